What follows belongs to an exercise in optimizing a design on an open flow for small area, a short achievable clock period and few clock cycles; a production flow would make more cautious choices. In this exercise RTL edits were held to simulation tests only and were not proved equivalent to the original. The runs stand in the order in which they began. Some may have run side by side, so a run need not build on the results above it, and the first need not be the original design. The series may have gaps, and a smaller design here may also do less where the tests do not look.

$ cat flow/run.sh
#!/bin/bash
# synth_recipe.tcl (not shown) runs the flow's synth.tcl, then flattens the netlist and writes it again
# the make line also repeats each setting of config.mk as NAME=value (left out here)
make -C /OpenROAD-flow-scripts/flow DESIGN_CONFIG=/design/flow/config.mk WORK_HOME=/design/flow/orfs CLKGATE_MAP_FILE= SYNTH_SCRIPT=/design/flow/synth_recipe.tcl finish
$ cat flow/config.mk
export PLATFORM = sky130hd
export DESIGN_NAME = cpu_and_device_burst_scheduler_core
export DESIGN_NICKNAME = cpu_and_device_burst_scheduler_core
export VERILOG_FILES = /design/flow/design.v
export SDC_FILE = /design/flow/constraint.sdc
export NUM_CORES = 4
export LEC_CHECK = 0
export CAP_MARGIN = 20
export CORE_MARGIN = 2
export CORE_UTILIZATION = 40
export SLEW_MARGIN = 20
$ cat flow/constraint.sdc
create_clock -name core_clock -period 6.5 [get_ports {clk}]
set_input_delay 1.3000 -clock core_clock [delete_from_list [all_inputs] [get_ports {clk}]]
set_output_delay 1.3000 -clock core_clock [all_outputs]
set_load 0.01 [all_outputs]
$ cat flow/design.v
`timescale 1ns / 1ps
package bsch_pkg;
  localparam logic [1:0] OP_ADD   = 2'd0;
  localparam logic [1:0] OP_BURST = 2'd1;
  localparam logic [1:0] OP_TICK  = 2'd2;
  localparam logic REG_POLICY     = 1'b0;
  localparam logic REG_TIME_SLICE = 1'b1;
  localparam logic POLICY_RR    = 1'b1;
  localparam logic KIND_RES     = 1'b1;
  localparam logic [7:0] SLICE_RESET = 8'd2;
  localparam logic [7:0] SLICE_SAT   = 8'd255;
  typedef struct packed {
    logic [1:0] operation;
    logic [7:0] process_id;
    logic [3:0] slot;
    logic [9:0] arrival_tick;
    logic       burst_kind;
    logic [7:0] burst_length;
  } in_item_t;
  typedef struct packed {
    logic [7:0] cpu_owner;
    logic [7:0] resource_owner;
    logic [9:0] tick_number;
    logic       all_finished;
    logic       time_overflow;
  } out_item_t;
  typedef struct packed {
    logic nonempty;
    logic full;
  } fifo_stat_t;
  typedef enum logic [3:0] {
    S_IDLE,
    S_SCAN_RD,
    S_SCAN_CMP,
    S_ROUTE_RD,
    S_ROUTE_WR,
    S_RES,
    S_RES_ID,
    S_RES_RUN,
    S_CPU,
    S_CPU_POP,
    S_CPU_ID,
    S_CPU_RUN,
    S_FIN
  } sched_state_t;
endpackage
`timescale 1ns / 1ps
module bsch_ram #(
  parameter int WIDTH = 8,
  parameter int DEPTH = 16
) (
  input  logic                                   clk,
  input  logic                                   we,
  input  logic [(DEPTH > 1 ? $clog2(DEPTH) : 1)-1:0] waddr,
  input  logic [WIDTH-1:0]                       wdata,
  input  logic [(DEPTH > 1 ? $clog2(DEPTH) : 1)-1:0] raddr,
  output logic [WIDTH-1:0]                       rdata
);
  logic [WIDTH-1:0] mem [DEPTH];
  always_ff @(posedge clk) begin
    if (we) begin
      mem[waddr] <= wdata;
    end
    rdata <= mem[raddr];
  end
endmodule
`timescale 1ns / 1ps
import bsch_pkg::*;
module bsch_fifo #(
  parameter int DEPTH = 16,
  parameter int W     = 4
) (
  input  logic         clk,
  input  logic         rst,
  input  logic         push,
  input  logic [W-1:0] push_data,
  input  logic         pop,
  output logic [W-1:0] head_data,
  output logic [1:0]   stat_bits
);
  bsch_pkg::fifo_stat_t stat;
  assign stat_bits = stat;
  localparam int PW = DEPTH > 1 ? $clog2(DEPTH) : 1;
  localparam int CW = $clog2(DEPTH + 1);
  logic [W-1:0]  mem [DEPTH];
  logic [PW-1:0] head;
  logic [CW-1:0] count;
  logic [CW:0]   tail_sum;
  logic [PW-1:0] tail;
  logic          do_push;
  logic          do_pop;
  assign tail_sum = (CW + 1)'(head) + (CW + 1)'(count);
  assign tail = (tail_sum >= (CW + 1)'(DEPTH)) ? PW'(tail_sum - (CW + 1)'(DEPTH))
                                               : PW'(tail_sum);
  assign stat.full     = (count == CW'(DEPTH));
  assign stat.nonempty = (count != '0);
  assign head_data     = mem[head];
  assign do_push = push && !stat.full;
  assign do_pop  = pop && stat.nonempty;
  always_ff @(posedge clk) begin
    if (do_push) begin
      mem[tail] <= push_data;
    end
  end
  always_ff @(posedge clk) begin
    if (rst) begin
      head  <= '0;
      count <= '0;
    end else begin
      if (do_pop) begin
        head <= (head == PW'(DEPTH - 1)) ? '0 : head + 1'b1;
      end
      case ({do_push, do_pop})
        2'b10:   count <= count + 1'b1;
        2'b01:   count <= count - 1'b1;
        default: count <= count;
      endcase
    end
  end
endmodule
`timescale 1ns / 1ps
import bsch_pkg::*;
module cpu_and_device_burst_scheduler_core #(
  parameter int PROC_SLOTS      = 16,
  parameter int BURSTS_PER_PROC = 8,
  parameter int MAX_TICKS       = 1024
) (
  input  logic      clk,
  input  logic      rst,
  input  logic      in_valid,
  output logic      in_ready,
  input  logic [32:0] in_data,
  output logic      out_valid,
  input  logic      out_ready,
  output logic [27:0] out_data,
  input  logic      cfg_write,
  input  logic      cfg_index,
  input  logic [7:0] cfg_data
);
  bsch_pkg::in_item_t  in_it;
  bsch_pkg::out_item_t out_it;
  assign in_it    = bsch_pkg::in_item_t'(in_data);
  assign out_data = out_it;
  localparam int SLOT_W   = PROC_SLOTS > 1 ? $clog2(PROC_SLOTS) : 1;
  localparam int CNT_W    = $clog2(PROC_SLOTS + 1);
  localparam int BC_W     = $clog2(BURSTS_PER_PROC + 1);
  localparam int BT_DEPTH = PROC_SLOTS * BURSTS_PER_PROC;
  localparam int BT_AW    = BT_DEPTH > 1 ? $clog2(BT_DEPTH) : 1;
  localparam int TICK_W   = $clog2(MAX_TICKS + 1);
  localparam int SCMP_W   = CNT_W > 4 ? CNT_W : 4;
  localparam int ACMP_W   = TICK_W > 10 ? TICK_W : 10;
  bsch_pkg::sched_state_t state, state_next, ret_state;
  logic [BC_W-1:0]   burst_counts [PROC_SLOTS];
  logic [BC_W-1:0]   burst_cursor [PROC_SLOTS];
  logic [7:0]        ticks_left   [PROC_SLOTS];
  logic [SLOT_W-1:0] cpu_holder, resource_holder, route_slot, sel;
  logic              cpu_valid, resource_valid;
  logic [7:0]        slice_used;
  logic [TICK_W-1:0] current_tick;
  logic [CNT_W-1:0]  loaded_count, finished_count, scan_idx;
  logic              overflow_flag, active, policy;
  logic [7:0]        time_slice;
  logic [7:0]        cpu_id, res_id;
  logic [9:0]        tick_out;
  logic              accept, table_full, burst_ok, pre_ovf, fin_go, ovf_set, unfinished;
  logic [BC_W-1:0]   cnt_sel, cur_sel;
  logic [7:0]        tl_sel, tl_dec, route_len;
  logic              ended, more, arrival_match, slice_out;
  logic [TICK_W-1:0] tick_inc;
  logic [7:0]        proc_rdata;
  logic [9:0]        arr_rdata;
  logic [8:0]        bt_rdata, bt_wdata;
  logic [SLOT_W-1:0] proc_raddr;
  logic [BT_AW-1:0]  bt_waddr, bt_raddr;
  logic              tbl_we, bt_we;
  logic              rq_push, rq_pop, sq_push, sq_pop;
  logic [SLOT_W-1:0] rq_push_data, rq_head, sq_head;
  bsch_pkg::fifo_stat_t        rq_stat, sq_stat;
  always_comb begin
    unique case (state)
      S_IDLE:                 sel = (in_it.operation == OP_ADD) ? SLOT_W'(loaded_count)
                                                                  : SLOT_W'(in_it.slot);
      S_SCAN_CMP:             sel = SLOT_W'(scan_idx);
      S_RES_RUN:              sel = resource_holder;
      S_CPU_RUN:              sel = cpu_holder;
      default:                sel = route_slot;
    endcase
  end
  assign cnt_sel = burst_counts[sel];
  assign cur_sel = burst_cursor[sel];
  assign tl_sel  = ticks_left[sel];
  assign tl_dec  = (tl_sel == '0) ? '0 : tl_sel - 1'b1;
  assign ended   = (tl_dec == '0);
  assign more    = ((BC_W + 1)'(cur_sel) + 1'b1) < (BC_W + 1)'(cnt_sel);
  assign accept     = in_valid && in_ready;
  assign table_full = (loaded_count == CNT_W'(PROC_SLOTS));
  assign burst_ok   = (SCMP_W'(in_it.slot) < SCMP_W'(loaded_count)) &&
                      (cnt_sel < BC_W'(BURSTS_PER_PROC));
  assign unfinished = (finished_count < loaded_count);
  assign pre_ovf    = overflow_flag || (unfinished && current_tick >= TICK_W'(MAX_TICKS));
  assign arrival_match = (ACMP_W'(arr_rdata) == ACMP_W'(current_tick));
  assign slice_out  = (slice_used >= time_slice);
  assign route_len  = (bt_rdata[7:0] == '0) ? 8'd1 : bt_rdata[7:0];
  assign fin_go     = !out_valid || out_ready;
  assign tick_inc   = current_tick + 1'b1;
  assign ovf_set    = active && unfinished && (tick_inc >= TICK_W'(MAX_TICKS));
  always_comb begin
    state_next = state;
    unique case (state)
      S_IDLE: begin
        if (accept && in_it.operation == OP_TICK) begin
          state_next = (!pre_ovf && unfinished) ? S_SCAN_RD : S_FIN;
        end
      end
      S_SCAN_RD:  state_next = (scan_idx == loaded_count) ? S_RES : S_SCAN_CMP;
      S_SCAN_CMP: state_next = (arrival_match && cnt_sel != '0) ? S_ROUTE_RD : S_SCAN_RD;
      S_ROUTE_RD: state_next = S_ROUTE_WR;
      S_ROUTE_WR: state_next = ret_state;
      S_RES:      state_next = S_RES_ID;
      S_RES_ID:   state_next = S_RES_RUN;
      S_RES_RUN:  state_next = (resource_valid && ended && more) ? S_ROUTE_RD : S_CPU;
      S_CPU:      state_next = S_CPU_POP;
      S_CPU_POP:  state_next = S_CPU_ID;
      S_CPU_ID:   state_next = S_CPU_RUN;
      S_CPU_RUN:  state_next = (cpu_valid && ended && more) ? S_ROUTE_RD : S_FIN;
      S_FIN:      state_next = fin_go ? S_IDLE : S_FIN;
      default:    state_next = S_IDLE;
    endcase
  end
  always_comb begin
    in_ready     = 1'b0;
    tbl_we       = 1'b0;
    bt_we        = 1'b0;
    rq_push      = 1'b0;
    rq_pop       = 1'b0;
    sq_push      = 1'b0;
    sq_pop       = 1'b0;
    rq_push_data = route_slot;
    unique case (state)
      S_IDLE: begin
        in_ready = 1'b1;
        tbl_we   = accept && in_it.operation == OP_ADD && !table_full;
        bt_we    = accept && in_it.operation == OP_BURST && burst_ok;
      end
      S_ROUTE_WR: begin
        rq_push = (bt_rdata[8] != KIND_RES);
        sq_push = (bt_rdata[8] == KIND_RES);
      end
      S_RES: sq_pop = !resource_valid;
      S_CPU: begin
        rq_push      = (policy == POLICY_RR) && cpu_valid && slice_out;
        rq_push_data = cpu_holder;
      end
      S_CPU_POP: rq_pop = (policy == POLICY_RR) ? (!cpu_valid || slice_out) : !cpu_valid;
      default: begin
      end
    endcase
  end
  assign proc_raddr = (state == S_RES_ID) ? resource_holder : cpu_holder;
  assign bt_wdata   = {in_it.burst_kind,
                       (in_it.burst_length == '0) ? 8'd1 : in_it.burst_length};
  assign bt_waddr   = BT_AW'(int'(sel) * BURSTS_PER_PROC) + BT_AW'(cnt_sel);
  assign bt_raddr   = BT_AW'(int'(sel) * BURSTS_PER_PROC) + BT_AW'(cur_sel);
  bsch_ram #(.WIDTH(8), .DEPTH(PROC_SLOTS)) u_proc_ids (
    .clk   (clk),
    .we    (tbl_we),
    .waddr (SLOT_W'(loaded_count)),
    .wdata (in_it.process_id),
    .raddr (proc_raddr),
    .rdata (proc_rdata)
  );
  bsch_ram #(.WIDTH(10), .DEPTH(PROC_SLOTS)) u_arrivals (
    .clk   (clk),
    .we    (tbl_we),
    .waddr (SLOT_W'(loaded_count)),
    .wdata (in_it.arrival_tick),
    .raddr (SLOT_W'(scan_idx)),
    .rdata (arr_rdata)
  );
  bsch_ram #(.WIDTH(9), .DEPTH(BT_DEPTH)) u_bursts (
    .clk   (clk),
    .we    (bt_we),
    .waddr (bt_waddr),
    .wdata (bt_wdata),
    .raddr (bt_raddr),
    .rdata (bt_rdata)
  );
  bsch_fifo #(.DEPTH(PROC_SLOTS), .W(SLOT_W)) u_ready_q (
    .clk       (clk),
    .rst       (rst),
    .push      (rq_push),
    .push_data (rq_push_data),
    .pop       (rq_pop),
    .head_data (rq_head),
    .stat_bits (rq_stat)
  );
  bsch_fifo #(.DEPTH(PROC_SLOTS), .W(SLOT_W)) u_res_q (
    .clk       (clk),
    .rst       (rst),
    .push      (sq_push),
    .push_data (route_slot),
    .pop       (sq_pop),
    .head_data (sq_head),
    .stat_bits (sq_stat)
  );
  always_ff @(posedge clk) begin
    if (rst) begin
      state          <= S_IDLE;
      ret_state      <= S_IDLE;
      cpu_valid      <= 1'b0;
      resource_valid <= 1'b0;
      slice_used     <= '0;
      current_tick   <= '0;
      loaded_count   <= '0;
      finished_count <= '0;
      overflow_flag  <= 1'b0;
      active         <= 1'b0;
      policy         <= 1'b0;
      time_slice     <= SLICE_RESET;
      out_valid      <= 1'b0;
      for (int i = 0; i < PROC_SLOTS; i++) begin
        burst_counts[i] <= '0;
        burst_cursor[i] <= '0;
        ticks_left[i]   <= '0;
      end
    end else begin
      state <= state_next;
      if (cfg_write) begin
        unique case (cfg_index)
          REG_POLICY:     policy     <= cfg_data[0];
          REG_TIME_SLICE: time_slice <= cfg_data;
          default:        policy     <= policy;
        endcase
      end
      if (state == S_FIN && fin_go) begin
        out_valid <= 1'b1;
      end else if (out_valid && out_ready) begin
        out_valid <= 1'b0;
      end
      unique case (state)
        S_IDLE: begin
          if (accept) begin
            unique case (in_it.operation)
              OP_ADD: begin
                if (!table_full) begin
                  burst_counts[sel] <= '0;
                  burst_cursor[sel] <= '0;
                  ticks_left[sel]   <= '0;
                  loaded_count      <= loaded_count + 1'b1;
                end
              end
              OP_BURST: begin
                if (burst_ok) begin
                  burst_counts[sel] <= cnt_sel + 1'b1;
                end
              end
              OP_TICK: begin
                overflow_flag <= pre_ovf;
                active        <= !pre_ovf && unfinished;
                tick_out      <= 10'(current_tick);
                cpu_id        <= '0;
                res_id        <= '0;
                scan_idx      <= '0;
              end
              default: begin
              end
            endcase
          end
        end
        S_SCAN_CMP: begin
          scan_idx <= scan_idx + 1'b1;
          if (arrival_match) begin
            burst_cursor[sel] <= '0;
            if (cnt_sel == '0) begin
              finished_count <= finished_count + 1'b1;
            end else begin
              route_slot <= sel;
              ret_state  <= S_SCAN_RD;
            end
          end
        end
        S_ROUTE_WR: ticks_left[sel] <= route_len;
        S_RES: begin
          if (!resource_valid && sq_stat.nonempty) begin
            resource_holder <= sq_head;
            resource_valid  <= 1'b1;
          end
        end
        S_RES_RUN: begin
          if (resource_valid) begin
            res_id          <= proc_rdata;
            ticks_left[sel] <= tl_dec;
            if (ended) begin
              resource_valid <= 1'b0;
              if (more) begin
                burst_cursor[sel] <= cur_sel + 1'b1;
                route_slot        <= sel;
                ret_state         <= S_CPU;
              end else begin
                finished_count <= finished_count + 1'b1;
              end
            end
          end
        end
        S_CPU_POP: begin
          if (policy == POLICY_RR) begin
            if (!cpu_valid || slice_out) begin
              cpu_valid  <= rq_stat.nonempty;
              slice_used <= '0;
              if (rq_stat.nonempty) begin
                cpu_holder <= rq_head;
              end
            end
          end else if (!cpu_valid && rq_stat.nonempty) begin
            cpu_holder <= rq_head;
            cpu_valid  <= 1'b1;
            slice_used <= '0;
          end
        end
        S_CPU_RUN: begin
          if (cpu_valid) begin
            cpu_id          <= proc_rdata;
            slice_used      <= ended ? '0 :
                               (slice_used == SLICE_SAT) ? slice_used : slice_used + 1'b1;
            ticks_left[sel] <= tl_dec;
            if (ended) begin
              cpu_valid <= 1'b0;
              if (more) begin
                burst_cursor[sel] <= cur_sel + 1'b1;
                route_slot        <= sel;
                ret_state         <= S_FIN;
              end else begin
                finished_count <= finished_count + 1'b1;
              end
            end
          end
        end
        S_FIN: begin
          if (fin_go) begin
            if (active) begin
              current_tick <= tick_inc;
            end
            if (ovf_set) begin
              overflow_flag <= 1'b1;
            end
            out_it.cpu_owner      <= cpu_id;
            out_it.resource_owner <= res_id;
            out_it.tick_number    <= tick_out;
            out_it.all_finished   <= !unfinished;
            out_it.time_overflow  <= overflow_flag || ovf_set;
          end
        end
        default: begin
        end
      endcase
    end
  end
endmodule
==> results_dict.tcl, run 1 <==
set metrics [dict create \
    dieHeight_um 459 \
    route.vias.total 50100 \
    grt_pass1_vias 49000 \
    start_kind "register" \
    crit_cells 17 \
    gp_congestion 0.871 \
    avgSynthCellArea_um2 14.5 \
    clock_skew_ns 0.0493 \
    synth_area_um2 82700 \
    grt_pass1_wl_um 322000 \
    r2r_slack_ns 0.66 \
    ys.flop_type "edfxtp_1" \
    endpoint_kind "register" \
    cts.path.max_buffers 3 \
    synth_area_leader_cell "edfxtp_1" \
    cts_tree "built" \
    cp_max_fo 52 \
    synth.yosys.seq_area_share_pct 71.2 \
    syn_nets 5811 \
    cp.required_ns 7.25 \
    pin_count 77 \
    min_path_cells 0 \
    timing.final.max_slew_violations 0 \
    clock_latency_ns 0.86 \
    yosys_warnings 5 \
    drive_above_1_share_pct 16.8 \
    synth_edf_count 1895 \
    cp.arrival_ns 6.59 \
    worstRegToRegCells 17 \
    path_cells "nand4b_2 > nand4b_1 > buf_4 > nand2_4 > inv_4 > mux2_2 > o211ai_1 > o2111a_4 > buf_4 > buf_12 > buf_12 > nand3_1 > and3_1 > a311oi_1 > or4_1 > o2111ai_1 > buf_4" \
    routed_wl_um 217000 \
    grt-ovfl-total 0 \
    syn_inst 5709 \
    relSlewSlack_pct 24.2 \
    cp-startpoint "state[0]$_SDFFE_PP0P_" \
    clock_sinks 1994 \
    synth.most_common_cell "edfxtp_1" \
    ys_top_cells_by_count "edfxtp_1 (1895), nand2_1 (869), nor2_1 (538)" \
    grt_util_all_layers_pct 20.3 \
    vias_per_cell 5.60 \
    drc 0 \
    port_buffers 76 \
    dp_hpwl_um 134000 \
    clkSlewWorstSetupHoldPaths_ns 0.07 \
    period_minus_slack_ns 5.84 \
    regArea_um2 58900 \
    design.die.area_um2 210000 \
    min_path_type "register to register" \
    worst_path_max_delay_cell "dfxtp_1" \
    fmax_mhz 171 \
    rows 166 \
    rsz0062_at_grt "false" \
    ant_nets 0 \
    avgRoutedWirePerCell_um 24.2 \
    cap_violations 0 \
    hold_start "res_id[5]$_SDFFCE_PP0P_" \
    synth_cell_types 99 \
    root_buffer "clkbuf_16" \
    numCtsBuffers 198 \
    die_width_um 459 \
    totalNegativeSetupSlack_ns 0 \
    setup_violations 0 \
    cpMostUsedCell "buf_4" \
    tightestPinTransition_ns 1.13 \
    fill_cells 17400 \
    start_util_pct 40.4 \
    yosysTopAreaCellShare_pct 68.8 \
    postSynth.asyncResetShare_pct 0 \
    cts_hold_buf 0 \
    grt_start_max_net_pins 110 \
    htree_levels 4 \
    post_cts_resized 0 \
    cts_setup_buffers 0 \
    hold_end "out_it[17]$_DFFE_PP_" \
    ys_ff_latch 1994 \
    min_period_over_period_pct 89.9 \
    fp.coreArea_um2 205000 \
    rr_startpoint "state[0]$_SDFFE_PP0P_" \
    layout.nets 6189 \
    hold_viol 0 \
    drtIter0Drc 5636 \
    dr.pass1.iters 5 \
    r2r_end "u_bursts.rdata[7]$_DFF_P_" \
    synth_area_leaders "edfxtp_1 (69%), mux2i_1 (4.3%), nand2_1 (3.9%), mux4_2 (3.9%), nor2_1 (2.4%)" \
    status "complete, no violations" \
    slowest_delay_ns 0.90 \
    multi_input_area_um2 22400 \
    critical_path_class "register to register" \
    antenna_found_initial 7 \
    crit_buf_inv 6 \
    cpLargestDelayFamily "buffers and inverters" \
    syn_to_final_growth_pct 16.0 \
]
cell type report:
cell class,instances,area share (%)
Sequential cell,1994,61.4
Multi-Input combinational cell,3327,23.4
Clock buffer,244,5.46
Timing Repair Buffer,513,4.68
Tap cell,2688,3.51
Clock inverter,122,1.36
Inverter,53,0.223
Antenna cell,2,0.00522
state kept, by name, summed over array words and instances, names as in the netlist, 11 cells and up, named ones only:
register	count
burst_counts	64
burst_cursor	64
current_tick	11
out_it	28
ticks_left	128
u_arrivals.mem	160
u_bursts.mem	1152
u_proc_ids.mem	128
u_ready_q.mem	64
u_res_q.mem	64
worst reg2reg max path: stages (launching register included):
cell and delay [ns]:
dfxtp_1 0.90, nand4b_2 0.45, nand4b_1 0.23, buf_4 0.27, nand2_4 0.10, inv_4 0.27
mux2_2 0.41, o211ai_1 0.19, o2111a_4 0.30, buf_4 0.16, buf_12 0.34, buf_12 0.40
nand3_1 0.13, and3_1 0.21, a311oi_1 0.90, or4_1 0.23, o2111ai_1 0.11, buf_4 0.15
cells in the final DEF, fill, tap and decap left out, drive strengths merged, types with 73 or more instances in the layout:
cell,count
edfxtp,1895
a21oi,134
clkinv,86
and3,76
dfxtp,99
buf,446
nor2,538
mux4,144
o21ai,73
mux2i,352
clkbuf,244
nand3,347
nand2,871
per-stage QoR:
stage          cell area (um^2)  hold slack (ns)  util [%]  cells  setup slack (ns)
2_1_floorplan             82900            0.400         -   5709           0.00483
6_report                  95900            0.412      46.8   8943             0.655
5_1_grt                   95900            0.420      46.8   8942             0.405
3_3_place_gp              89300            0.408      43.6   8574           0.00310
4_1_cts                   95900            0.422      46.8   8941             0.740
3_5_place_dp              89400            0.409      43.6   8575            0.0481
worst max path at each step:
stage | end | slack (ns)
after global routing | burst_cursor[11][0]$_SDFFCE_PN0P_ | 0.40
after global placement | u_bursts.rdata[2]$_DFF_P_ | 0.003
final | u_bursts.rdata[7]$_DFF_P_ | 0.66
after CTS | burst_cursor[5][3]$_SDFFCE_PN0P_ | 0.74
after floorplan | burst_cursor[13][0]$_SDFFCE_PN0P_ | 0.005
after detailed placement | burst_cursor[11][0]$_SDFFCE_PN0P_ | 0.05
cell families (layout without fill, tap and decap cells):
family | after synthesis | after routing | synth area share, %
multiplexers | 567 | 567 | 9.15
AO/OA/AOI/OAI | 603 | 603 | 5.24
other | 0 | 2 | 0
adder cells (fa/ha/maj) | 55 | 55 | 0.868
flip-flops | 1994 | 1994 | 71.2
buffers and inverters | 388 | 932 | 2.10
AND/OR/NAND/NOR | 2045 | 2045 | 10.9
XOR/XNOR | 57 | 57 | 0.604
metal layers:
metal | GRT usage, % | wire, um
met3 | 2.99 | 15200
met5 | 0 | 53
met2 | 31.8 | 101000
met1 | 29.2 | 94400
met4 | 6.54 | 6390
Testbench counts, summed over its fixed seeds: cycles 314,253.
Power of run 1 is left out: the tool's default activity adds up to more than one toggle a clock period on the data nets, which glitch-free logic cannot reach.
==> run 2, diff against run 1 <==
==> flow/design.v (replaced) <==
`timescale 1ns / 1ps
package bsch_pkg;
  localparam logic [1:0] OP_ADD   = 2'd0;
  localparam logic [1:0] OP_BURST = 2'd1;
  localparam logic [1:0] OP_TICK  = 2'd2;
  localparam logic REG_POLICY     = 1'b0;
  localparam logic REG_TIME_SLICE = 1'b1;
  localparam logic POLICY_RR    = 1'b1;
  localparam logic KIND_RES     = 1'b1;
  localparam logic [7:0] SLICE_RESET = 8'd2;
  localparam logic [7:0] SLICE_SAT   = 8'd255;
  typedef struct packed {
    logic [1:0] operation;
    logic [7:0] process_id;
    logic [3:0] slot;
    logic [9:0] arrival_tick;
    logic       burst_kind;
    logic [7:0] burst_length;
  } in_item_t;
  typedef struct packed {
    logic [7:0] cpu_owner;
    logic [7:0] resource_owner;
    logic [9:0] tick_number;
    logic       all_finished;
    logic       time_overflow;
  } out_item_t;
  typedef struct packed {
    logic nonempty;
    logic full;
  } fifo_stat_t;
  typedef enum logic [3:0] {
    S_IDLE,
    S_SCAN_RD,
    S_SCAN_CMP,
    S_ROUTE_RD,
    S_ROUTE_WR,
    S_RES,
    S_RES_ID,
    S_RES_RUN,
    S_CPU,
    S_CPU_POP,
    S_CPU_ID,
    S_CPU_RUN,
    S_FIN
  } sched_state_t;
endpackage
`timescale 1ns / 1ps
module bsch_ram #(
  parameter int WIDTH = 8,
  parameter int DEPTH = 16
) (
  input  logic                                   clk,
  input  logic                                   we,
  input  logic [(DEPTH > 1 ? $clog2(DEPTH) : 1)-1:0] waddr,
  input  logic [WIDTH-1:0]                       wdata,
  input  logic [(DEPTH > 1 ? $clog2(DEPTH) : 1)-1:0] raddr,
  output logic [WIDTH-1:0]                       rdata
);
  logic [WIDTH-1:0] mem [DEPTH];
  always_ff @(posedge clk) begin
    if (we) begin
      mem[waddr] <= wdata;
    end
    rdata <= mem[raddr];
  end
endmodule
`timescale 1ns / 1ps
import bsch_pkg::*;
module bsch_fifo #(
  parameter int DEPTH = 16,
  parameter int W     = 4
) (
  input  logic         clk,
  input  logic         rst,
  input  logic         push,
  input  logic [W-1:0] push_data,
  input  logic         pop,
  output logic [W-1:0] head_data,
  output logic [1:0]   stat_bits
);
  bsch_pkg::fifo_stat_t stat;
  assign stat_bits = stat;
  localparam int PW = DEPTH > 1 ? $clog2(DEPTH) : 1;
  localparam int CW = $clog2(DEPTH + 1);
  logic [W-1:0]  mem [DEPTH];
  logic [PW-1:0] head;
  logic [CW-1:0] count;
  logic [CW:0]   tail_sum;
  logic [PW-1:0] tail;
  logic          do_push;
  logic          do_pop;
  assign tail_sum = (CW + 1)'(head) + (CW + 1)'(count);
  assign tail = (tail_sum >= (CW + 1)'(DEPTH)) ? PW'(tail_sum - (CW + 1)'(DEPTH))
                                               : PW'(tail_sum);
  assign stat.full     = (count == CW'(DEPTH));
  assign stat.nonempty = (count != '0);
  assign head_data     = mem[head];
  assign do_push = push && !stat.full;
  assign do_pop  = pop && stat.nonempty;
  always_ff @(posedge clk) begin
    if (do_push) begin
      mem[tail] <= push_data;
    end
  end
  always_ff @(posedge clk) begin
    if (rst) begin
      head  <= '0;
      count <= '0;
    end else begin
      if (do_pop) begin
        head <= (head == PW'(DEPTH - 1)) ? '0 : head + 1'b1;
      end
      case ({do_push, do_pop})
        2'b10:   count <= count + 1'b1;
        2'b01:   count <= count - 1'b1;
        default: count <= count;
      endcase
    end
  end
endmodule
`timescale 1ns / 1ps
import bsch_pkg::*;
module cpu_and_device_burst_scheduler_core #(
  parameter int PROC_SLOTS      = 16,
  parameter int BURSTS_PER_PROC = 8,
  parameter int MAX_TICKS       = 1024
) (
  input  logic      clk,
  input  logic      rst,
  input  logic      in_valid,
  output logic      in_ready,
  input  logic [32:0] in_data,
  output logic      out_valid,
  input  logic      out_ready,
  output logic [27:0] out_data,
  input  logic      cfg_write,
  input  logic      cfg_index,
  input  logic [7:0] cfg_data
);
  localparam int N  = 16;
  localparam int NB = 8;
  localparam int NA = N * (N - 1) / 2;
  function automatic integer aidx(input integer i, input integer j);
    aidx = i * N - (i * (i + 1)) / 2 + (j - i - 1);
  endfunction
  logic [1:0] in_op;
  logic [7:0] in_pid, in_len, in_lenm1;
  logic [3:0] in_slot;
  logic [9:0] in_arr;
  logic       in_kind;
  assign in_op    = in_data[32:31];
  assign in_pid   = in_data[30:23];
  assign in_slot  = in_data[22:19];
  assign in_arr   = in_data[18:9];
  assign in_kind  = in_data[8];
  assign in_len   = in_data[7:0];
  assign in_lenm1 = (in_len == 8'd0) ? 8'd0 : in_len - 8'd1;
  logic [N-1:0][7:0]         id_q;
  logic [N-1:0][9:0]         arr_q;
  logic [N-1:0][NB-1:0][8:0] bt_q;      
  logic [N-1:0][NB-1:0]      bv_q;      
  logic [N-1:0][NB-1:0]      nx_q;      
  logic [N-1:0][7:0]         tl_q;      
  logic [7:0]                cpu_rem_q, res_rem_q;   
  logic [N-1:0]              qr_q, qs_q, arrv_q, cpu_h_q, res_h_q;
  logic [N-1:0]              ld_q;      
  logic [N-1:0]              more_q;    
  logic [NA-1:0]             age_q;
  logic                      cpu_v_q, res_v_q, pend_q, ovf_q, pol_q, out_valid_q;
  logic [4:0]                L_q;
  logic [N-1:0]              fin_q;
  logic [10:0]               T_q;
  logic [7:0]                quant_q, slice_q, slice_inc;
  logic                      so_q;      
  logic [27:2]               out_q;
  assign out_valid = out_valid_q;
  assign out_data  = {out_q, !unfinished, ovf_q || (T_q[10] && unfinished)};
  assign in_ready  = !pend_q && (!out_valid_q || out_ready);
  logic accept, is_add, is_app, is_tick, add_ok;
  assign accept  = in_valid && in_ready;
  assign is_add  = accept && in_op == OP_ADD;
  assign is_app  = accept && in_op == OP_BURST;
  assign is_tick = accept && in_op == OP_TICK;
  assign add_ok  = is_add && !L_q[4];
  logic [N-1:0]      loaded, more, more2, one_tl, nb_one, empty, k0;
  logic [N-1:0][8:0] nb;
  always_comb begin
    for (int i = 0; i < N; i++) begin
      loaded[i] = ld_q[i];
      more[i]   = more_q[i];
      nb[i]     = '0;
      for (int k = 0; k < NB; k++) begin
        if (nx_q[i][k]) nb[i] = nb[i] | bt_q[i][k];
      end
      nb_one[i] = nb[i][7:0] == 8'd0;
      more2[i]  = |({nx_q[i][NB-2:0], 1'b0} & bv_q[i]);
      one_tl[i] = tl_q[i] == 8'd0;
      empty[i]  = !bv_q[i][0];
      k0[i]     = bt_q[i][0][8];
    end
  end
  logic [N-1:0] hr, hs;
  always_comb begin
    for (int i = 0; i < N; i++) begin
      hr[i] = qr_q[i];
      hs[i] = qs_q[i];
      for (int j = 0; j < N; j++) begin
        if (j != i) begin
          if (qr_q[j] && ((j < i) ? age_q[aidx(j, i)] : !age_q[aidx(i, j)])) hr[i] = 1'b0;
          if (qs_q[j] && ((j < i) ? age_q[aidx(j, i)] : !age_q[aidx(i, j)])) hs[i] = 1'b0;
        end
      end
    end
  end
  logic unfinished, active, tick_go;
  assign unfinished = |(loaded & ~fin_q);
  assign active     = !ovf_q && !T_q[10];
  assign tick_go    = is_tick && active;
  logic [N-1:0] a_e, a_s, a_r, las, lar;
  always_comb begin
    a_e = arrv_q & empty;
    a_s = arrv_q & ~empty & k0;
    a_r = arrv_q & ~empty & ~k0;
    for (int i = 0; i < N; i++) begin
      las[i] = a_s[i];
      lar[i] = a_r[i];
      for (int j = 0; j < i; j++) begin
        if (a_s[j]) las[i] = 1'b0;
        if (a_r[j]) lar[i] = 1'b0;
      end
    end
  end
  logic [N-1:0] r, nbk;
  logic         qs_ne, r_run, r_end, r_more, r_nb_one, r_kind, r_push, r_fin, r_pc, r_ps;
  logic [8:0]   r_nb;
  always_comb begin
    for (int i = 0; i < N; i++) nbk[i] = nb[i][8];
    qs_ne = |qs_q;
    r     = res_v_q ? res_h_q : (qs_ne ? hs : las);
    r_run = res_v_q || qs_ne || (|a_s);
    if (res_v_q) begin
      r_end    = res_rem_q == 8'd1;
      r_more   = |(res_h_q & more);
      r_nb_one = |(res_h_q & nb_one);
      r_kind   = |(res_h_q & nbk);
    end else if (qs_ne) begin
      r_end    = |(hs & one_tl);
      r_more   = |(hs & more);
      r_nb_one = |(hs & nb_one);
      r_kind   = |(hs & nbk);
    end else begin
      r_end    = |(las & one_tl);
      r_more   = |(las & more);
      r_nb_one = |(las & nb_one);
      r_kind   = |(las & nbk);
    end
    r_nb = '0;
    for (int i = 0; i < N; i++) if (r[i]) r_nb = r_nb | nb[i];
    r_push = r_end && r_more;
    r_fin  = r_end && !r_more;
    r_pc   = r_push && !r_kind;
    r_ps   = r_push && r_kind;
  end
  logic [N-1:0] h_nr, h, pc_vec;
  logic         slice_out, do_pop, preempt, qr_ne, ar_ne, rr, h_run, pick_q, pick_a;
  logic         c_end_nr, c_more_nr, c_kind_nr, c_end, stall, e_tick, c_fin;
  logic [8:0]   c_nb_nr;
  always_comb begin
    slice_out = so_q;
    slice_inc = (slice_q == SLICE_SAT) ? slice_q : slice_q + 8'd1;
    do_pop    = pol_q ? (!cpu_v_q || slice_out) : !cpu_v_q;
    preempt   = pol_q && cpu_v_q && slice_out;
    pc_vec    = preempt ? cpu_h_q : '0;
    qr_ne     = |qr_q;
    ar_ne     = |a_r;
    pick_q    = !pend_q && do_pop && qr_ne;
    pick_a    = !pend_q && do_pop && !qr_ne && ar_ne;
    h_nr      = pick_q ? hr : pick_a ? lar : cpu_h_q;
    if (pick_q) begin
      c_end_nr  = |(hr & one_tl);
      c_more_nr = |(hr & more);
      c_kind_nr = |(hr & nbk);
    end else if (pick_a) begin
      c_end_nr  = |(lar & one_tl);
      c_more_nr = |(lar & more);
      c_kind_nr = |(lar & nbk);
    end else begin
      c_end_nr  = cpu_v_q && cpu_rem_q == 8'd1;
      c_more_nr = |(cpu_h_q & more);
      c_kind_nr = |(cpu_h_q & nbk);
    end
    rr        = do_pop && !qr_ne && !ar_ne && r_pc;
    h         = rr ? r : h_nr;
    h_run     = rr || cpu_v_q || (do_pop && (qr_ne || ar_ne));
    c_nb_nr   = '0;
    for (int i = 0; i < N; i++) if (h_nr[i]) c_nb_nr = c_nb_nr | nb[i];
    c_end  = rr ? r_nb_one : c_end_nr;
    stall  = rr && r_nb_one;
    e_tick = !rr && c_end_nr && c_more_nr;
    c_fin  = !rr && c_end_nr && !c_more_nr;
  end
  logic [N-1:0] e_vec;
  logic         e_kind, e_fin;
  always_comb begin
    e_kind = c_kind_nr;
    if (pend_q) begin
      e_vec = c_more_nr ? cpu_h_q : '0;
      e_fin = !c_more_nr;
    end else begin
      e_vec = (tick_go && e_tick) ? h_nr : '0;
      e_fin = tick_go && c_fin;
    end
  end
  logic [N-1:0] fin_n;
  always_comb begin
    fin_n = fin_q;
    if (pend_q) begin
      if (e_fin) fin_n = fin_n | cpu_h_q;
    end else if (tick_go) begin
      fin_n = fin_n | a_e | (r_fin ? r : '0) | (c_fin ? h_nr : '0);
    end
  end
  logic [7:0] id_r, id_h, cpu_own, tl_r, tl_h;
  always_comb begin
    id_r = '0;
    id_h = '0;
    tl_r = '0;
    tl_h = '0;
    for (int i = 0; i < N; i++) begin
      if (r[i])    tl_r = tl_r | tl_q[i];
      if (h_nr[i]) tl_h = tl_h | tl_q[i];
      if (r[i])    id_r = id_r | id_q[i];
      if (h_nr[i]) id_h = id_h | id_q[i];
    end
    cpu_own = rr ? id_r : id_h;
  end
  logic [N-1:0] p_a, p_r, p_c, p_late, qr_n, qs_n;
  always_comb begin
    qr_n = qr_q;
    qs_n = qs_q;
    p_a  = '0;
    p_r  = '0;
    p_c  = '0;
    if (tick_go) begin
      p_a  = a_s | a_r;
      p_r  = r_push ? r : '0;
      p_c  = pc_vec;
      qr_n = ((qr_q | a_r | (r_pc ? r : '0) | pc_vec) & ~(do_pop ? h : '0))
             | (e_kind ? '0 : e_vec);
      qs_n = ((qs_q | a_s) & ~(res_v_q ? '0 : r)) | (r_ps ? r : '0)
             | (e_kind ? e_vec : '0);
    end else if (pend_q) begin
      qr_n = qr_q | (e_kind ? '0 : e_vec);
      qs_n = qs_q | (e_kind ? e_vec : '0);
    end
    p_late = p_r | p_c | e_vec;
  end
  always_ff @(posedge clk) begin
    for (int i = 0; i < N; i++) begin
      for (int j = i + 1; j < N; j++) begin
        if (p_late[j]) begin
          age_q[aidx(i, j)] <= !p_late[i] || (p_r[i] && (p_c[j] || e_vec[j])) ||
                               (p_c[i] && !e_vec[i] && e_vec[j]);
        end else if (p_late[i]) begin
          age_q[aidx(i, j)] <= 1'b0;
        end else if (p_a[j]) begin
          age_q[aidx(i, j)] <= 1'b1;
        end else if (p_a[i]) begin
          age_q[aidx(i, j)] <= 1'b0;
        end
      end
    end
    for (int i = 0; i < N; i++) begin
      if (add_ok && L_q[3:0] == 4'(i)) begin
        id_q[i]  <= in_pid;
        arr_q[i] <= in_arr;
        bv_q[i]   <= '0;
        nx_q[i]   <= 8'b0000_0010;
        more_q[i] <= 1'b0;
      end
      if (is_app && in_slot == 4'(i) && loaded[i] && !bv_q[i][NB-1]) begin
        for (int k = 0; k < NB; k++) begin
          if (bv_q[i][k] == 1'b0 && (k == 0 || bv_q[i][k-1])) bt_q[i][k] <= {in_kind, in_lenm1};
        end
        bv_q[i]   <= {bv_q[i][NB-2:0], 1'b1};
        more_q[i] <= |(nx_q[i] & {bv_q[i][NB-2:0], 1'b1});
        if (empty[i]) tl_q[i] <= in_lenm1;
      end
      if (tick_go) begin
        if (preempt && cpu_h_q[i]) tl_q[i] <= cpu_rem_q - 8'd1;
        if (r[i] && r_push) begin
          nx_q[i]   <= {nx_q[i][NB-2:0], 1'b0};
          more_q[i] <= more2[i];
          tl_q[i]   <= r_nb[7:0];
        end
        if (h_nr[i] && e_tick) begin
          nx_q[i]   <= {nx_q[i][NB-2:0], 1'b0};
          more_q[i] <= more2[i];
          tl_q[i]   <= c_nb_nr[7:0];
        end
      end
      if (pend_q && cpu_h_q[i] && c_more_nr) begin
        nx_q[i]   <= {nx_q[i][NB-2:0], 1'b0};
        more_q[i] <= more2[i];
        tl_q[i]   <= c_nb_nr[7:0];
      end
    end
    if (tick_go) begin
      if (res_v_q) res_rem_q <= res_rem_q - 8'd1;
      else         res_rem_q <= tl_r;
      if (rr) cpu_rem_q <= r_nb[7:0];
      else if (pick_q || pick_a) cpu_rem_q <= tl_h;
      else cpu_rem_q <= cpu_rem_q - 8'd1;
    end
    if (rst) begin
      L_q         <= '0;
      fin_q       <= '0;
      ld_q        <= '0;
      T_q         <= '0;
      ovf_q       <= 1'b0;
      pol_q       <= 1'b0;
      quant_q     <= SLICE_RESET;
      slice_q     <= '0;
      so_q        <= 1'b0;
      cpu_v_q     <= 1'b0;
      res_v_q     <= 1'b0;
      cpu_h_q     <= '0;
      res_h_q     <= '0;
      pend_q      <= 1'b0;
      qr_q        <= '0;
      qs_q        <= '0;
      arrv_q      <= '0;
      out_valid_q <= 1'b0;
    end else begin
      if (cfg_write) begin
        if (cfg_index == REG_POLICY) pol_q   <= cfg_data[0];
        else begin
          quant_q <= cfg_data;
          so_q    <= slice_q >= cfg_data;
        end
      end
      if (add_ok) begin
        L_q <= L_q + 5'd1;
        for (int i = 0; i < N; i++) if (L_q[3:0] == 4'(i)) ld_q[i] <= 1'b1;
      end
      qr_q <= qr_n;
      qs_q <= qs_n;
      for (int i = 0; i < N; i++) begin
        if (tick_go) arrv_q[i] <= loaded[i] && ({1'b0, arr_q[i]} == T_q + 11'd1);
        else if (add_ok && L_q[3:0] == 4'(i)) arrv_q[i] <= {1'b0, in_arr} == T_q;
      end
      if (out_valid_q && out_ready) out_valid_q <= 1'b0;
      pend_q <= 1'b0;
      if (pend_q) begin
        fin_q          <= fin_n;
        out_valid_q    <= 1'b1;
        cpu_h_q        <= '0;
      end else if (is_tick) begin
        ovf_q <= ovf_q || (unfinished && T_q[10]);
        if (!active) begin
          out_q       <= {8'd0, 8'd0, T_q[9:0]};
          out_valid_q <= 1'b1;
        end else begin
          if (unfinished) T_q <= T_q + 11'd1;
          res_v_q  <= r_run && !r_end;
          res_h_q  <= r_end ? '0 : r;
          cpu_v_q  <= h_run && !c_end;
          cpu_h_q  <= c_end ? '0 : h;
          slice_q  <= (!h_run || c_end) ? 8'd0 : do_pop ? 8'd1 : slice_inc;
          so_q     <= (!h_run || c_end) ? (quant_q == 8'd0) :
                      do_pop ? (quant_q <= 8'd1) : (slice_inc >= quant_q);
          out_q[27:2] <= {cpu_own, id_r, T_q[9:0]};
          if (stall) begin
            pend_q   <= 1'b1;
            cpu_h_q  <= r;
            fin_q    <= fin_n;
          end else begin
            fin_q       <= fin_n;
            out_valid_q <= 1'b1;
          end
        end
      end
    end
  end
endmodule
--- a/flow/config.mk
+++ b/flow/config.mk
@@ -9,3 +9,4 @@
 export CORE_MARGIN = 2
-export CORE_UTILIZATION = 40
+export CORE_UTILIZATION = 55
+export SETUP_SLACK_MARGIN = 2.0
 export SLEW_MARGIN = 20
==> results_dict.tcl, run 2 <==
set metrics [dict create \
    synth_area_um2 99500 \
    htree_levels 4 \
    final_cell_area_um2 116000 \
    fill_cells 12600 \
    synth_compound_area_share_pct 19.6 \
    clkSlewWorstSetupHoldPaths_ns 0.07 \
    status "complete, no violations" \
    ys.flop_type "edfxtp_1" \
    setup_violations 0 \
    hold_start "fin_q[6]$_SDFFE_PP0P_" \
    syn_to_final_growth_pct 16.6 \
    slowest_delay_ns 1.24 \
    cp_max_fo 13 \
    fmax_mhz 195 \
    period_minus_slack_ns 5.13 \
    cts_tree "built" \
    route.vias.total 95100 \
    ys_ff_latch 2153 \
    layout.nets 9046 \
    start_kind "register" \
    ys_top_cells_by_count "edfxtp_1 (1714), a22oi_1 (983), nand2_1 (781)" \
    drtIter0Drc 21500 \
    largest_reg_flops 1152 \
    synth.yosys.seq_area_share_pct 60.5 \
    pin_count 77 \
    design.die.area_um2 184000 \
    grt_pass1_wl_um 722000 \
    cp.arrival_ns 6.00 \
    fp.coreArea_um2 180000 \
    clock_latency_ns 0.96 \
    min_path_type "register to register" \
    top_register "bt_q" \
    ant_nets 0 \
    syn_inst 8645 \
    dp_hpwl_um 369000 \
    rsz0062_at_grt "true" \
    routed_wl_um 546000 \
    grt_pass1_vias 86900 \
    synth_xor_area_share_pct 1.87 \
    tightestPinTransition_ns 1.40 \
    totalNegativeSetupSlack_ns 0 \
    cts.path.max_buffers 3 \
    antenna_found_initial 64 \
    cp-startpoint "tl_q[104]$_DFF_P_" \
    synth_comb_area_leader "compound AO/OA/AOI/OAI gates" \
    regArea_um2 60300 \
    placed_cell_area_um2 106000 \
    cp.required_ns 7.37 \
    synth_edf_count 1714 \
    path_cells "nor4_4 > nand4_1 > a21oi_1 > o31ai_1 > a41oi_1 > o31a_1 > buf_12 > o21ba_4 > a21oi_4 > buf_4 > bufbuf_16 > a21oi_1 > o211a_1 > a22o_1" \
    worst_path_max_delay_cell "nor4_4" \
    final_common_cell "edfxtp_1" \
    relSlewSlack_pct 6.10 \
    synth_area_leader_cell "edfxtp_1" \
    drc 0 \
    clock_sinks 2153 \
    grt_util_all_layers_pct 56.6 \
    clock_skew_ns 0.0840 \
    crit_buf_inv 3 \
    synth.most_common_cell "edfxtp_1" \
    synth_fa_ha_area_share_pct 0.339 \
    numCtsBuffers 210 \
    yosysTopAreaCellShare_pct 51.7 \
    port_buffers 76 \
    vias_per_cell 8.21 \
    fin_hold_ws_ns 0.486 \
    layout_common_cells "edfxtp_1 (1714), a22oi_1 (983), nand2_1 (768)" \
    multi_input_area_um2 37800 \
    root_buffer "clkbuf_16" \
    cpLargestDelayFamily "compound AO/OA/AOI/OAI gates" \
    avgRoutedWirePerCell_um 47.1 \
    grt-ovfl-total 0 \
    gp_congestion 1.14 \
    grt_start_max_net_pins 129 \
    hold_viol 0 \
    min_period_over_period_pct 79.0 \
    cpMostUsedCell "a21oi_1" \
    postSynth.asyncResetShare_pct 0 \
    rows 156 \
    dr.pass1.iters 14 \
    start_util_pct 55.2 \
    muxShareOfSynthArea_pct 1.63 \
    rr_startpoint "tl_q[104]$_DFF_P_" \
    avgSynthCellArea_um2 11.5 \
    syn_nets 8719 \
    synth_area_leaders "edfxtp_1 (52%), dfxtp_1 (8.8%), a22oi_1 (7.4%), nand2_1 (2.9%), a21oi_1 (2.0%)" \
    critical_path_class "register to register" \
    dieHeight_um 429 \
    synth_simple_gate_area_share_pct 12.7 \
    yosys_warnings 2 \
    r2r_slack_ns 1.37 \
    cts_hold_buf 0 \
    reg_top3 "bt_q x1152, arr_q x160" \
    die_width_um 429 \
    cap_violations 0 \
    endpoint_kind "register" \
    synth_cell_types 89 \
    timing.final.max_slew_violations 0 \
    drive_above_1_share_pct 15.6 \
]
[run 2: changes by cell type after synthesis, sizes merged, moves of 181 or more]
| cell | delta |
|---|---|
| o21ai | +235 |
| a21oi | +271 |
| dfxtp | +340 |
| mux2i | -227 |
| edfxtp | -181 |
| clkbuf | +373 |
| a22oi | +969 |
| nand4 | +226 |
[run 2: worst register-to-register path, stage by stage (launching register included)]
cell and delay [ns]:
dfxtp_1 0.47, nor4_4 1.25, nand4_1 0.36, a21oi_1 0.24, o31ai_1 0.09, a41oi_1 0.29, o31a_1 0.25, buf_12 0.14
o21ba_4 0.24, a21oi_4 0.09, buf_4 0.16, bufbuf_16 0.30, a21oi_1 0.64, o211a_1 0.39, a22o_1 0.18
[run 2: per-layer routing]
metal	vias up	GRT usage (%)	part of all wire, %
met4	44	44.1	11
met2	11600	76.4	39
met5	-	1.51	0.17
met3	3482	29.5	18
met1	45300	67.5	32
li1	34700	-	-
[run 2: logic make-up after synthesis]
group           after synthesis
flops                      2153
fa+ha+maj                    27
buf+inv                     833
mux                         158
xor+xnor                    213
simple gates               2530
compound gates             2731
[run 2: final timing paths]
check / endpoint / cells past startpoint
max: nx_q[11]$_DFF_P_ / 14
min: fin_q[6]$_SDFFE_PP0P_ / 2
max reg2reg: nx_q[11]$_DFF_P_ / 14
min reg2reg: fin_q[6]$_SDFFE_PP0P_ / 2
[run 2: cell type report]
class                           count  area share [%]
Clock buffer                      257            4.84
Multi-Input combinational cell   5662            32.6
Sequential cell                  2153            52.0
Inverter                          183           0.643
Tap cell                         2370            2.55
Antenna cell                       66           0.142
Timing Repair Buffer              762            5.69
Clock inverter                    141            1.58
[run 2: stage by stage]
stage	worst slack, ns	std cells	utilization, %
floorplan	1.99	8645	-
global placement	0.689	11000	58.7
detailed placement	0.683	11000	58.7
CTS	1.98	11400	63.5
global route	1.57	11500	64.3
finish	1.37	11600	64.4
[run 2: timing repair]
| action | in CTS | in global routing |
|---|---|---|
| resized for setup | 130 | 132 |
| endpoints found under the setup margin | 612 | 624 |
| gates cloned | 2 | 5 |
| setup buffers | 60 | 79 |
| pin swaps | 23 | 42 |
Testbench counts for the RTL of run 2, summed over its fixed seeds: cycles 11,436.
Power of run 2 is not shown: the default activity estimate is doubtful for this run.
==> run 3, diff against run 2 <==
--- a/flow/design.v
+++ b/flow/design.v
@@ -164,2 +164,4 @@
   logic [7:0]                cpu_rem_q, res_rem_q;   
+  logic [N-1:0]              otl_q;     
+  logic [N-1:0]              nbk_q;     
   logic [N-1:0]              qr_q, qs_q, arrv_q, cpu_h_q, res_h_q;
@@ -167,2 +169,4 @@
   logic [N-1:0]              more_q;    
+  logic [N-1:0]              lar_q, las_q;        
+  logic                      ar_ne_q, as_ne_q;    
   logic [NA-1:0]             age_q;
@@ -184,3 +188,6 @@
   assign add_ok  = is_add && !L_q[4];
-  logic [N-1:0]      loaded, more, more2, one_tl, nb_one, empty, k0;
+  logic pre_add, pre_app;
+  assign pre_add = in_valid && in_op == OP_ADD && !L_q[4];
+  assign pre_app = in_valid && in_op == OP_BURST;
+  logic [N-1:0]      loaded, more, more2, one_tl, nb_one, empty, k0, nbk2;
   logic [N-1:0][8:0] nb;
@@ -195,4 +202,8 @@
       nb_one[i] = nb[i][7:0] == 8'd0;
+      nbk2[i]   = 1'b0;
+      for (int k = 1; k < NB; k++) begin
+        if (nx_q[i][k-1]) nbk2[i] = nbk2[i] | bt_q[i][k][8];
+      end
       more2[i]  = |({nx_q[i][NB-2:0], 1'b0} & bv_q[i]);
-      one_tl[i] = tl_q[i] == 8'd0;
+      one_tl[i] = otl_q[i];
       empty[i]  = !bv_q[i][0];
@@ -223,10 +234,4 @@
     a_r = arrv_q & ~empty & ~k0;
-    for (int i = 0; i < N; i++) begin
-      las[i] = a_s[i];
-      lar[i] = a_r[i];
-      for (int j = 0; j < i; j++) begin
-        if (a_s[j]) las[i] = 1'b0;
-        if (a_r[j]) lar[i] = 1'b0;
-      end
-    end
+    las = las_q;
+    lar = lar_q;
   end
@@ -236,6 +241,6 @@
   always_comb begin
-    for (int i = 0; i < N; i++) nbk[i] = nb[i][8];
+    nbk = nbk_q;
     qs_ne = |qs_q;
     r     = res_v_q ? res_h_q : (qs_ne ? hs : las);
-    r_run = res_v_q || qs_ne || (|a_s);
+    r_run = res_v_q || qs_ne || as_ne_q;
     if (res_v_q) begin
@@ -274,3 +279,3 @@
     qr_ne     = |qr_q;
-    ar_ne     = |a_r;
+    ar_ne     = ar_ne_q;
     pick_q    = !pend_q && do_pop && qr_ne;
@@ -357,2 +362,46 @@
   end
+  logic [N-1:0] tw1, tw2, tw3;
+  logic [7:0]   tw_bus1, tw_bus3;
+  logic         tw_one1, tw_one2, tw_one3, c_nb_one;
+  always_comb begin
+    tw_bus1 = tick_go ? r_nb[7:0] : in_lenm1;
+    tw_bus3 = cpu_rem_q - 8'd1;
+    c_nb_one = |(h_nr & nb_one);
+    tw_one1 = tick_go ? r_nb_one : (in_lenm1 == 8'd0);
+    tw_one2 = c_nb_one;
+    tw_one3 = cpu_rem_q == 8'd1;
+    for (int i = 0; i < N; i++) begin
+      tw1[i] = (pre_app && in_slot == 4'(i) && loaded[i] && empty[i]) ||
+               (tick_go && r[i] && r_push);
+      tw2[i] = (tick_go && h_nr[i] && e_tick) || (pend_q && cpu_h_q[i] && c_more_nr);
+      tw3[i] = tick_go && preempt && cpu_h_q[i] && !tw2[i];
+    end
+  end
+  logic [N-1:0] arrv_n, ne_n, k0_n, as_n, ar_n, las_n, lar_n;
+  always_comb begin
+    for (int i = 0; i < N; i++) begin
+      arrv_n[i] = arrv_q[i];
+      ne_n[i]   = !empty[i];
+      k0_n[i]   = k0[i];
+      if (tick_go) arrv_n[i] = loaded[i] && ({1'b0, arr_q[i]} == T_q + 11'd1);
+      else if (add_ok && L_q[3:0] == 4'(i)) begin
+        arrv_n[i] = {1'b0, in_arr} == T_q;
+        ne_n[i]   = 1'b0;
+      end
+      if (is_app && in_slot == 4'(i) && loaded[i] && empty[i]) begin
+        ne_n[i] = 1'b1;
+        k0_n[i] = in_kind;
+      end
+    end
+    as_n = arrv_n & ne_n & k0_n;
+    ar_n = arrv_n & ne_n & ~k0_n;
+    for (int i = 0; i < N; i++) begin
+      las_n[i] = as_n[i];
+      lar_n[i] = ar_n[i];
+      for (int j = 0; j < i; j++) begin
+        if (as_n[j]) las_n[i] = 1'b0;
+        if (ar_n[j]) lar_n[i] = 1'b0;
+      end
+    end
+  end
   always_ff @(posedge clk) begin
@@ -373,5 +422,12 @@
     for (int i = 0; i < N; i++) begin
-      if (add_ok && L_q[3:0] == 4'(i)) begin
+      if (pre_add && L_q[3:0] == 4'(i)) begin
         id_q[i]  <= in_pid;
         arr_q[i] <= in_arr;
+      end
+      if (pre_app && in_slot == 4'(i) && loaded[i] && !bv_q[i][NB-1]) begin
+        for (int k = 0; k < NB; k++) begin
+          if (bv_q[i][k] == 1'b0 && (k == 0 || bv_q[i][k-1])) bt_q[i][k] <= {in_kind, in_lenm1};
+        end
+      end
+      if (add_ok && L_q[3:0] == 4'(i)) begin
         bv_q[i]   <= '0;
@@ -381,11 +437,14 @@
       if (is_app && in_slot == 4'(i) && loaded[i] && !bv_q[i][NB-1]) begin
-        for (int k = 0; k < NB; k++) begin
-          if (bv_q[i][k] == 1'b0 && (k == 0 || bv_q[i][k-1])) bt_q[i][k] <= {in_kind, in_lenm1};
-        end
         bv_q[i]   <= {bv_q[i][NB-2:0], 1'b1};
         more_q[i] <= |(nx_q[i] & {bv_q[i][NB-2:0], 1'b1});
-        if (empty[i]) tl_q[i] <= in_lenm1;
+        for (int k = 0; k < NB; k++) begin
+          if (nx_q[i][k] && bv_q[i][k] == 1'b0 && (k == 0 || bv_q[i][k-1])) nbk_q[i] <= in_kind;
+        end
+      end
+      if (tw1[i] || tw2[i] || tw3[i]) begin
+        tl_q[i] <= ({8{tw1[i]}} & tw_bus1) | ({8{tw2[i]}} & c_nb_nr[7:0]) |
+                   ({8{tw3[i]}} & tw_bus3);
+        otl_q[i] <= (tw1[i] && tw_one1) || (tw2[i] && tw_one2) || (tw3[i] && tw_one3);
       end
       if (tick_go) begin
-        if (preempt && cpu_h_q[i]) tl_q[i] <= cpu_rem_q - 8'd1;
         if (r[i] && r_push) begin
@@ -393,3 +452,3 @@
           more_q[i] <= more2[i];
-          tl_q[i]   <= r_nb[7:0];
+          nbk_q[i]  <= nbk2[i];
         end
@@ -398,3 +457,3 @@
           more_q[i] <= more2[i];
-          tl_q[i]   <= c_nb_nr[7:0];
+          nbk_q[i]  <= nbk2[i];
         end
@@ -404,3 +463,3 @@
         more_q[i] <= more2[i];
-        tl_q[i]   <= c_nb_nr[7:0];
+        nbk_q[i]  <= nbk2[i];
       end
@@ -432,2 +491,6 @@
       arrv_q      <= '0;
+      las_q       <= '0;
+      lar_q       <= '0;
+      as_ne_q     <= 1'b0;
+      ar_ne_q     <= 1'b0;
       out_valid_q <= 1'b0;
@@ -447,6 +510,7 @@
       qs_q <= qs_n;
-      for (int i = 0; i < N; i++) begin
-        if (tick_go) arrv_q[i] <= loaded[i] && ({1'b0, arr_q[i]} == T_q + 11'd1);
-        else if (add_ok && L_q[3:0] == 4'(i)) arrv_q[i] <= {1'b0, in_arr} == T_q;
-      end
+      arrv_q  <= arrv_n;
+      las_q   <= las_n;
+      lar_q   <= lar_n;
+      as_ne_q <= |as_n;
+      ar_ne_q <= |ar_n;
       if (out_valid_q && out_ready) out_valid_q <= 1'b0;
--- a/flow/config.mk
+++ b/flow/config.mk
@@ -10,2 +10,4 @@
 export CORE_UTILIZATION = 55
+export CTS_CLUSTER_DIAMETER = 100
+export CTS_CLUSTER_SIZE = 22
 export SETUP_SLACK_MARGIN = 2.0
==> results_dict.tcl, run 3 <==
set metrics [dict create \
    drc 0 \
    cp.arrival_ns 5.15 \
    timing.final.max_slew_violations 0 \
    period_minus_slack_ns 4.64 \
    endpoint_kind "register" \
    synth_area_leaders "edfxtp_1 (55%), a22oi_1 (7.2%), dfxtp_1 (7.1%), nand2_1 (3.1%), nand3_1 (1.5%)" \
    cts.path.max_buffers 3 \
    use_met2_pct 64.5 \
    grt_util_all_layers_pct 47.7 \
    numCtsBuffers 115 \
    hold_end "quant_q[2]$_SDFFE_PP0P_" \
    syn_nets 8575 \
    design.die.area_um2 187000 \
    largest_reg_flops 1152 \
    hold_viol 0 \
    fmax_mhz 216 \
    min_path_cells 2 \
    clkSlewWorstSetupHoldPaths_ns 0.11 \
    grt.met1_usage_pct 60.5 \
    yosys_warnings 3 \
    clock_latency_ns 0.87 \
    dieHeight_um 433 \
    synth.most_common_cell "edfxtp_1" \
    synth_area_um2 101000 \
    port_buffers 76 \
    syn_inst 8500 \
    synth_simple_gate_area_share_pct 13.5 \
    route.vias.total 85600 \
    hold_start "quant_q[2]$_SDFFE_PP0P_" \
    yosysTopAreaCellShare_pct 55.1 \
    rr_startpoint "qr_q[14]$_SDFFE_PP0P_" \
    top_register "bt_q" \
    clock_sinks 2219 \
    postSynth.asyncResetShare_pct 0 \
    die_width_um 433 \
    synth_area_leader_cell "edfxtp_1" \
    layout.nets 8700 \
    relSlewSlack_pct 5.68 \
    dp_hpwl_um 317000 \
    rsz0062_at_grt "true" \
    worstRegToRegCells 15 \
    final_common_cell "edfxtp_1" \
    tightestPinTransition_ns 1.41 \
    drtIter0Drc 18300 \
    antenna_found_initial 54 \
    fin_hold_ws_ns 0.466 \
    status "complete, no violations" \
    ys_top_cells_by_count "edfxtp_1 (1858), a22oi_1 (967), nand2_1 (836)" \
    root_buffer "clkbuf_16" \
    setup_violations 0 \
    synth_xor_area_share_pct 2.01 \
    layout_common_cells "edfxtp_1 (1858), a22oi_1 (967), nand2_1 (822)" \
    synth_edf_count 1858 \
    ys_ff_latch 2219 \
    grt_start_max_net_pins 129 \
    ant_nets 0 \
    dr.pass1.iters 11 \
    drive_above_1_share_pct 11.8 \
    synth_cell_types 98 \
    grt-busiest-layer "met2" \
    synth_compound_area_share_pct 18.2 \
    grt_pass1_vias 77700 \
    cp.required_ns 7.01 \
    ys.flop_type "edfxtp_1" \
    clock_skew_ns 0.0603 \
    min_path_type "register to register" \
    grt_pass1_wl_um 623000 \
    fp.coreArea_um2 183000 \
    cp_max_fo 9 \
    gp_congestion 1.13 \
    r2r_slack_ns 1.86 \
    synth.yosys.seq_area_share_pct 62.3 \
    pin_count 77 \
    cts_hold_buf 0 \
    syn_to_final_growth_pct 10.5 \
    avgRoutedWirePerCell_um 40.6 \
    muxShareOfSynthArea_pct 0.399 \
    htree_levels 3 \
    cap_violations 0 \
    totalNegativeSetupSlack_ns 0 \
    start_kind "register" \
    rows 157 \
    grt_use_met3_pct 22.8 \
    routed_wl_um 456000 \
    start_util_pct 55.3 \
    cts_tree "built" \
    synth_comb_area_leader "compound AO/OA/AOI/OAI gates" \
    reg_top3 "bt_q x1152, arr_q x160" \
    avgSynthCellArea_um2 11.9 \
    critical_path_class "register to register" \
    r2r_end "tl_q[22]$_DFFE_PP_" \
    vias_per_cell 7.62 \
    synth_fa_ha_area_share_pct 0.346 \
    min_period_over_period_pct 71.3 \
    grt-ovfl-total 0 \
]
[run 3: cell families after synthesis]
logic type      after synthesis
fa+ha+maj                    28
mux                          40
buf+inv                     800
compound gates             2529
flops                      2219
simple gates               2677
xor+xnor                    207
[run 3: repair_timing]
item,CTS,global route
pin swaps,35,28
setup buffers,74,43
resized for setup,103,74
endpoints found under the setup margin,714,618
cloned,1,0
[run 3: per-layer routing]
metal	share of wire, %	up-vias	routed length [um]
met3	16	2262	74600
met1	35	41700	160000
met4	8.6	60	39000
met2	40	7897	181000
li1	-	33700	-
met5	0.24	-	1080
[run 3: worst max-delay path, stage by stage, from the launching register on]
cell and delay [ns]:
dfxtp_1 0.73, clkinvlp_4 0.22, buf_4 0.21, o2111ai_1 0.24, nor4_2 0.09, buf_4 0.22, a222oi_1 0.36, nand3_1 0.14
o31ai_2 0.21, buf_4 0.33, inv_1 0.15, o2111ai_4 0.22, buf_12 0.18, o21ai_1 0.08, nor2_1 0.56, nand2_2 0.34
[run 3: through the flow]
step | setup slack, ns | std cells | utilization, % | instance area, um^2
after floorplan | 1.75 | 8500 | - | 101000
after global placement | 0.0936 | 10800 | 58.1 | 106000
after detailed placement | 0.325 | 10900 | 58.2 | 106000
after CTS | 2.00 | 11100 | 60.7 | 111000
after global routing | 1.93 | 11200 | 61.1 | 112000
final | 1.86 | 11200 | 61.2 | 112000
[run 3: cell type report]
type | count | area (um^2)
fill | 14400 | 71000
sequential | 2219 | 63100
multi-input combinational | 5481 | 36200
timing repair buffer | 642 | 5260
clock buffer | 202 | 3230
tap | 2464 | 3080
inverter | 166 | 659
clock inverter | 18 | 308
antenna | 37 | 92.6
[run 3: worst max path at each step]
stage,cells past startpoint,to,startpoint
detailed placement,12,lar_q[11]$_SDFF_PP0_,in_data[32]
global placement,12,lar_q[14]$_SDFF_PP0_,in_data[32]
floorplan,7,tl_q[73]$_DFFE_PP_,in_data[0]
CTS,13,lar_q[14]$_SDFF_PP0_,in_data[32]
global route,13,lar_q[14]$_SDFF_PP0_,T_q[1]$_SDFFE_PP0P_
finish,15,tl_q[22]$_DFFE_PP_,qr_q[14]$_SDFFE_PP0P_
Testbench counts for the RTL of run 3, summed over its fixed seeds: cycles 11,436.
Power of run 3 is not shown: the default activity estimate is doubtful for this run.
==> run 4, diff against run 3 <==
--- a/flow/design.v
+++ b/flow/design.v
@@ -171,2 +171,3 @@
   logic                      ar_ne_q, as_ne_q;    
+  logic                      qr_ne_q, qs_ne_q;    
   logic [NA-1:0]             age_q;
@@ -242,3 +243,3 @@
     nbk = nbk_q;
-    qs_ne = |qs_q;
+    qs_ne = qs_ne_q;
     r     = res_v_q ? res_h_q : (qs_ne ? hs : las);
@@ -278,3 +279,3 @@
     pc_vec    = preempt ? cpu_h_q : '0;
-    qr_ne     = |qr_q;
+    qr_ne     = qr_ne_q;
     ar_ne     = ar_ne_q;
@@ -379,2 +380,29 @@
   end
+  function automatic logic ge2(input logic [N-1:0] v);
+    logic seen;
+    seen = 1'b0;
+    ge2  = 1'b0;
+    for (integer i = 0; i < N; i = i + 1) begin
+      if (v[i] && seen) ge2 = 1'b1;
+      if (v[i]) seen = 1'b1;
+    end
+  endfunction
+  logic qs_ne_n, qr_ne_n, e_any, r_t1, r_t2;
+  always_comb begin
+    e_any   = pend_q ? c_more_nr : (tick_go && e_tick);
+    qs_ne_n = qs_ne_q;
+    qr_ne_n = qr_ne_q;
+    r_t1 = qr_ne_q || ar_ne_q || r_pc || preempt;
+    r_t2 = ge2(qr_q) || ge2(a_r) || (qr_ne_q && ar_ne_q) ||
+           ((qr_ne_q || ar_ne_q) && (r_pc || preempt)) || (r_pc && preempt);
+    if (tick_go) begin
+      qs_ne_n = (res_v_q ? (qs_ne_q || as_ne_q)
+                         : (ge2(qs_q) || ge2(a_s) || (qs_ne_q && as_ne_q))) ||
+                r_ps || (e_kind && e_any);
+      qr_ne_n = (do_pop ? r_t2 : r_t1) || (!e_kind && e_any);
+    end else if (pend_q) begin
+      qs_ne_n = qs_ne_q || (e_kind && e_any);
+      qr_ne_n = qr_ne_q || (!e_kind && e_any);
+    end
+  end
   logic [N-1:0] arrv_n, ne_n, k0_n, as_n, ar_n, las_n, lar_n;
@@ -494,2 +522,4 @@
       as_ne_q     <= 1'b0;
+      qs_ne_q     <= 1'b0;
+      qr_ne_q     <= 1'b0;
       ar_ne_q     <= 1'b0;
@@ -514,2 +544,4 @@
       as_ne_q <= |as_n;
+      qs_ne_q <= qs_ne_n;
+      qr_ne_q <= qr_ne_n;
       ar_ne_q <= |ar_n;
==> results_dict.tcl, run 4 <==
set metrics [dict create \
    period_minus_slack_ns 4.72 \
    yosysTopAreaCellShare_pct 54.5 \
    wl_met1_um 170000 \
    wl_met2_um 194000 \
    start_kind "register" \
    endpoint_kind "register" \
    drc 0 \
    synth.most_common_cell "edfxtp_1" \
    dr.pass1.iters 14 \
    cts_tree "built" \
    clock_sinks 2221 \
    drive_above_1_share_pct 12.1 \
    ys_top_cells_by_count "edfxtp_1 (1858), nand2_1 (988), a22oi_1 (879)" \
    highest_layer "met5" \
    hold_viol 0 \
    final_common_cell "edfxtp_1" \
    synth_area_leaders "edfxtp_1 (54%), dfxtp_1 (7.1%), a22oi_1 (6.4%), nand2_1 (3.6%), clkbuf_1 (1.7%)" \
    antenna_found_initial 52 \
    cpMostUsedCell "buf_4" \
    rsz0062_at_grt "true" \
    fmax_mhz 212 \
    layout_common_cells "edfxtp_1 (1858), nand2_1 (974), a22oi_1 (879)" \
    ys_ff_latch 2221 \
    synth_area_um2 102000 \
    clkSlewWorstSetupHoldPaths_ns 0.10 \
    worst_path_max_delay_cell "nor4_2" \
    drtIter0Drc 18800 \
    root_buffer "clkbuf_16" \
    design.die.area_um2 190000 \
    totalNegativeSetupSlack_ns 0 \
    synth_xor_area_share_pct 2.18 \
    timing.final.max_slew_violations 0 \
    rows 158 \
    muxShareOfSynthArea_pct 0.621 \
    vias_per_cell 7.82 \
    top_register "bt_q" \
    ys.flop_type "edfxtp_1" \
    cp.arrival_ns 5.43 \
    cts.path.max_buffers 3 \
    synth_area_leader_cell "edfxtp_1" \
    grt_pass1_wl_um 665000 \
    port_buffers 76 \
    min_path_type "register to register" \
    dieHeight_um 436 \
    grt_start_max_net_pins 129 \
    placed_cell_area_um2 108000 \
    gp_congestion 1.14 \
    route.vias.total 89900 \
    grt_util_all_layers_pct 50.3 \
    htree_levels 3 \
    dp_hpwl_um 348000 \
    layout.nets 8935 \
    synth_edf_count 1858 \
    synth_comb_area_leader "compound AO/OA/AOI/OAI gates" \
    cp.required_ns 7.21 \
    path_cells "inv_1 > o2111ai_1 > nor4_2 > buf_4 > a22oi_1 > nand4_1 > o31ai_1 > nor2_4 > buf_4 > o2111ai_2 > nand2_1 > buf_6 > nand3_1 > o221ai_1 > buf_4" \
    postSynth.asyncResetShare_pct 0 \
    pin_count 77 \
    synth_simple_gate_area_share_pct 13.9 \
    syn_inst 8688 \
    grt-ovfl-total 0 \
    slowest_delay_ns 0.63 \
    dr_wl_met3_um 82400 \
    largest_reg_flops 1152 \
    synth_compound_area_share_pct 18.2 \
    tightestPinTransition_ns 1.44 \
    yosys_warnings 3 \
    relSlewSlack_pct 3.21 \
    clock_latency_ns 0.86 \
    cts_hold_buf 0 \
    fp.coreArea_um2 185000 \
    routed_wl_um 492000 \
    avgSynthCellArea_um2 11.8 \
    syn_to_final_growth_pct 10.6 \
    reg_top3 "bt_q x1152, arr_q x160" \
    clock_skew_ns 0.0792 \
    cpLargestDelayFamily "simple AND/OR/NAND/NOR gates" \
    ant_nets 0 \
    min_period_over_period_pct 72.6 \
    avgRoutedWirePerCell_um 42.8 \
    grt_pass1_vias 81100 \
    synth.yosys.seq_area_share_pct 61.6 \
    syn_nets 8763 \
    synth_fa_ha_area_share_pct 0.381 \
    cp_max_fo 21 \
    crit_buf_inv 5 \
    final_cell_area_um2 113000 \
    fill_cells 14400 \
    synth_cell_types 103 \
    critical_path_class "register to register" \
    die_width_um 436 \
    start_util_pct 55.3 \
    setup_violations 0 \
    numCtsBuffers 115 \
    status "complete, no violations" \
    cap_violations 0 \
]
run 4: changes by cell type after synthesis, sizes merged, moves of 35 or more:
cell    delta
o211ai    +35
clkbuf    +79
nand2    +149
nand3    -123
nor3      +53
and4      +42
buf       -87
a222oi    +41
o221ai    -42
a22oi     -87
run 4: tightest hold or removal path: stages (launching register included):
cell and delay [ns]:
dfxtp_1 0.33, inv_1 0.05, o22ai_1 0.07
run 4: layout make-up:
cell class                 instances  area (um^2)  share of cell area, %
clock buffer                     200         3220                   2.84
timing repair buffer             680         5490                   4.85
sequential                      2221        63100                   55.7
tap                             2480         3100                   2.74
multi-input combinational       5666        37200                   32.9
clock inverter                    19          282                  0.249
inverter                         176          688                  0.608
antenna                           57          143                  0.126
run 4: cell families (layout without fill, tap and decap cells):
group,Yosys count,after routing
other,0,57
multiplexers,59,59
flip-flops,2221,2221
AND/OR/NAND/NOR,2787,2788
buffers and inverters,802,1075
XOR/XNOR,215,215
adder cells (fa/ha/maj),32,32
AO/OA/AOI/OAI,2572,2572
run 4: metrics by stage:
step	setup slack [ns]	hold WS [ns]	std cells	utilization, %
floorplan	0.936	0.403	8688	-
global placement	0.855	0.464	11200	58.5
detailed placement	0.798	0.467	11200	58.5
CTS	1.98	0.482	11400	60.7
global route	1.95	0.514	11500	61.1
finish	1.78	0.485	11500	61.1
run 4: timing repair:
action / 4_1_cts / 5_1_grt
cloned: 1 / 0
pin swaps: 14 / 24
setup buffers: 19 / 51
resized for setup: 84 / 89
setup endpoints to repair: 786 / 534
run 4: final timing paths:
path / from / to / slack (ns) / cells past startpoint
max: qr_q[10]$_SDFFE_PP0P_ / age_q[117]$_DFFE_PP_ / 1.78 / 15
min: fin_q[15]$_SDFFE_PP0P_ / fin_q[15]$_SDFFE_PP0P_ / 0.49 / 2
max reg2reg: qr_q[10]$_SDFFE_PP0P_ / age_q[117]$_DFFE_PP_ / 1.78 / 15
min reg2reg: fin_q[15]$_SDFFE_PP0P_ / fin_q[15]$_SDFFE_PP0P_ / 0.49 / 2
run 4: metal layers:
metal,track usage [%],up-vias
met5,0.101,-
met4,34.6,48
met3,24.4,2491
met2,67.1,9059
met1,63.7,43800
li1,-,34500
Testbench counts for the RTL of run 4, summed over its fixed seeds: cycles 11,436.
Power of run 4 is not shown: the default activity estimate is doubtful for this run.
==> run 5, diff against run 4 <==
--- a/flow/design.v
+++ b/flow/design.v
@@ -171,3 +171,2 @@
   logic                      ar_ne_q, as_ne_q;    
-  logic                      qr_ne_q, qs_ne_q;    
   logic [NA-1:0]             age_q;
@@ -243,3 +242,3 @@
     nbk = nbk_q;
-    qs_ne = qs_ne_q;
+    qs_ne = |qs_q;
     r     = res_v_q ? res_h_q : (qs_ne ? hs : las);
@@ -279,3 +278,3 @@
     pc_vec    = preempt ? cpu_h_q : '0;
-    qr_ne     = qr_ne_q;
+    qr_ne     = |qr_q;
     ar_ne     = ar_ne_q;
@@ -380,29 +379,2 @@
   end
-  function automatic logic ge2(input logic [N-1:0] v);
-    logic seen;
-    seen = 1'b0;
-    ge2  = 1'b0;
-    for (integer i = 0; i < N; i = i + 1) begin
-      if (v[i] && seen) ge2 = 1'b1;
-      if (v[i]) seen = 1'b1;
-    end
-  endfunction
-  logic qs_ne_n, qr_ne_n, e_any, r_t1, r_t2;
-  always_comb begin
-    e_any   = pend_q ? c_more_nr : (tick_go && e_tick);
-    qs_ne_n = qs_ne_q;
-    qr_ne_n = qr_ne_q;
-    r_t1 = qr_ne_q || ar_ne_q || r_pc || preempt;
-    r_t2 = ge2(qr_q) || ge2(a_r) || (qr_ne_q && ar_ne_q) ||
-           ((qr_ne_q || ar_ne_q) && (r_pc || preempt)) || (r_pc && preempt);
-    if (tick_go) begin
-      qs_ne_n = (res_v_q ? (qs_ne_q || as_ne_q)
-                         : (ge2(qs_q) || ge2(a_s) || (qs_ne_q && as_ne_q))) ||
-                r_ps || (e_kind && e_any);
-      qr_ne_n = (do_pop ? r_t2 : r_t1) || (!e_kind && e_any);
-    end else if (pend_q) begin
-      qs_ne_n = qs_ne_q || (e_kind && e_any);
-      qr_ne_n = qr_ne_q || (!e_kind && e_any);
-    end
-  end
   logic [N-1:0] arrv_n, ne_n, k0_n, as_n, ar_n, las_n, lar_n;
@@ -522,4 +494,2 @@
       as_ne_q     <= 1'b0;
-      qs_ne_q     <= 1'b0;
-      qr_ne_q     <= 1'b0;
       ar_ne_q     <= 1'b0;
@@ -544,4 +514,2 @@
       as_ne_q <= |as_n;
-      qs_ne_q <= qs_ne_n;
-      qr_ne_q <= qr_ne_n;
       ar_ne_q <= |ar_n;
--- a/flow/config.mk
+++ b/flow/config.mk
@@ -12,3 +12,3 @@
 export CTS_CLUSTER_SIZE = 22
-export SETUP_SLACK_MARGIN = 2.0
+export SETUP_SLACK_MARGIN = 2.3
 export SLEW_MARGIN = 20
==> results_dict.tcl, run 5 <==
set metrics [dict create \
    status "complete, no violations" \
    fmax_mhz 226 \
    postSynth.asyncResetShare_pct 0 \
    grt_pass1_wl_um 638000 \
    grt_pass1_vias 79100 \
    synth_cell_types 98 \
    htree_levels 3 \
    synth.yosys.seq_area_share_pct 62.3 \
    clock_sinks 2219 \
    totalNegativeSetupSlack_ns 0 \
    ant_nets 0 \
    vias_per_cell 7.61 \
    yosysTopAreaCellShare_pct 55.1 \
    grt.met1_usage_pct 61.1 \
    syn_nets 8575 \
    top_register "bt_q" \
    worst_path_max_delay_cell "buf_4" \
    timing.final.max_slew_violations 0 \
    min_path_type "register to register" \
    cp.required_ns 7.04 \
    slowest_delay_ns 0.56 \
    period_minus_slack_ns 4.43 \
    fp.coreArea_um2 183000 \
    start_util_pct 55.3 \
    cts_hold_buf 0 \
    synth_edf_count 1858 \
    synth_area_leaders "edfxtp_1 (55%), a22oi_1 (7.2%), dfxtp_1 (7.1%), nand2_1 (3.1%), nand3_1 (1.5%)" \
    yosys_warnings 3 \
    ys.flop_type "edfxtp_1" \
    grt-ovfl-total 0 \
    cp_max_fo 25 \
    setup_violations 0 \
    grt-busiest-layer "met2" \
    die_width_um 433 \
    rows 157 \
    antenna_found_initial 53 \
    drive_above_1_share_pct 14.8 \
    dp_hpwl_um 329000 \
    root_buffer "clkbuf_16" \
    min_period_over_period_pct 68.1 \
    final_common_cell "edfxtp_1" \
    grt_start_max_net_pins 129 \
    crit_buf_inv 4 \
    avgRoutedWirePerCell_um 41.1 \
    numCtsBuffers 115 \
    fill_cells 14200 \
    relSlewSlack_pct 19.1 \
    clock_latency_ns 0.86 \
    ys_ff_latch 2219 \
    critical_path_class "register to register" \
    grt_use_met3_pct 24.5 \
    grt_util_all_layers_pct 49.1 \
    syn_to_final_growth_pct 12.7 \
    tightestPinTransition_ns 1.21 \
    dr.pass1.iters 12 \
    synth_area_leader_cell "edfxtp_1" \
    path_cells "buf_4 > nor4_1 > and4_4 > buf_4 > and2_1 > o31a_2 > buf_4 > nand2_1 > nand3_1 > buf_6 > o22ai_1" \
    gp_congestion 1.14 \
    use_met2_pct 66.8 \
    cts_tree "built" \
    routed_wl_um 470000 \
    dieHeight_um 433 \
    layout.nets 8891 \
    cpMostUsedCell "buf_4" \
    ys_top_cells_by_count "edfxtp_1 (1858), a22oi_1 (967), nand2_1 (836)" \
    synth_area_um2 101000 \
    syn_inst 8500 \
    port_buffers 76 \
    start_kind "register" \
    route.vias.total 86900 \
    rsz0062_at_grt "true" \
    clock_skew_ns 0.0526 \
    clkSlewWorstSetupHoldPaths_ns 0.10 \
    cts.path.max_buffers 3 \
    synth.most_common_cell "edfxtp_1" \
    drtIter0Drc 18400 \
    avgSynthCellArea_um2 11.9 \
    reg_top3 "bt_q x1152, arr_q x160" \
    drc 0 \
    layout_common_cells "edfxtp_1 (1858), a22oi_1 (963), nand2_1 (817)" \
    endpoint_kind "register" \
    cpLargestDelayFamily "simple AND/OR/NAND/NOR gates" \
    cp.arrival_ns 4.97 \
    pin_count 77 \
    largest_reg_flops 1152 \
    design.die.area_um2 187000 \
    hold_viol 0 \
    cap_violations 0 \
]
==> run 5: path summary, 6_finish.rpt <==
path | depth (start not counted) | start | end | slack, ns
max | 11 | qs_q[7]$_SDFFE_PP0P_ | age_q[99]$_DFFE_PP_ | 2.07
min | 2 | quant_q[2]$_SDFFE_PP0P_ | quant_q[2]$_SDFFE_PP0P_ | 0.46
max reg2reg | 11 | qs_q[7]$_SDFFE_PP0P_ | age_q[99]$_DFFE_PP_ | 2.07
min reg2reg | 2 | quant_q[2]$_SDFFE_PP0P_ | quant_q[2]$_SDFFE_PP0P_ | 0.46
==> run 5: kinds of logic after synthesis <==
kind of cell | count (synthesis) | share of synthesized area, %
multiplexers | 40 | 0.399
flip-flops | 2219 | 62.3
AND/OR/NAND/NOR | 2677 | 13.5
buffers and inverters | 800 | 3.28
adder cells (fa/ha/maj) | 28 | 0.346
XOR/XNOR | 207 | 2.01
AO/OA/AOI/OAI | 2529 | 18.2
==> run 5: per-stage QoR <==
stage	hold WS [ns]	cells	util (%)	area (um^2)	worst slack, ns
floorplan	0.403	8500	-	101000	1.75
global placement	0.448	10900	58.6	107000	0.937
detailed placement	0.448	10900	58.6	107000	0.847
CTS	0.458	11300	61.3	112000	2.20
global route	0.486	11400	62.3	114000	2.24
finish	0.462	11400	62.4	114000	2.07
==> run 5: worst reg2reg max path: stages, from the launching register on <==
cell and delay [ns]:
dfxtp_4 0.43, buf_4 0.19, nor4_1 0.32, and4_4 0.41
buf_4 0.21, and2_1 0.25, o31a_2 0.40, buf_4 0.57
nand2_1 0.60, nand3_1 0.27, buf_6 0.34, o22ai_1 0.17
==> run 5: metal layers <==
layer | share of wire, % | wire (um) | up-vias
met5 | 0.25 | 1190 | -
met4 | 9.1 | 42800 | 60
met3 | 17 | 78200 | 2478
met2 | 40 | 187000 | 8348
met1 | 34 | 161000 | 42000
li1 | - | - | 34000
==> run 5: what timing repair did <==
| action | in CTS | in global routing |
|---|---|---|
| setup buffers | 93 | 126 |
| gates resized for setup | 153 | 182 |
| pin swaps | 40 | 61 |
| endpoints found under the setup margin | 797 | 702 |
| cloned | 0 | 1 |
==> run 5: layout make-up <==
type	instances	area, um^2	area share, %
antenna	39	97.6	0.0856
tap	2464	3080	2.70
clock buffer	203	3290	2.89
clock inverter	17	216	0.190
inverter	166	666	0.584
timing repair buffer	832	6920	6.07
multi-input combinational	5482	36700	32.2
sequential	2219	63100	55.3
Testbench counts for the RTL of run 5, summed over its fixed seeds: cycles 11,436.
Power of run 5 is not shown: the default activity estimate is doubtful for this run.

## afterwards: timing with drivers on the ports
Ports are ideal in the flow. The routed layouts listed here were re-timed in OpenROAD.
Step 1, drivers: a clkbuf_16 drives clk and a buf_2 each remaining input, both assumed.
Step 2 also shifts input and output timing later by t, the mid clock arrival at the registers, as if the neighbouring blocks saw the same clock.
Slacks: no drivers / after step 1 / after step 2; pairs: no drivers / after step 1.
run | shift t [ns] | slack for setup (ns) | hold WS [ns] | clock arrival spread, ns | worst register clock-pin slew, ns
run 1 | 0.911 | 0.655 / 0.655 / -0.050 | 0.412 / 0.412 / 0.412 | 0.051 / 0.051 | 0.07 / 0.07
run 2 | 1.020 | 1.365 / 1.365 / 1.071 | 0.486 / 0.486 / 0.486 | 0.090 / 0.090 | 0.08 / 0.08
run 3 | 0.941 | 1.865 / 1.865 / 1.139 | 0.466 / 0.466 / 0.466 | 0.063 / 0.063 | 0.12 / 0.12
run 4 | 0.917 | 1.780 / 1.780 / 1.126 | 0.485 / 0.485 / 0.485 | 0.079 / 0.079 | 0.11 / 0.11
run 5 | 0.920 | 2.073 / 2.073 / 1.303 | 0.462 / 0.462 / 0.462 | 0.054 / 0.054 | 0.12 / 0.12
Met with ideal ports but missed after step 2: setup timing in run 1. The setup slack of run 5, which loses most, moves by 0.000 ns with the drivers and by -0.770 ns with both steps.
